This is an optimization exercise on Yosys and OpenROAD, whose aim is small area and a short achievable clock period, not a production implementation. Where RTL was checked, it was by simulation tests only, not by an equivalence proof against the original. The runs stand in the order in which they began. Some may have run side by side, so a run need not build on the results above it, and the first need not be the original design. Some runs may be left out. An edit can pass the tests and still lose a function that they never use. Only the layout flow was run in runs 2 to 4 and 6; the RTL was not checked for function there.

### design/flow/design.v
module aes_pipe_ctrl #(
    parameter int DATA_W     = 128,
    parameter int FIFO_DEPTH = 16,
    parameter int KEY_GAP    = 2
) (
    input  logic              ap_clk,
    input  logic              ap_rst,
    input  logic [DATA_W-1:0] in_V_dout,
    input  logic              in_V_empty_n,
    output logic              in_V_read,
    output logic [DATA_W-1:0] out_V_din,
    input  logic              out_V_full_n,
    output logic              out_V_write,
    output logic              key_write,
    output logic [DATA_W-1:0] key_data,
    output logic              text_write,
    output logic [DATA_W-1:0] text_data,
    input  logic [DATA_W-1:0] enc_data,
    input  logic              enc_valid,
    output logic              busy,
    output logic              err
);
    localparam int AW = $clog2(FIFO_DEPTH);
    localparam int CW = AW + 1;
    localparam int GW = $clog2(KEY_GAP + 1) + 1;
    typedef enum logic [1:0] {HDR, DRAIN, KEY, TEXT} state_t;
    state_t            state, state_nx;
    logic [31:0]       rem_cnt;
    logic [GW-1:0]     gap_cnt;
    logic [CW-1:0]     in_flight, fifo_cnt;
    logic [AW-1:0]     wr_ptr, rd_ptr;
    logic [DATA_W-1:0] mem [FIFO_DEPTH];
    logic              en, rd, credit_ok, pop, bad, push;
    logic              hdr_rd, key_rd, text_rd;
    function automatic logic [DATA_W-1:0] byte_rev(input logic [DATA_W-1:0] w);
        logic [DATA_W-1:0] r;
        for (int i = 0; i < DATA_W / 8; i++) r[8*i +: 8] = w[DATA_W-8-8*i +: 8];
        byte_rev = r;
    endfunction
    assign credit_ok = ({1'b0, in_flight} + {1'b0, fifo_cnt}) < (CW + 1)'(FIFO_DEPTH);
    assign en = (state == HDR || state == KEY) ? 1'b1 :
                (state == TEXT) ? (gap_cnt == '0 && credit_ok) : 1'b0;
    assign rd      = in_V_empty_n && en && !ap_rst;
    assign hdr_rd  = rd && state == HDR;
    assign key_rd  = rd && state == KEY;
    assign text_rd = rd && state == TEXT;
    assign pop     = fifo_cnt != '0 && out_V_full_n && !ap_rst;
    assign bad     = enc_valid && (in_flight == '0 || (fifo_cnt == CW'(FIFO_DEPTH) && !pop));
    assign push    = enc_valid && !bad;
    assign in_V_read   = rd;
    assign out_V_write = pop;
    assign out_V_din   = mem[rd_ptr];
    assign busy        = state != HDR || in_flight != '0 || fifo_cnt != '0;
    always_comb begin
        state_nx = state;
        case (state)
            HDR:     if (rd) state_nx = DRAIN;
            DRAIN:   if (in_flight == '0) state_nx = KEY;
            KEY:     if (rd) state_nx = (rem_cnt == 32'd0) ? HDR : TEXT;
            TEXT:    if (rd && rem_cnt == 32'd1) state_nx = HDR;
            default: state_nx = HDR;
        endcase
    end
    always_ff @(posedge ap_clk) begin
        if (ap_rst) begin
            state      <= HDR;
            rem_cnt    <= '0;
            gap_cnt    <= '0;
            in_flight  <= '0;
            fifo_cnt   <= '0;
            wr_ptr     <= '0;
            rd_ptr     <= '0;
            err        <= 1'b0;
            key_write  <= 1'b0;
            text_write <= 1'b0;
            key_data   <= '0;
            text_data  <= '0;
        end else begin
            state <= state_nx;
            if (hdr_rd) rem_cnt <= in_V_dout[31:0];
            else if (text_rd) rem_cnt <= rem_cnt - 32'd1;
            if (key_rd) gap_cnt <= GW'(KEY_GAP);
            else if (gap_cnt != '0) gap_cnt <= gap_cnt - 1'b1;
            in_flight <= in_flight + CW'(text_rd) - CW'(push);
            fifo_cnt  <= fifo_cnt + CW'(push) - CW'(pop);
            if (push) wr_ptr <= wr_ptr + 1'b1;
            if (pop) rd_ptr <= rd_ptr + 1'b1;
            if (bad) err <= 1'b1;
            key_write  <= key_rd;
            text_write <= text_rd;
            if (key_rd) key_data <= byte_rev(in_V_dout);
            if (text_rd) text_data <= byte_rev(in_V_dout);
        end
    end
    always_ff @(posedge ap_clk) begin
        if (push) mem[wr_ptr] <= byte_rev(enc_data);
    end
endmodule
### design/flow/run.sh
#!/bin/bash
# synth_recipe.tcl (not shown) runs the flow's synth.tcl, then flattens the netlist and writes it again
# the make line also repeats each setting of config.mk as NAME=value (left out here)
make -C /OpenROAD-flow-scripts/flow DESIGN_CONFIG=/design/flow/config.mk WORK_HOME=/design/flow/orfs CLKGATE_MAP_FILE= SYNTH_SCRIPT=/design/flow/synth_recipe.tcl finish
### design/flow/config.mk
export PLATFORM = sky130hd
export DESIGN_NAME = aes_pipe_ctrl
export DESIGN_NICKNAME = aes_pipe_ctrl
export VERILOG_FILES = /design/flow/design.v
export SDC_FILE = /design/flow/constraint.sdc
export NUM_CORES = 4
export LEC_CHECK = 0
export CAP_MARGIN = 20
export CORE_MARGIN = 2
export CORE_UTILIZATION = 40
export SLEW_MARGIN = 20
### design/flow/constraint.sdc
create_clock -name core_clock -period 4.5 [get_ports {ap_clk}]
set_input_delay 0.9000 -clock core_clock [delete_from_list [all_inputs] [get_ports {ap_clk}]]
set_output_delay 0.9000 -clock core_clock [all_outputs]
set_load 0.01 [all_outputs]
==> metrics.log, run 1 <==
INFO  metric critical_path.max_fanout = 36
INFO  metric synth_compound_area_share = 2.36%
INFO  metric share_of_final_layout_standard_cells_stronger_than_drive_strength_1 = 22.1%
INFO  metric dpl.hpwl = 143000 µm
INFO  metric cts.clk_slew.worst_paths = 70 ps
INFO  metric yosys.area.top_type_share = ~70%
INFO  metric worst_slack = around 110 ps
INFO  metric grt_setup_unrepaired = yes
INFO  metric detailedRoute.firstIterationViolations = approximately 4200
INFO  metric timing_worst_setup_path_type = flop to output port
INFO  metric antenna_found_initial = 43
INFO  metric fin_crit_sh = 97.5%
INFO  metric postSynthRegisterBits = 2366
INFO  metric synth_simple_gate_area_share = 3.34%
INFO  metric vias_per_cell = 5.45
INFO  metric place.port_buffers = 650
INFO  metric cts-hold-fix-buffers = 0
INFO  metric htreeDepth = 4
INFO  metric avgSynthCellArea = 20.1 µm²
INFO  metric initial_core_util = 40.1%
INFO  metric worstSetupEndpointType = output port
INFO  metric core = about 220000 µm²
INFO  metric timing.final.hold_violations = 0
INFO  metric setup.worst_path.start_class = flop
INFO  metric timing.critical_path.required = 3600 ps
INFO  metric synthesized_area_fraction_occupied_by_xor_and_xnor_cells = 0.108%
INFO  metric clock_sinks = around 2400
INFO  metric fp.dieH = 475 µm
INFO  metric synth_comb_area_leader = multiplexers
INFO  metric preCtsSetupSlack = 281 ps
INFO  metric synth_warnings = 1
INFO  metric wire_per_inst = 28.4 µm
INFO  metric outcome = timing/DRC/antenna clean
INFO  metric maximum_clock_frequency = 228 MHz
INFO  metric tritoncts = built
INFO  metric timing.final.max_slew_violations = 0
INFO  metric synth.top_cells.by_count = sky130_fd_sc_hd__edfxtp_1, sky130_fd_sc_hd__mux4_2, sky130_fd_sc_hd__nand2_1
INFO  metric actual_slew_at_the_worst_max_slew_pin = a little under 900 ps
INFO  metric synthesis.instances = around 4400
INFO  metric io-pin-count = 651
INFO  metric floorplan.rows = 173
INFO  metric cts-root-buf = sky130_fd_sc_hd__clkbuf_16
INFO  metric area_growth_synth_to_finish = 22.2%
INFO  metric synth_adder_area_share = less than 1%
INFO  metric synth_fp_nets = 4707
INFO  metric synth-async-reset-ratio = 0%
INFO  metric grt_pass1_wl = between 300000 and 400000 µm
INFO  metric max_cap_viols = 0
INFO  metric detail-route-antenna-nets = 0
INFO  metric drt-pass1-iter-count = 5
INFO  metric routed_wirelength = 239000 µm
INFO  metric synth.top_cells.by_area = sky130_fd_sc_hd__edfxtp_1, sky130_fd_sc_hd__mux4_2, sky130_fd_sc_hd__dfxtp_1, sky130_fd_sc_hd__nand2_1, sky130_fd_sc_hd__a21oi_1
INFO  metric mappedNetlistArea = just under 90000 µm²
INFO  metric grt_max_degree = 123
INFO  metric clkLatencyLatePin = 890 ps
INFO  metric synthMuxAreaShare = 16.2%
INFO  metric grtUsageTotal = between 20% and 30%
INFO  metric clock_tree.buffer_depth = 3
INFO  metric setup-violations-final = 0
INFO  metric hold_path.class = flop to flop
INFO  metric post-synth-top-count-cell = sky130_fd_sc_hd__edfxtp_1
INFO  metric grt_remaining_overflow = 0
INFO  metric fill_count = 18100
INFO  metric cts_made_buffers = 237
INFO  metric timing.max_slew.rel_slack = 41.4%
INFO  metric first_global_vias = 46800
INFO  metric yosys.area.top_type = sky130_fd_sc_hd__edfxtp_1
INFO  metric finalCriticalPeriod = between 4000 and 5000 ps
INFO  metric synth_cell_type_count = 57
INFO  metric seq_area_frac_synth = about three quarters
INFO  metric die_area = between 200000 and 250000 µm²
INFO  metric number_of_synthesized_flops_with_an_enable_pin = 2048
INFO  metric gp_congestion = approximately 0.83
INFO  metric route.vias.total = roughly 46000
INFO  metric critPathArrivalTime = between 3000 and 4000 ps
INFO  metric drt_drc_violations_left = 0
INFO  metric dominantRegCellSynth = sky130_fd_sc_hd__edfxtp_1
INFO  metric finClkSkew = 100 ps
INFO  metric final_net_count = 5521
INFO  metric floorplan.die.width = 475 µm
metrics by stage:
step,utilization (%),std cells,hold WS (ps),TNS [ps],cell area [µm²]
after floorplan,-,4419,459,-1652630,89000
after global placement,45.4,7964,437,0,101000
after detailed placement,45.4,7964,443,0,101000
after CTS,49.0,8410,452,-146,109000
after global routing,49.0,8419,467,-341,109000
final,49.0,8421,452,0,109000
worst max-delay path: stages, from the launching register on:
cell and delay [ps]:
sky130_fd_sc_hd__dfxtp_4 420, sky130_fd_sc_hd__buf_16 220, sky130_fd_sc_hd__buf_16 290, sky130_fd_sc_hd__mux4_2 570, sky130_fd_sc_hd__mux4_2 520, sky130_fd_sc_hd__clkdlybuf4s50_1 510
flip-flops by register name, indices dropped and copies added (netlist names), named ones only:
name and flops:
rd_ptr 4, in_flight 5, mem 2048, key_write 1, text_data 128, fifo_cnt 5
wr_ptr 4, rem_cnt 32, text_write 1, err 1, state 2, key_data 128
gap_cnt 3
what timing repair did:
item / CTS / global route
cloned: 3 / 0
endpoints found under the setup margin: 81 / 28
resized for setup: 74 / 13
pin swaps: 0 / 0
hold endpoints to repair: 0 / 0
setup buffers: 3 / 0
cells in the final DEF (no fill, tap or decap), types with 59 or more instances in the layout:
master	count
sky130_fd_sc_hd__dlygate4sd2_1	60
sky130_fd_sc_hd__dfxtp_1	314
sky130_fd_sc_hd__edfxtp_1	2048
sky130_fd_sc_hd__nand2_1	550
sky130_fd_sc_hd__clkbuf_16	240
sky130_fd_sc_hd__clkinv_1	59
sky130_fd_sc_hd__clkdlybuf4s50_1	583
sky130_fd_sc_hd__buf_12	73
sky130_fd_sc_hd__mux4_2	634
sky130_fd_sc_hd__buf_4	92
sky130_fd_sc_hd__a21oi_1	170
sky130_fd_sc_hd__o21ai_0	147
path summary, 6_finish.rpt:
path         slack, ps          start             to  cells past startpoint
max                110           flop  out_V_din[76]                      5
min                450  text_data[52]  text_data[52]                      2
max reg2reg        980   in_flight[2]    fifo_cnt[4]                     16
min reg2reg        450  text_data[52]  text_data[52]                      2
logic make-up after synthesis:
family / count (synthesis)
AND/OR/NAND/NOR: 702
adder cells (fa/ha/maj): 27
flip-flops: 2366
buffers and inverters: 286
AO/OA/AOI/OAI: 384
multiplexers: 643
XOR/XNOR: 11
metal layers:
metal | wire (µm) | GRT usage (%)
met5 | 256 | 0
met4 | 9470 | 8.28
met3 | 17500 | 4.76
met2 | 117000 | 34.4
met1 | 94700 | 26.9
layout make-up:
type	count	area, µm²	area share (%)
flip-flops and latches	2366	67900	62.5
multi-input cells	1767	20100	18.5
repair buffers	831	9010	8.29
clock buffers	292	6290	5.79
well taps	2975	3720	3.43
clock inverters	148	1540	1.41
inverters	30	120	0.111
diodes	12	30.0	0.0276
Power of run 1 is not shown: the default activity estimate is doubtful for this run.
==> run 2, diff against run 1 <==
==> design/flow/design.v (replaced) <==
module aes_pipe_ctrl #(
    parameter int DATA_W     = 128,
    parameter int FIFO_DEPTH = 16,
    parameter int KEY_GAP    = 2
) (
    input  logic              ap_clk,
    input  logic              ap_rst,
    input  logic [DATA_W-1:0] in_V_dout,
    input  logic              in_V_empty_n,
    output logic              in_V_read,
    output logic [DATA_W-1:0] out_V_din,
    input  logic              out_V_full_n,
    output logic              out_V_write,
    output logic              key_write,
    output logic [DATA_W-1:0] key_data,
    output logic              text_write,
    output logic [DATA_W-1:0] text_data,
    input  logic [DATA_W-1:0] enc_data,
    input  logic              enc_valid,
    output logic              busy,
    output logic              err
);
    localparam int M  = FIFO_DEPTH - 1;           
    localparam int CW = $clog2(FIFO_DEPTH) + 1;
    function automatic logic [DATA_W-1:0] byte_rev(input logic [DATA_W-1:0] w);
        logic [DATA_W-1:0] r;
        for (int i = 0; i < DATA_W / 8; i++) r[8*i +: 8] = w[DATA_W-8-8*i +: 8];
        byte_rev = r;
    endfunction
    logic st_hdr, st_drain, st_key, st_text;
    logic en_q, text_en_q;                        
    logic [31:0]   rem_cnt;
    logic          rem0_q, rem1_q;                
    logic [1:0]    gap_cnt;
    logic [CW-1:0] in_flight, fifo_cnt, credit;   
    logic          empty_q, one_q, full_q, ge2_q;
    logic [M-1:0]  wr_oh, rd_oh;
    logic [M-1:0][DATA_W-1:0] mem;
    logic [DATA_W-1:0] out_q, head_nx;
    logic rd, hdr_rd, key_rd, text_rd, pop, bad, push, to_mem;
    assign rd      = in_V_empty_n && en_q && !ap_rst;
    assign hdr_rd  = in_V_empty_n && st_hdr && !ap_rst;
    assign key_rd  = in_V_empty_n && st_key && !ap_rst;
    assign text_rd = in_V_empty_n && text_en_q && !ap_rst;
    assign pop     = !empty_q && out_V_full_n && !ap_rst;
    assign bad     = enc_valid && (in_flight == '0 || (full_q && !pop));
    assign push    = enc_valid && !bad;
    assign to_mem  = push && !empty_q && !(one_q && pop);
    assign in_V_read   = rd;
    assign out_V_write = pop;
    assign out_V_din   = out_q;
    logic st_hdr_nx, st_drain_nx, st_key_nx, st_text_nx, text_en_nx, credit_ok_nx;
    logic [CW-1:0] in_flight_nx, fifo_cnt_nx, credit_nx;
    logic [1:0]    gap_nx;
    always_comb begin
        st_hdr_nx   = (st_hdr && !rd) || (st_key && rd && rem0_q) || (st_text && text_rd && rem1_q);
        st_drain_nx = (st_hdr && rd) || (st_drain && in_flight != '0);
        st_key_nx   = (st_drain && in_flight == '0) || (st_key && !rd);
        st_text_nx  = (st_key && rd && !rem0_q) || (st_text && !(text_rd && rem1_q));
        gap_nx      = key_rd ? 2'd2 : (gap_cnt != 2'd0 ? gap_cnt - 2'd1 : 2'd0);
        in_flight_nx = in_flight + CW'(text_rd) - CW'(push);
        fifo_cnt_nx  = fifo_cnt + CW'(push) - CW'(pop);
        credit_nx    = credit + CW'(text_rd) - CW'(pop);
        credit_ok_nx = credit_nx < CW'(FIFO_DEPTH);
        text_en_nx   = st_text_nx && gap_nx == 2'd0 && credit_ok_nx;
    end
    always_comb begin
        head_nx = ge2_q ? '0 : byte_rev(enc_data);
        for (int i = 0; i < M; i++) head_nx = head_nx | ({DATA_W{rd_oh[i] && ge2_q}} & mem[i]);
    end
    always_ff @(posedge ap_clk) begin
        if (ap_rst) begin
            st_hdr     <= 1'b1;
            st_drain   <= 1'b0;
            st_key     <= 1'b0;
            st_text    <= 1'b0;
            en_q       <= 1'b1;
            text_en_q  <= 1'b0;
            rem_cnt    <= '0;
            rem0_q     <= 1'b1;
            rem1_q     <= 1'b0;
            gap_cnt    <= '0;
            in_flight  <= '0;
            fifo_cnt   <= '0;
            credit     <= '0;
            empty_q    <= 1'b1;
            one_q      <= 1'b0;
            full_q     <= 1'b0;
            ge2_q      <= 1'b0;
            wr_oh      <= M'(1);
            rd_oh      <= M'(1);
            busy       <= 1'b0;
            err        <= 1'b0;
            key_write  <= 1'b0;
            text_write <= 1'b0;
            key_data   <= '0;
            text_data  <= '0;
        end else begin
            st_hdr    <= st_hdr_nx;
            st_drain  <= st_drain_nx;
            st_key    <= st_key_nx;
            st_text   <= st_text_nx;
            en_q      <= st_hdr_nx || st_key_nx || text_en_nx;
            text_en_q <= text_en_nx;
            if (hdr_rd) begin
                rem_cnt <= in_V_dout[31:0];
                rem0_q  <= in_V_dout[31:0] == 32'd0;
                rem1_q  <= in_V_dout[31:0] == 32'd1;
            end else if (text_rd) begin
                rem_cnt <= rem_cnt - 32'd1;
                rem0_q  <= rem1_q;
                rem1_q  <= rem_cnt == 32'd2;
            end
            gap_cnt   <= gap_nx;
            in_flight <= in_flight_nx;
            fifo_cnt  <= fifo_cnt_nx;
            credit    <= credit_nx;
            empty_q   <= fifo_cnt_nx == CW'(0);
            one_q     <= fifo_cnt_nx == CW'(1);
            full_q    <= fifo_cnt_nx == CW'(FIFO_DEPTH);
            ge2_q     <= fifo_cnt_nx >= CW'(2);
            if (to_mem) wr_oh <= {wr_oh[M-2:0], wr_oh[M-1]};
            if (pop && ge2_q) rd_oh <= {rd_oh[M-2:0], rd_oh[M-1]};
            busy      <= !st_hdr_nx || in_flight_nx != '0 || fifo_cnt_nx != '0;
            if (bad) err <= 1'b1;
            key_write  <= key_rd;
            text_write <= text_rd;
            if (key_rd) key_data <= byte_rev(in_V_dout);
            if (text_rd) text_data <= byte_rev(in_V_dout);
        end
    end
    always_ff @(posedge ap_clk) begin
        for (int i = 0; i < M; i++)
            if (wr_oh[i] && enc_valid && (!full_q || out_V_full_n)) mem[i] <= byte_rev(enc_data);
    end
    always_ff @(posedge ap_clk) begin
        if (empty_q || out_V_full_n) out_q <= head_nx;
    end
endmodule
==> run 2 against run 1 <==
Against the previous run: worst setup slack better by 760 ps; count of clock-buffer cells in the layout is 13 lower; highest routed layer unchanged; first-iteration DRC count is 52% higher; register-to-register slack better by 160 ps; area after synthesis is 3.0% lower; critical endpoint is now in_V_read; largest cell class unchanged; critical path depth stayed put.
==> metrics.log, run 2 <==
INFO  metric drt_drc_violations_left = 0
INFO  metric synth.top_cells.by_count = sky130_fd_sc_hd__edfxtp_1, sky130_fd_sc_hd__nand2_1, sky130_fd_sc_hd__a22oi_1
INFO  metric gp_congestion = between 0.8 and 0.9
INFO  metric floorplan.die.width = 468 µm
INFO  metric yosys.area.top_type_share = 71.3%
INFO  metric floorplan.rows = 170
INFO  metric multi_input_comb_area = between 15000 and 20000 µm²
INFO  metric critPathArrivalTime = approximately 2700 ps
INFO  metric clock_tree.buffer_depth = 3
INFO  metric setup_total_negative_slack = 0 ps
INFO  metric met3_usage = under 10%
INFO  metric tritoncts = built
INFO  metric largest_register_ff_count = 1920
INFO  metric htreeDepth = 4
INFO  metric synth_fp_nets = roughly 5600
INFO  metric finalCriticalPeriod = 3630 ps
INFO  metric die_area = 219000 µm²
INFO  metric postSynthRegisterBits = 2399
INFO  metric synth.top_cells.by_area = sky130_fd_sc_hd__edfxtp_1, sky130_fd_sc_hd__dfxtp_1, sky130_fd_sc_hd__a22oi_1, sky130_fd_sc_hd__nand2_1, sky130_fd_sc_hd__nand3_1
INFO  metric mostFrequentLayoutCell = sky130_fd_sc_hd__edfxtp_1
INFO  metric synth-async-reset-ratio = 0%
INFO  metric maximum_clock_frequency = 275 MHz
INFO  metric synth_cell_type_count = 65
INFO  metric grt_setup_unrepaired = no
INFO  metric grt_remaining_overflow = 0
INFO  metric io-pin-count = 651
INFO  metric routed_wirelength = approximately 270000 µm
INFO  metric fill_count = 17900
INFO  metric drt-pass1-iter-count = 8
INFO  metric wire_per_inst = 29.5 µm
INFO  metric detail-route-antenna-nets = 0
INFO  metric grtUsageTotal = 23.7%
INFO  metric actual_slew_at_the_worst_max_slew_pin = 1220 ps
INFO  metric grt_max_degree = about 130
INFO  metric mappedNetlistArea = 86200 µm²
INFO  metric layout.cells.most_common_list = sky130_fd_sc_hd__edfxtp_1, sky130_fd_sc_hd__clkdlybuf4s50_1, sky130_fd_sc_hd__nand2_1, sky130_fd_sc_hd__a22oi_1, sky130_fd_sc_hd__nand3_1
INFO  metric cts-hold-fix-buffers = 0
INFO  metric synth_warnings = 1
INFO  metric setup.worst_path.start_class = input pin
INFO  metric clock_sinks = approximately 2400
INFO  metric post-synth-top-count-cell = sky130_fd_sc_hd__edfxtp_1
INFO  metric seq_area_frac_synth = 79.5%
INFO  metric reg2reg_slack = 1140 ps
INFO  metric worstSetupEndpointType = output port
INFO  metric core = 214000 µm²
INFO  metric outcome = timing/DRC/antenna clean
INFO  metric groute.layer.met2.usage = 39.0%
INFO  metric sequential_cell_area = 68600 µm²
INFO  metric finClkSkew = between 40 and 50 ps
INFO  metric place.port_buffers = 650
INFO  metric cts-root-buf = sky130_fd_sc_hd__clkbuf_16
INFO  metric cts_setup_buffers = 0
INFO  metric timing.final.hold_violations = 0
INFO  metric share_of_final_layout_standard_cells_stronger_than_drive_strength_1 = under 10%
INFO  metric vias_per_cell = 5.88
INFO  metric cts_made_buffers = 235
INFO  metric synthesis.instances = 5367
INFO  metric timing.critical_path.required = 3600 ps
INFO  metric yosys.area.top_type = sky130_fd_sc_hd__edfxtp_1
INFO  metric fp.dieH = 468 µm
INFO  metric first_global_vias = 51500
INFO  metric initial_core_util = 40.2%
INFO  metric cts.clk_slew.worst_paths = 60 ps
INFO  metric route.vias.total = 53400
INFO  metric final_net_count = 6309
INFO  metric hold_path.class = input pin to flop
INFO  metric fin_crit_sh = 80.7%
INFO  metric detailedRoute.firstIterationViolations = about 6300
INFO  metric timing.final.max_slew_violations = 0
INFO  metric timing_worst_setup_path_type = input pin to output port
INFO  metric dominantRegCellSynth = sky130_fd_sc_hd__edfxtp_1
INFO  metric timing.max_slew.rel_slack = a little under a fifth
INFO  metric critical_path.max_fanout = 11
INFO  metric post_cts.resized_instances = 0
INFO  metric max_cap_viols = 0
INFO  metric dpl.hpwl = 148000 µm
INFO  metric grt_util_met1 = between 30% and 40%
INFO  metric grt.busiest_layer = met2
INFO  metric setup-violations-final = 0
INFO  metric number_of_synthesized_flops_with_an_enable_pin = about 2000
INFO  metric antenna_found_initial = 67
INFO  metric grt_pass1_wl = 377000 µm
INFO  metric largest-register = mem
INFO  metric area_growth_synth_to_finish = 21.2%
INFO  metric avgSynthCellArea = 16.1 µm²
INFO  metric clkLatencyLatePin = a little under 900 ps
==> run 2: changes by cell type after synthesis, sizes merged, moves of 139 or more <==
cell,before,now
mux4,634,0
a22oi,11,535
nand3,9,404
a22o,0,144
a222oi,0,162
a21oi,170,31
==> run 2: final timing paths <==
check          startpoint           to  depth (start not counted)
min                ap_rst  fifo_cnt[1]                          2
max          in_V_empty_n    in_V_read                          5
max reg2reg  in_flight[3]        one_q                         14
min reg2reg    gap_cnt[0]   gap_cnt[0]                          1
==> run 2: kinds of logic after synthesis <==
| group | Yosys count | share of synthesized area, % |
|---|---|---|
| DFF | 2399 | 79.5 |
| and+or+nand+nor | 1371 | 7.32 |
| AOI/OAI and AO/OA | 1143 | 10.7 |
| buffers and inverters | 394 | 1.77 |
| xor gates and xnor gates | 24 | 0.244 |
| adders and majority gates | 21 | 0.331 |
| muxes | 15 | 0.174 |
==> run 2: critical path, cell delays in order <==
cell and delay (ps):
sky130_fd_sc_hd__clkdlybuf4s50_1 720, sky130_fd_sc_hd__and2b_2 290, sky130_fd_sc_hd__nand2_1 80, sky130_fd_sc_hd__inv_1 120, sky130_fd_sc_hd__clkdlybuf4s50_1 620
==> run 2: through the flow <==
| step | area, µm² | hold WS (ps) | setup WS, ps | utilization (%) | instances |
|---|---|---|---|---|---|
| after global routing | 104000 | 279 | 739 | 48.7 | 9072 |
| after detailed placement | 96700 | 429 | 559 | 45.1 | 8628 |
| after floorplan | 86200 | 402 | 727 | - | 5367 |
| final | 105000 | 314 | 867 | 48.7 | 9088 |
| after global placement | 96700 | 410 | 628 | 45.1 | 8628 |
| after CTS | 104000 | 235 | 874 | 48.7 | 9066 |
==> run 2: area by class of cell <==
type	count	area share [%]
antenna	22	0.0527
clock buffer	279	5.89
clock inverter	159	1.54
inverter	30	0.122
multi-input combinational	2574	15.5
sequential	2399	65.6
tap	2838	3.40
timing repair buffer	787	7.85
==> run 2: per-layer routing <==
layer / wire, µm / vias to the layer above
li1: - / 22900
met1: 104000 / 27500
met2: 129000 / 2561
met3: 25100 / 482
met4: 9470 / 60
met5: 364 / -
Power of run 2 is not shown: the default activity estimate is doubtful for this run.
==> run 3, diff against run 2 <==
--- a/design/flow/config.mk
+++ b/design/flow/config.mk
@@ -9,3 +9,6 @@
 export CORE_MARGIN = 2
 export CORE_UTILIZATION = 40
+export CTS_BUF_LIST = sky130_fd_sc_hd__clkbuf_4 sky130_fd_sc_hd__clkbuf_8
+export CTS_CLUSTER_SIZE = 30
+export SETUP_SLACK_MARGIN = 2.2
 export SLEW_MARGIN = 20
==> run 3 against run 2 <==
Against the previous run: still clean; non-clock buffer count up 117; flip-flop and latch count unchanged; global-route usage rose by 1.2 points; register-to-register slack improved by 280 ps; fmax is 18% higher; worst setup slack improved by 550 ps; critical endpoint is now ge2_q.
==> metrics.log, run 3 <==
INFO  metric critical_path.reg2reg.startpoint = in_flight[2]
INFO  metric drt_drc_violations_left = 0
INFO  metric dominantRegCellSynth = sky130_fd_sc_hd__edfxtp_1
INFO  metric cts.clk_slew.worst_paths = 60 ps
INFO  metric mappedNetlistArea = 86200 µm²
INFO  metric route.vias.total = 55600
INFO  metric htreeDepth = 5
INFO  metric largest-register = mem
INFO  metric clkLatencyLatePin = 1090 ps
INFO  metric synth_cell_type_count = 65
INFO  metric clock_sinks = 2399
INFO  metric crit_top_cell = sky130_fd_sc_hd__inv_2
INFO  metric placement.cell_area = 96600 µm²
INFO  metric share_of_final_layout_standard_cells_stronger_than_drive_strength_1 = 25.0%
INFO  metric number_of_synthesized_flops_with_an_enable_pin = slightly above 2000
INFO  metric synth_warnings = 1
INFO  metric yosys.area.top_type_share = 71.3%
INFO  metric cp_slowest_stage_delay = approximately 460 ps
INFO  metric die_area = 219000 µm²
INFO  metric synth.top_cells.by_area = sky130_fd_sc_hd__edfxtp_1, sky130_fd_sc_hd__dfxtp_1, sky130_fd_sc_hd__a22oi_1, sky130_fd_sc_hd__nand2_1, sky130_fd_sc_hd__nand3_1
INFO  metric grt_setup_unrepaired = yes
INFO  metric synth_fp_nets = 5649
INFO  metric synth.top_cells.by_count = sky130_fd_sc_hd__edfxtp_1, sky130_fd_sc_hd__nand2_1, sky130_fd_sc_hd__a22oi_1
INFO  metric timing.critical_path.from = in_flight[2]
INFO  metric largest_register_ff_count = 1920
INFO  metric finClkSkew = around 120 ps
INFO  metric seq_area_frac_synth = between 70% and 80%
INFO  metric vias_per_cell = 5.86
INFO  metric maximum_clock_frequency = ~320 MHz
INFO  metric timing.final.hold_violations = 0
INFO  metric timing.critical_path.required = 5380 ps
INFO  metric cpLargestDelayFamily = simple AND/OR/NAND/NOR gates
INFO  metric critical_path.max_fanout = 3
INFO  metric antenna_found_initial = 63
INFO  metric finalCriticalPeriod = 3080 ps
INFO  metric critPathSlowestCell = sky130_fd_sc_hd__or4b_4
INFO  metric setup_total_negative_slack = 0 ps
INFO  metric io-pin-count = 651
INFO  metric fill_count = 18000
INFO  metric core = 214000 µm²
INFO  metric timing.final.max_slew_violations = 0
INFO  metric routed_wirelength = ~280000 µm
INFO  metric floorplan.die.width = 468 µm
INFO  metric area_growth_synth_to_finish = 23.9%
INFO  metric drt-pass1-iter-count = 9
INFO  metric critPathArrivalTime = 3960 ps
INFO  metric post-synth-top-count-cell = sky130_fd_sc_hd__edfxtp_1
INFO  metric detail-route-antenna-nets = 0
INFO  metric avgSynthCellArea = 16.1 µm²
INFO  metric cp_cell_instances = inv_2, ha_4, or4b_4, o211ai_1, ha_2, inv_2, ha_4, inv_2, fa_2, nand2b_4, a21oi_4, xnor2_2, or3_4, and2_4
INFO  metric timing_worst_setup_path_type = flop to flop
INFO  metric worstSetupEndpointType = flop
INFO  metric postSynthRegisterBits = roughly 2400
INFO  metric grt_remaining_overflow = 0
INFO  metric wire_per_inst = roughly 30 µm
INFO  metric cts_made_buffers = 402
INFO  metric layout.cells.most_common_list = sky130_fd_sc_hd__edfxtp_1, sky130_fd_sc_hd__nand2_1, sky130_fd_sc_hd__a22oi_1, sky130_fd_sc_hd__clkbuf_8, sky130_fd_sc_hd__nand3_1
INFO  metric mostFrequentLayoutCell = sky130_fd_sc_hd__edfxtp_1
INFO  metric tritoncts = built
INFO  metric dpl.hpwl = 149000 µm
INFO  metric finalCoreUtilization = 49.8%
INFO  metric outcome = timing/DRC/antenna clean
INFO  metric timing.max_slew.rel_slack = 27.6%
INFO  metric fin_crit_sh = 68.5%
INFO  metric actual_slew_at_the_worst_max_slew_pin = ~1100 ps
INFO  metric yosys.area.top_type = sky130_fd_sc_hd__edfxtp_1
INFO  metric setup.worst_path.start_class = flop
INFO  metric synthesis.instances = 5367
INFO  metric initial_core_util = 40.2%
INFO  metric setup-violations-final = 0
INFO  metric gp_congestion = 0.855
INFO  metric place.port_buffers = between 600 and 700
INFO  metric final_cell_area = 107000 µm²
INFO  metric hold_path.class = input pin to flop
INFO  metric grt_pass1_wl = 393000 µm
INFO  metric grtUsageTotal = about a quarter
INFO  metric fp.dieH = 468 µm
INFO  metric synth-async-reset-ratio = 0%
INFO  metric cts-hold-fix-buffers = 0
INFO  metric detailedRoute.firstIterationViolations = 6580
INFO  metric max_cap_viols = 0
INFO  metric cts-root-buf = sky130_fd_sc_hd__clkbuf_8
INFO  metric final_cell_count_no_fill = ~9500
INFO  metric worst-path-buf-inv = 3
INFO  metric final_net_count = 6598
INFO  metric floorplan.rows = 170
INFO  metric clock_tree.buffer_depth = 4
INFO  metric grt_max_degree = about 160
INFO  metric first_global_vias = 53700
INFO  metric holdCritStartpoint = ap_rst
INFO  metric place.detailed.instances = roughly 8600
-- run 3: routing by layer --
| layer | vias to the layer above | part of all wire [%] | GRT usage, % |
|---|---|---|---|
| met2 | 3088 | 48 | 40.7 |
| met3 | 571 | 9.9 | 5.85 |
| met4 | 56 | 4.1 | 10.7 |
| met5 | - | 0.12 | 0 |
| met1 | 28400 | 38 | 31.7 |
| li1 | 23500 | - | - |
-- run 3: cell type report --
cell class / count / area [µm²] / area share, %
diodes: 33 / 82.6 / 0.0773
clock buffers: 535 / 6680 / 6.25
clock inverters: 170 / 1380 / 1.30
inverters: 30 / 140 / 0.131
multi-input cells: 2579 / 16600 / 15.5
flip-flops and latches: 2399 / 69000 / 64.6
well taps: 2838 / 3550 / 3.32
repair buffers: 904 / 9460 / 8.85
-- run 3: logic make-up (layout without fill, tap and decap cells) --
group           count (synthesis)  count (layout)  share of synthesized area, %
compound gates               1143            1143                          10.7
xor+xnor                       24              24                         0.244
fa+ha+maj                      21              21                         0.331
buf+inv                       394            1639                          1.77
flops                        2399            2399                          79.5
mux                            15              15                         0.174
other cells                     0              33                             0
simple gates                 1371            1376                          7.32
-- run 3: final timing paths --
kind	end	slack [ps]	cells after the start
hold / removal	st_drain	230	2
hold reg to reg	gap_cnt[0]	420	1
setup / recovery	ge2_q	1420	14
setup reg to reg	ge2_q	1420	14
-- run 3: worst register-to-register path: stages (launching register included) --
cell,delay (ps)
sky130_fd_sc_hd__dfxtp_2,320
sky130_fd_sc_hd__inv_2,70
sky130_fd_sc_hd__ha_4,110
sky130_fd_sc_hd__or4b_4,460
sky130_fd_sc_hd__o211ai_1,140
sky130_fd_sc_hd__ha_2,320
sky130_fd_sc_hd__inv_2,60
sky130_fd_sc_hd__ha_4,130
sky130_fd_sc_hd__inv_2,40
sky130_fd_sc_hd__fa_2,350
sky130_fd_sc_hd__nand2b_4,160
sky130_fd_sc_hd__a21oi_4,140
sky130_fd_sc_hd__xnor2_2,120
sky130_fd_sc_hd__or3_4,360
sky130_fd_sc_hd__and2_4,170
-- run 3: stage by stage --
step | worst slack [ps] | hold slack (ps)
final | 1420 | 229
after global routing | 1310 | 174
after CTS | 1400 | 116
after detailed placement | 649 | 417
after global placement | 747 | 410
after floorplan | 1240 | 402
-- run 3: timing repair --
item | in CTS | in global routing
cloned | 6 | 2
setup buffers | 60 | 66
pin swaps | 29 | 25
resized for setup | 2277 | 43
endpoints found under the setup margin | 1267 | 557
Power of run 3 is not shown: the default activity estimate is doubtful for this run.
==> run 4, diff against run 3 <==
--- a/design/flow/design.v
+++ b/design/flow/design.v
@@ -34,5 +34,6 @@
     logic [1:0]    gap_cnt;
     logic [CW-1:0] in_flight, fifo_cnt, credit;   
-    logic          empty_q, one_q, full_q, ge2_q;
+    logic          empty_q, one_q, full_q, ge2_q, if0_q, if1_q;
+    logic          ne_q;                          
     logic [M-1:0]  wr_oh, rd_oh;
     logic [M-1:0][DATA_W-1:0] mem;
@@ -44,24 +45,41 @@
     assign text_rd = in_V_empty_n && text_en_q && !ap_rst;
     assign pop     = !empty_q && out_V_full_n && !ap_rst;
-    assign bad     = enc_valid && (in_flight == '0 || (full_q && !pop));
+    assign bad     = enc_valid && (if0_q || (full_q && !pop));
     assign push    = enc_valid && !bad;
     assign to_mem  = push && !empty_q && !(one_q && pop);
     assign in_V_read   = rd;
-    assign out_V_write = pop;
+    assign out_V_write = ne_q && out_V_full_n && !ap_rst;
     assign out_V_din   = out_q;
     logic st_hdr_nx, st_drain_nx, st_key_nx, st_text_nx, text_en_nx, credit_ok_nx;
-    logic [CW-1:0] in_flight_nx, fifo_cnt_nx, credit_nx;
-    logic [1:0]    gap_nx;
+    logic if0_nx, if1_nx, empty_nx, one_nx, ge2_nx, full_nx;
+    logic f_inc, f_dec, c_inc, c_dec, i_inc, i_dec;
+    logic if2, cnt2, cnt15, c_le14, c15, c16;
+    logic [1:0] gap_nx;
+    assign if2    = in_flight == CW'(2);
+    assign cnt2   = fifo_cnt == CW'(2);
+    assign cnt15  = fifo_cnt == CW'(FIFO_DEPTH - 1);
+    assign c_le14 = credit <= CW'(FIFO_DEPTH - 2);
+    assign c15    = credit == CW'(FIFO_DEPTH - 1);
+    assign c16    = credit == CW'(FIFO_DEPTH);
     always_comb begin
         st_hdr_nx   = (st_hdr && !rd) || (st_key && rd && rem0_q) || (st_text && text_rd && rem1_q);
-        st_drain_nx = (st_hdr && rd) || (st_drain && in_flight != '0);
-        st_key_nx   = (st_drain && in_flight == '0) || (st_key && !rd);
+        st_drain_nx = (st_hdr && rd) || (st_drain && !if0_q);
+        st_key_nx   = (st_drain && if0_q) || (st_key && !rd);
         st_text_nx  = (st_key && rd && !rem0_q) || (st_text && !(text_rd && rem1_q));
         gap_nx      = key_rd ? 2'd2 : (gap_cnt != 2'd0 ? gap_cnt - 2'd1 : 2'd0);
-        in_flight_nx = in_flight + CW'(text_rd) - CW'(push);
-        fifo_cnt_nx  = fifo_cnt + CW'(push) - CW'(pop);
-        credit_nx    = credit + CW'(text_rd) - CW'(pop);
-        credit_ok_nx = credit_nx < CW'(FIFO_DEPTH);
-        text_en_nx   = st_text_nx && gap_nx == 2'd0 && credit_ok_nx;
+        f_inc = push && !pop;
+        f_dec = pop && !push;
+        c_inc = text_rd && !pop;
+        c_dec = pop && !text_rd;
+        i_inc = text_rd && !push;
+        i_dec = push && !text_rd;
+        if0_nx   = (if0_q && !i_inc) || (if1_q && i_dec);
+        if1_nx   = (if0_q && i_inc) || (if1_q && !i_inc && !i_dec) || (if2 && i_dec);
+        empty_nx = (empty_q && !f_inc) || (one_q && f_dec);
+        one_nx   = (empty_q && f_inc) || (one_q && !f_inc && !f_dec) || (cnt2 && f_dec);
+        ge2_nx   = (ge2_q && !(cnt2 && f_dec)) || (one_q && f_inc);
+        full_nx  = (full_q && !f_dec) || (cnt15 && f_inc);
+        credit_ok_nx = c_le14 || (c15 && !c_inc) || (c16 && c_dec);
+        text_en_nx   = st_text && !(text_rd && rem1_q) && gap_cnt <= 2'd1 && credit_ok_nx;
     end
     always_comb begin
@@ -85,4 +103,7 @@
             credit     <= '0;
             empty_q    <= 1'b1;
+            ne_q       <= 1'b0;
+            if0_q      <= 1'b1;
+            if1_q      <= 1'b0;
             one_q      <= 1'b0;
             full_q     <= 1'b0;
@@ -113,14 +134,17 @@
             end
             gap_cnt   <= gap_nx;
-            in_flight <= in_flight_nx;
-            fifo_cnt  <= fifo_cnt_nx;
-            credit    <= credit_nx;
-            empty_q   <= fifo_cnt_nx == CW'(0);
-            one_q     <= fifo_cnt_nx == CW'(1);
-            full_q    <= fifo_cnt_nx == CW'(FIFO_DEPTH);
-            ge2_q     <= fifo_cnt_nx >= CW'(2);
+            in_flight <= in_flight + CW'(text_rd) - CW'(push);
+            fifo_cnt  <= fifo_cnt + CW'(push) - CW'(pop);
+            credit    <= credit + CW'(text_rd) - CW'(pop);
+            if0_q     <= if0_nx;
+            if1_q     <= if1_nx;
+            empty_q   <= empty_nx;
+            ne_q      <= !empty_nx;
+            one_q     <= one_nx;
+            full_q    <= full_nx;
+            ge2_q     <= ge2_nx;
             if (to_mem) wr_oh <= {wr_oh[M-2:0], wr_oh[M-1]};
             if (pop && ge2_q) rd_oh <= {rd_oh[M-2:0], rd_oh[M-1]};
-            busy      <= !st_hdr_nx || in_flight_nx != '0 || fifo_cnt_nx != '0;
+            busy      <= !st_hdr_nx || !if0_nx || !empty_nx;
             if (bad) err <= 1'b1;
             key_write  <= key_rd;
--- a/design/flow/config.mk
+++ b/design/flow/config.mk
@@ -9,6 +9,7 @@
 export CORE_MARGIN = 2
 export CORE_UTILIZATION = 40
-export CTS_BUF_LIST = sky130_fd_sc_hd__clkbuf_4 sky130_fd_sc_hd__clkbuf_8
-export CTS_CLUSTER_SIZE = 30
-export SETUP_SLACK_MARGIN = 2.2
+export CTS_CLUSTER_DIAMETER = 100
+export CTS_CLUSTER_SIZE = 20
+export SETUP_SLACK_MARGIN = 2.3
 export SLEW_MARGIN = 20
+export TNS_END_PERCENT = 10
==> run 4 against run 3 <==
Against the previous run: still clean; die area is 1.5% higher; global-route usage is 0.33 points lower; routed wire length is 0.87% lower; clock skew is 75 ps lower; register-to-register slack better by 520 ps; critical path depth is 3 lower; fmax is 20% higher; first-iteration DRC count is 6.5% lower; final cell count is 1.2% lower; sequential share of layout area is 2.0 points higher; largest cell class unchanged.
==> metrics.log, run 4 <==
INFO  metric floorplan.rows = 171
INFO  metric critPathArrivalTime = 3320 ps
INFO  metric synth.top_cells.by_area = sky130_fd_sc_hd__edfxtp_1, sky130_fd_sc_hd__dfxtp_1, sky130_fd_sc_hd__a22oi_1, sky130_fd_sc_hd__nand2_1, sky130_fd_sc_hd__nand3_1
INFO  metric share_of_final_layout_standard_cells_stronger_than_drive_strength_1 = roughly 14%
INFO  metric largest_register_ff_count = around 1900
INFO  metric synth_fp_nets = 6078
INFO  metric grt_max_degree = 169
INFO  metric mappedNetlistArea = 87500 µm²
INFO  metric worstSetupEndpointType = flop
INFO  metric synthesis.instances = 5786
INFO  metric grt_pass1_wl = 396000 µm
INFO  metric antenna_found_initial = 39
INFO  metric htreeDepth = 4
INFO  metric critical_path.max_fanout = 3
INFO  metric grt.busiest_layer = met2
INFO  metric cts.clk_slew.worst_paths = around 90 ps
INFO  metric cp_slowest_stage_delay = 410 ps
INFO  metric fill_count = 18600
INFO  metric postSynthRegisterBits = 2402
INFO  metric cts-hold-fix-buffers = 0
INFO  metric groute.layer.met2.usage = between 40% and 50%
INFO  metric vias_per_cell = about 5.9
INFO  metric timing_worst_setup_path_type = flop to flop
INFO  metric tritoncts = built
INFO  metric setup.worst_path.start_class = flop
INFO  metric wire_per_inst = 30.0 µm
INFO  metric io-pin-count = roughly 650
INFO  metric gp_congestion = 0.855
INFO  metric synth_warnings = 1
INFO  metric initial_core_util = 40.3%
INFO  metric routed_wirelength = 282000 µm
INFO  metric maximum_clock_frequency = 390 MHz
INFO  metric post-synth-top-count-cell = sky130_fd_sc_hd__edfxtp_1
INFO  metric cp_cell_instances = or3b_4, a21oi_4, nand2_4, ha_4, inv_2, ha_4, fa_2, a21oi_2, nor2_1, or3_1, a21oi_2
INFO  metric place.port_buffers = 650
INFO  metric final_cell_area = 103000 µm²
INFO  metric cts-root-buf = sky130_fd_sc_hd__clkbuf_16
INFO  metric yosys.area.top_type = sky130_fd_sc_hd__edfxtp_1
INFO  metric detailedRoute.firstIterationViolations = 6151
INFO  metric met3_usage = approximately 4.2%
INFO  metric fp.dieH = about 470 µm
INFO  metric hold_path.class = input pin to flop
INFO  metric mostFrequentLayoutCell = sky130_fd_sc_hd__edfxtp_1
INFO  metric timing.critical_path.required = 5260 ps
INFO  metric actual_slew_at_the_worst_max_slew_pin = 868 ps
INFO  metric largest-register = mem
INFO  metric clkLatencyLatePin = 830 ps
INFO  metric critPathSlowestCell = sky130_fd_sc_hd__or3b_4
INFO  metric route.vias.total = between 50000 and 60000
INFO  metric clock_tree.buffer_depth = 3
INFO  metric clock_sinks = between 2000 and 2500
INFO  metric layout.cells.most_common_list = sky130_fd_sc_hd__edfxtp_1, sky130_fd_sc_hd__nand2_1, sky130_fd_sc_hd__a22oi_1, sky130_fd_sc_hd__nand3_1, sky130_fd_sc_hd__clkdlybuf4s50_1
INFO  metric grt_setup_unrepaired = yes
INFO  metric dominantRegCellSynth = sky130_fd_sc_hd__edfxtp_1
INFO  metric core = around 220000 µm²
INFO  metric timing.max_slew.rel_slack = 42.2%
INFO  metric area_growth_synth_to_finish = 18.3%
INFO  metric final_net_count = roughly 6800
INFO  metric yosys.area.top_type_share = 70.3%
INFO  metric timing.final.max_slew_violations = 0
INFO  metric dpl.hpwl = approximately 150000 µm
INFO  metric detail-route-antenna-nets = 0
INFO  metric number_of_synthesized_flops_with_an_enable_pin = 2048
INFO  metric drt_drc_violations_left = 0
INFO  metric setup_total_negative_slack = 0 ps
INFO  metric max_cap_viols = 0
INFO  metric grt_util_met1 = 33.2%
INFO  metric timing.final.hold_violations = 0
INFO  metric seq_area_frac_synth = 78.4%
INFO  metric die_area = 222000 µm²
INFO  metric synth_cell_type_count = 70
INFO  metric grtUsageTotal = 24.6%
INFO  metric setup-violations-final = 0
INFO  metric floorplan.die.width = 472 µm
INFO  metric fin_crit_sh = approximately 57%
INFO  metric grt_remaining_overflow = 0
INFO  metric outcome = timing/DRC/antenna clean
INFO  metric cts_made_buffers = about 140
INFO  metric first_global_vias = 53400
INFO  metric finalCriticalPeriod = 2560 ps
INFO  metric placement.cell_area = ~98000 µm²
INFO  metric synth.top_cells.by_count = sky130_fd_sc_hd__edfxtp_1, sky130_fd_sc_hd__nand2_1, sky130_fd_sc_hd__a22oi_1
INFO  metric synth-async-reset-ratio = 0%
INFO  metric drt-pass1-iter-count = 6
INFO  metric reg2reg_slack = a little under 2000 ps
INFO  metric avgSynthCellArea = 15.1 µm²
INFO  metric finClkSkew = 42.5 ps
run 4: changes by cell type after synthesis, moves of 49 or more:
cell and change:
sky130_fd_sc_hd__a22oi_1 +284, sky130_fd_sc_hd__nand3_1 +79, sky130_fd_sc_hd__nand2_1 +257, sky130_fd_sc_hd__a22o_1 -106
sky130_fd_sc_hd__o22a_1 -73, sky130_fd_sc_hd__nor3_1 +63, sky130_fd_sc_hd__nor2b_1 +66, sky130_fd_sc_hd__nand4_1 -49
sky130_fd_sc_hd__a222oi_1 -154, sky130_fd_sc_hd__o21a_1 +62
run 4: final timing paths:
| path | from | endpoint | depth (start not counted) |
|---|---|---|---|
| hold / removal | ap_rst | gap_cnt[0] | 3 |
| hold reg to reg | gap_cnt[0] | gap_cnt[0] | 1 |
| setup / recovery | empty_q | fifo_cnt[4] | 11 |
| setup reg to reg | empty_q | fifo_cnt[4] | 11 |
run 4: layer usage:
layer	wire, µm	vias up	share of wire (%)
li1	-	23600	-
met1	114000	28500	40
met2	134000	2648	48
met3	23800	368	8.5
met4	9480	24	3.4
met5	159	-	0.056
run 4: worst max-delay path: cells and delay by family (launching register included):
kind,cells,cell delay (ps)
AND/OR/NAND/NOR,4,900
adder cells (fa/ha/maj),3,790
AO/OA/AOI/OAI,3,420
flip-flops,1,350
buffers and inverters,1,40
run 4: timing repair:
item	in CTS	in global routing
gates resized for setup	1150	400
setup buffers	83	24
gates cloned	8	3
endpoints found under the hold margin	0	0
pin swaps	17	13
endpoints found under the setup margin	2576	1677
run 4: final cells by class:
type | instances | area (µm²) | area share (%)
Inverter | 38 | 164 | 0.158
Clock buffer | 157 | 3660 | 3.54
Clock inverter | 23 | 285 | 0.276
Sequential cell | 2402 | 68800 | 66.5
Antenna cell | 7 | 17.5 | 0.0169
Multi-Input combinational cell | 2991 | 17700 | 17.1
Tap cell | 2854 | 3570 | 3.45
Timing Repair Buffer | 903 | 9240 | 8.93
run 4: stage by stage:
step | setup slack (ps) | hold WS, ps | instances | utilization (%)
after CTS | 1900 | 288 | 9341 | 47.6
after floorplan | 1470 | 402 | 5786 | -
final | 1940 | 342 | 9375 | 47.7
after global routing | 1830 | 319 | 9370 | 47.7
after global placement | 706 | 410 | 9068 | 45.1
after detailed placement | 811 | 419 | 9070 | 45.2
run 4: cells by family after synthesis:
group / Yosys count / synth area share (%)
flip-flops: 2402 / 78.4
buffers and inverters: 398 / 1.74
XOR/XNOR: 24 / 0.240
adder cells (fa/ha/maj): 31 / 0.469
AND/OR/NAND/NOR: 1760 / 9.13
multiplexers: 14 / 0.160
AO/OA/AOI/OAI: 1157 / 9.85
Power of run 4 is not shown: the default activity estimate is doubtful for this run.
==> run 5, diff against run 4 <==
--- a/design/flow/design.v
+++ b/design/flow/design.v
@@ -35,5 +35,4 @@
     logic [CW-1:0] in_flight, fifo_cnt, credit;   
     logic          empty_q, one_q, full_q, ge2_q, if0_q, if1_q;
-    logic          ne_q;                          
     logic [M-1:0]  wr_oh, rd_oh;
     logic [M-1:0][DATA_W-1:0] mem;
@@ -49,5 +48,5 @@
     assign to_mem  = push && !empty_q && !(one_q && pop);
     assign in_V_read   = rd;
-    assign out_V_write = ne_q && out_V_full_n && !ap_rst;
+    assign out_V_write = pop;
     assign out_V_din   = out_q;
     logic st_hdr_nx, st_drain_nx, st_key_nx, st_text_nx, text_en_nx, credit_ok_nx;
@@ -103,5 +102,4 @@
             credit     <= '0;
             empty_q    <= 1'b1;
-            ne_q       <= 1'b0;
             if0_q      <= 1'b1;
             if1_q      <= 1'b0;
@@ -140,5 +138,4 @@
             if1_q     <= if1_nx;
             empty_q   <= empty_nx;
-            ne_q      <= !empty_nx;
             one_q     <= one_nx;
             full_q    <= full_nx;
--- a/design/flow/config.mk
+++ b/design/flow/config.mk
@@ -9,7 +9,4 @@
 export CORE_MARGIN = 2
 export CORE_UTILIZATION = 40
-export CTS_CLUSTER_DIAMETER = 100
-export CTS_CLUSTER_SIZE = 20
-export SETUP_SLACK_MARGIN = 2.3
+export SETUP_SLACK_MARGIN = 2.2
 export SLEW_MARGIN = 20
-export TNS_END_PERCENT = 10
==> run 5 against run 4 <==
Against the previous run: utilization increased by 1.5 points; worst setup slack got worse by 130 ps; fmax shrank 4.7%; highest routed layer unchanged; die area shrank 1.2%; critical path type is now input pin to output port; cell area up 1.8%; synthesized cell count is 6.6% lower; hold slack improved by 81 ps; clock skew up 57 ps.
==> metrics.log, run 5 <==
INFO  metric cp_cell_instances = buf_4, or3b_4, inv_4, buf_6
INFO  metric synthesis.instances = 5404
INFO  metric fin_crit_sh = between 50% and 60%
INFO  metric max_cap_viols = 0
INFO  metric outcome = timing/DRC/antenna clean
INFO  metric yosys.area.top_type_share = 71.2%
INFO  metric cp_slowest_stage_delay = between 400 and 500 ps
INFO  metric clock_tree.buffer_depth = 3
INFO  metric place.port_buffers = 650
INFO  metric setup_total_negative_slack = 0 ps
INFO  metric synth_warnings = 1
INFO  metric share_of_final_layout_standard_cells_stronger_than_drive_strength_1 = 18.6%
INFO  metric fill_count = about 18000
INFO  metric drt-pass1-iter-count = 7
INFO  metric synth-async-reset-ratio = 0%
INFO  metric cts-root-buf = sky130_fd_sc_hd__clkbuf_16
INFO  metric grt_pass1_wl = around 400000 µm
INFO  metric detailedRoute.firstIterationViolations = 6272
INFO  metric number_of_synthesized_flops_with_an_enable_pin = 2048
INFO  metric seq_area_frac_synth = 79.4%
INFO  metric avgSynthCellArea = roughly 16 µm²
INFO  metric synth_fp_nets = 5696
INFO  metric synth.top_cells.by_count = sky130_fd_sc_hd__edfxtp_1, sky130_fd_sc_hd__nand2_1, sky130_fd_sc_hd__a221oi_1
INFO  metric setup-violations-final = 0
INFO  metric grtUsageTotal = 25.7%
INFO  metric timing_worst_setup_path_type = input pin to output port
INFO  metric largest-register = mem
INFO  metric cts_made_buffers = between 200 and 250
INFO  metric largest_register_ff_count = 1920
INFO  metric worstSetupEndpointType = output port
INFO  metric htreeDepth = 4
INFO  metric mappedNetlistArea = 86400 µm²
INFO  metric synth_cell_type_count = 64
INFO  metric tritoncts = built
INFO  metric dpl.hpwl = 160000 µm
INFO  metric clock_sinks = 2401
INFO  metric critPathArrivalTime = 1790 ps
INFO  metric routed_wirelength = approximately 290000 µm
INFO  metric postSynthRegisterBits = 2401
INFO  metric initial_core_util = about two fifths
INFO  metric detail-route-antenna-nets = 0
INFO  metric cts.clk_slew.worst_paths = 60 ps
INFO  metric post-synth-top-count-cell = sky130_fd_sc_hd__edfxtp_1
INFO  metric fp.dieH = approximately 470 µm
INFO  metric final_net_count = 6500
INFO  metric route.vias.total = 54700
INFO  metric mostFrequentLayoutCell = sky130_fd_sc_hd__edfxtp_1
INFO  metric timing.max_slew.rel_slack = 32.0%
INFO  metric timing.critical_path.required = 3600 ps
INFO  metric critical_path.max_fanout = 30
INFO  metric grt_remaining_overflow = 0
INFO  metric gp_congestion = 0.857
INFO  metric maximum_clock_frequency = 372 MHz
INFO  metric floorplan.die.width = roughly 470 µm
INFO  metric dominantRegCellSynth = sky130_fd_sc_hd__edfxtp_1
INFO  metric antenna_found_initial = 49
INFO  metric grt_setup_unrepaired = yes
INFO  metric floorplan.rows = 170
INFO  metric first_global_vias = 52700
INFO  metric finClkSkew = 99.3 ps
INFO  metric timing.final.max_slew_violations = 0
INFO  metric critPathSlowestCell = sky130_fd_sc_hd__or3b_4
INFO  metric actual_slew_at_the_worst_max_slew_pin = 1020 ps
INFO  metric timing.final.hold_violations = 0
INFO  metric area_growth_synth_to_finish = 22.0%
INFO  metric synth.top_cells.by_area = sky130_fd_sc_hd__edfxtp_1, sky130_fd_sc_hd__dfxtp_1, sky130_fd_sc_hd__a221oi_1, sky130_fd_sc_hd__a22o_1, sky130_fd_sc_hd__nand2_1
INFO  metric yosys.area.top_type = sky130_fd_sc_hd__edfxtp_1
INFO  metric wire_per_inst = 31.4 µm
INFO  metric vias_per_cell = a little under 6
INFO  metric die_area = 220000 µm²
INFO  metric finalCriticalPeriod = roughly 2700 ps
INFO  metric setup.worst_path.start_class = input pin
INFO  metric clkLatencyLatePin = between 900 and 1000 ps
INFO  metric grt_max_degree = 148
INFO  metric drt_drc_violations_left = 0
INFO  metric layout.cells.most_common_list = sky130_fd_sc_hd__edfxtp_1, sky130_fd_sc_hd__nand2_1, sky130_fd_sc_hd__a221oi_1, sky130_fd_sc_hd__a22o_1, sky130_fd_sc_hd__buf_2
INFO  metric core = 215000 µm²
INFO  metric hold_path.class = flop to flop
INFO  metric io-pin-count = 651
## run 5: cell count changes after synthesis, sizes merged, moves of 94 or more
cell,change
a22o,+349
nor3,-94
a21oi,+130
nand2,-195
o21ai,+116
a22oi,-803
nor2,+133
nand3,-350
a221oi,+478
## run 5: cells by family after synthesis
| family | Yosys count | synth area share, % |
|---|---|---|
| AOI/OAI and AO/OA | 1280 | 11.6 |
| muxes | 16 | 0.185 |
| adders and majority gates | 31 | 0.475 |
| buffers and inverters | 393 | 1.73 |
| DFF | 2401 | 79.4 |
| and+or+nand+nor | 1263 | 6.47 |
| xor gates and xnor gates | 20 | 0.203 |
## run 5: cell type report
class	count	area, µm²	area share (%)
antenna	14	35.0	0.0332
clock buffer	288	6190	5.87
clock inverter	154	1830	1.74
inverter	33	141	0.134
multi-input combinational	2634	16800	15.9
sequential	2401	68700	65.2
tap	2838	3550	3.37
timing repair buffer	903	8130	7.71
## run 5: final timing paths
kind	start	to	slack, ps	depth (start not counted)
setup reg to reg	empty_q	fifo_cnt[4]	1910	13
hold / removal	gap_cnt[0]	gap_cnt[0]	420	1
setup / recovery	ap_rst	out_V_write	1810	4
hold reg to reg	gap_cnt[0]	gap_cnt[0]	420	1
## run 5: layer usage
layer  GRT usage, %  share of wire (%)  vias to the layer above
met1           33.2                 39                    28100
met4           9.78                3.8                       48
met2           42.2                 48                     2790
met3           5.68                9.2                      485
li1               -                  -                    23200
met5              0               0.11                        -
## run 5: metrics by stage
stage               std cells  utilization [%]  hold WS (ps)  area (µm²)  worst slack (ps)
finish                   9265             49.1           423      105000              1810
floorplan                5404                -           402       86500              1550
CTS                      9237             48.9           383      105000              1750
detailed placement       8697             45.3           421       97300               753
global placement         8697             45.3           411       97300               697
global route             9258             49.1           416      105000              1750
## run 5: repair_timing
action	4_1_cts	5_1_grt
cloned	25	3
hold buffers	0	0
setup endpoints to repair	1447	287
pin swaps	34	17
gates resized for setup	1825	59
setup buffers	73	11
## run 5: critical path, delay by kind of cell
kind                   cells  cell delay [ps]
AND/OR/NAND/NOR            1              450
buffers and inverters      3              420
Power of run 5 is not shown: the default activity estimate is doubtful for this run.
==> run 6, diff against run 5 <==
==> design/flow/design.v (replaced) <==
module aes_pipe_ctrl #(
    parameter int DATA_W     = 128,
    parameter int FIFO_DEPTH = 16,
    parameter int KEY_GAP    = 2
) (
    input  logic              ap_clk,
    input  logic              ap_rst,
    input  logic [DATA_W-1:0] in_V_dout,
    input  logic              in_V_empty_n,
    output logic              in_V_read,
    output logic [DATA_W-1:0] out_V_din,
    input  logic              out_V_full_n,
    output logic              out_V_write,
    output logic              key_write,
    output logic [DATA_W-1:0] key_data,
    output logic              text_write,
    output logic [DATA_W-1:0] text_data,
    input  logic [DATA_W-1:0] enc_data,
    input  logic              enc_valid,
    output logic              busy,
    output logic              err
);
    localparam int D = FIFO_DEPTH;
    localparam int M = FIFO_DEPTH - 1;            
    function automatic logic [DATA_W-1:0] byte_rev(input logic [DATA_W-1:0] w);
        logic [DATA_W-1:0] r;
        for (int i = 0; i < DATA_W / 8; i++) r[8*i +: 8] = w[DATA_W-8-8*i +: 8];
        byte_rev = r;
    endfunction
    function automatic logic [D-1:0] th_step(input logic [D-1:0] t, input logic inc, input logic dec);
        th_step = inc ? {t[D-2:0], 1'b1} : dec ? {1'b0, t[D-1:1]} : t;
    endfunction
    logic st_hdr, st_drain, st_key, st_text;
    logic en_q, text_en_q;                        
    logic [31:0]   rem_cnt;
    logic          rem0_q, rem1_q;                
    logic [1:0]    gap_cnt;
    logic [D-1:0]  fifo_th, ifl_th, cred_th;      
    logic [M-1:0]  wr_oh, rd_oh;
    logic [M-1:0][DATA_W-1:0] mem;
    logic [DATA_W-1:0] out_q, head_nx;
    logic empty, one, ge2, full, if0;
    logic rd, hdr_rd, key_rd, text_rd, pop, bad, push, to_mem;
    assign empty = !fifo_th[0];
    assign one   = fifo_th[0] && !fifo_th[1];
    assign ge2   = fifo_th[1];
    assign full  = fifo_th[D-1];
    assign if0   = !ifl_th[0];
    assign rd      = in_V_empty_n && en_q;
    assign hdr_rd  = in_V_empty_n && st_hdr;
    assign key_rd  = in_V_empty_n && st_key;
    assign text_rd = in_V_empty_n && text_en_q;
    assign pop     = fifo_th[0] && out_V_full_n;
    assign bad     = enc_valid && (if0 || (full && !pop));
    assign push    = enc_valid && !bad;
    assign to_mem  = push && !empty && !(one && pop);
    assign in_V_read   = rd && !ap_rst;
    assign out_V_write = pop && !ap_rst;
    assign out_V_din   = out_q;
    logic st_hdr_nx, st_drain_nx, st_key_nx, st_text_nx, text_en_nx;
    logic [D-1:0] fifo_nx, ifl_nx, cred_nx;
    logic [1:0]   gap_nx;
    always_comb begin
        st_hdr_nx   = (st_hdr && !rd) || (st_key && rd && rem0_q) || (st_text && text_rd && rem1_q);
        st_drain_nx = (st_hdr && rd) || (st_drain && !if0);
        st_key_nx   = (st_drain && if0) || (st_key && !rd);
        st_text_nx  = (st_key && rd && !rem0_q) || (st_text && !(text_rd && rem1_q));
        gap_nx      = key_rd ? 2'd2 : (gap_cnt != 2'd0 ? gap_cnt - 2'd1 : 2'd0);
        fifo_nx     = th_step(fifo_th, push && !pop, pop && !push);
        ifl_nx      = th_step(ifl_th, text_rd && !push, push && !text_rd);
        cred_nx     = th_step(cred_th, text_rd && !pop, pop && !text_rd);
        text_en_nx  = st_text && !(text_rd && rem1_q) && gap_cnt <= 2'd1 && !cred_nx[D-1];
    end
    always_comb begin
        head_nx = ge2 ? '0 : byte_rev(enc_data);
        for (int i = 0; i < M; i++) head_nx = head_nx | ({DATA_W{rd_oh[i] && ge2}} & mem[i]);
    end
    always_ff @(posedge ap_clk) begin
        if (ap_rst) begin
            st_hdr     <= 1'b1;
            st_drain   <= 1'b0;
            st_key     <= 1'b0;
            st_text    <= 1'b0;
            en_q       <= 1'b1;
            text_en_q  <= 1'b0;
            rem_cnt    <= '0;
            rem0_q     <= 1'b1;
            rem1_q     <= 1'b0;
            gap_cnt    <= '0;
            fifo_th    <= '0;
            ifl_th     <= '0;
            cred_th    <= '0;
            wr_oh      <= M'(1);
            rd_oh      <= M'(1);
            busy       <= 1'b0;
            err        <= 1'b0;
            key_write  <= 1'b0;
            text_write <= 1'b0;
            key_data   <= '0;
            text_data  <= '0;
        end else begin
            st_hdr    <= st_hdr_nx;
            st_drain  <= st_drain_nx;
            st_key    <= st_key_nx;
            st_text   <= st_text_nx;
            en_q      <= st_hdr_nx || st_key_nx || text_en_nx;
            text_en_q <= text_en_nx;
            if (hdr_rd) begin
                rem_cnt <= in_V_dout[31:0];
                rem0_q  <= in_V_dout[31:0] == 32'd0;
                rem1_q  <= in_V_dout[31:0] == 32'd1;
            end else if (text_rd) begin
                rem_cnt <= rem_cnt - 32'd1;
                rem0_q  <= rem1_q;
                rem1_q  <= rem_cnt == 32'd2;
            end
            gap_cnt   <= gap_nx;
            fifo_th   <= fifo_nx;
            ifl_th    <= ifl_nx;
            cred_th   <= cred_nx;
            if (to_mem) wr_oh <= {wr_oh[M-2:0], wr_oh[M-1]};
            if (pop && ge2) rd_oh <= {rd_oh[M-2:0], rd_oh[M-1]};
            busy      <= !st_hdr_nx || ifl_nx[0] || fifo_nx[0];
            if (bad) err <= 1'b1;
            key_write  <= key_rd;
            text_write <= text_rd;
            if (key_rd) key_data <= byte_rev(in_V_dout);
            if (text_rd) text_data <= byte_rev(in_V_dout);
        end
    end
    always_ff @(posedge ap_clk) begin
        for (int i = 0; i < M; i++)
            if (wr_oh[i] && enc_valid && (!full || out_V_full_n)) mem[i] <= byte_rev(enc_data);
    end
    always_ff @(posedge ap_clk) begin
        if (empty || out_V_full_n) out_q <= head_nx;
    end
endmodule
--- a/design/flow/config.mk
+++ b/design/flow/config.mk
@@ -9,4 +9,7 @@
 export CORE_MARGIN = 2
 export CORE_UTILIZATION = 40
-export SETUP_SLACK_MARGIN = 2.2
+export CTS_CLUSTER_DIAMETER = 100
+export CTS_CLUSTER_SIZE = 20
+export SETUP_SLACK_MARGIN = 2.3
 export SLEW_MARGIN = 20
+export TNS_END_PERCENT = 10
==> run 6 against run 5 <==
Against the previous run: area after synthesis is 1.3% higher; synthesized cell count rose by 3.3%; largest cell class unchanged; final cell count grew 0.33%; utilization is 0.13 points lower; non-clock buffer count up 85; global-route usage grew 0.87 points; highest routed layer unchanged.
==> metrics.log, run 6 <==
INFO  metric grt_remaining_overflow = 0
INFO  metric postSynthRegisterBits = between 2000 and 2500
INFO  metric place.port_buffers = 650
INFO  metric layout.cells.most_common_list = sky130_fd_sc_hd__edfxtp_1, sky130_fd_sc_hd__nand2_1, sky130_fd_sc_hd__a21oi_1, sky130_fd_sc_hd__a221oi_1, sky130_fd_sc_hd__a22o_1
INFO  metric dpl.hpwl = 157000 µm
INFO  metric finClkSkew = 48.1 ps
INFO  metric worstSetupEndpointType = output port
INFO  metric grtUsageTotal = a little over a quarter
INFO  metric largest_register_ff_count = 1920
INFO  metric fill_count = 18200
INFO  metric sequential_cell_area = between 60000 and 70000 µm²
INFO  metric critPathArrivalTime = 1690 ps
INFO  metric timing_worst_setup_path_type = flop to output port
INFO  metric route.vias.total = 56800
INFO  metric max_cap_viols = 0
INFO  metric outcome = timing/DRC/antenna clean
INFO  metric detail-route-antenna-nets = 0
INFO  metric grt_pass1_wl = 422000 µm
INFO  metric hold_ws = around 440 ps
INFO  metric setup-violations-final = 0
INFO  metric cpLargestDelayFamily = flip-flops
INFO  metric clkLatencyLatePin = 870 ps
INFO  metric met1_routed_length = 117000 µm
INFO  metric cts-hold-fix-buffers = 0
INFO  metric die_area = 222000 µm²
INFO  metric avgSynthCellArea = 15.7 µm²
INFO  metric drt-pass1-iter-count = 6
INFO  metric timing.final.hold_violations = 0
INFO  metric core = 217000 µm²
INFO  metric finalCriticalPeriod = 2590 ps
INFO  metric yosys.area.top_type_share = 70.3%
INFO  metric cts.clk_slew.worst_paths = about 90 ps
INFO  metric antenna_found_initial = 42
INFO  metric cp_slowest_stage_delay = 630 ps
INFO  metric tritoncts = built
INFO  metric largest-register = mem
INFO  metric detailedRoute.firstIterationViolations = ~7100
INFO  metric critPathSlowestCell = sky130_fd_sc_hd__edfxtp_1
INFO  metric actual_slew_at_the_worst_max_slew_pin = 1100 ps
INFO  metric first_global_vias = around 54000
INFO  metric grt_max_degree = 194
INFO  metric synth_warnings = 1
INFO  metric dominantRegCellSynth = sky130_fd_sc_hd__edfxtp_1
INFO  metric cts-root-buf = sky130_fd_sc_hd__clkbuf_16
INFO  metric share_of_final_layout_standard_cells_stronger_than_drive_strength_1 = 12.8%
INFO  metric htreeDepth = 4
INFO  metric synth-async-reset-ratio = 0%
INFO  metric mostFrequentLayoutCell = sky130_fd_sc_hd__edfxtp_1
INFO  metric multi_input_comb_area = 18200 µm²
INFO  metric fp.dieH = 472 µm
INFO  metric wire_per_inst = 32.8 µm
INFO  metric worst-path-buf-inv = 1
INFO  metric io-pin-count = about 650
INFO  metric area_growth_synth_to_finish = 21.6%
INFO  metric setup.worst_path.start_class = flop
INFO  metric vias_per_cell = 6.11
INFO  metric synth.top_cells.by_count = sky130_fd_sc_hd__edfxtp_1, sky130_fd_sc_hd__nand2_1, sky130_fd_sc_hd__a221oi_1
INFO  metric cts_made_buffers = 142
INFO  metric timing.final.max_slew_violations = 0
INFO  metric floorplan.die.width = 472 µm
INFO  metric synth_fp_nets = 5853
INFO  metric met3RoutedLength = 30500 µm
INFO  metric number_of_synthesized_flops_with_an_enable_pin = just over 2000
INFO  metric floorplan.rows = 171
INFO  metric highest-signal-layer = met5
INFO  metric setup_total_negative_slack = 0 ps
INFO  metric cp_cell_instances = buf_2
INFO  metric timing.critical_path.required = 3600 ps
INFO  metric seq_area_frac_synth = about four fifths
INFO  metric initial_core_util = 40.3%
INFO  metric timing.max_slew.rel_slack = 26.7%
INFO  metric critical_path.max_fanout = 1
INFO  metric drt_drc_violations_left = 0
INFO  metric synth.top_cells.by_area = sky130_fd_sc_hd__edfxtp_1, sky130_fd_sc_hd__dfxtp_1, sky130_fd_sc_hd__a221oi_1, sky130_fd_sc_hd__a22o_1, sky130_fd_sc_hd__nand2_1
INFO  metric grt_setup_unrepaired = yes
INFO  metric final_net_count = 6642
INFO  metric hold_path.class = flop to flop
INFO  metric yosys.area.top_type = sky130_fd_sc_hd__edfxtp_1
INFO  metric mappedNetlistArea = 87500 µm²
INFO  metric fin_crit_sh = 57.5%
INFO  metric gp_congestion = a little over 0.8
INFO  metric routed_wirelength = 305000 µm
INFO  metric synth_cell_type_count = 55
INFO  metric clock_sinks = ~2400
INFO  metric maximum_clock_frequency = 386 MHz
INFO  metric post-synth-top-count-cell = sky130_fd_sc_hd__edfxtp_1
INFO  metric met2RoutedLength = 145000 µm
INFO  metric synthesis.instances = 5584
INFO  metric clock_tree.buffer_depth = 3
run 6: cell types whose count changed after synthesis, sizes merged, moves of 16 or more:
cell / change
a21oi: +323
clkbuf: +16
dfxtp: +27
ha: -20
inv: -22
nand2: +42
nand3: -122
nand3b: +41
nor2: +28
o21ai: -135
run 6: final cells by class:
type / instances / share of cell area [%]
flip-flops and latches: 2428 / 65.0
multi-input cells: 2803 / 17.1
repair buffers: 988 / 10.6
clock buffers: 173 / 3.56
well taps: 2854 / 3.36
clock inverters: 19 / 0.276
diodes: 21 / 0.0494
inverters: 10 / 0.0400
run 6: worst paths after layout:
path | slack [ps] | from | depth (start not counted) | to
max | 1910 | out_q[120] | 1 | out_V_din[120]
min | 440 | gap_cnt[0] | 1 | gap_cnt[0]
max reg2reg | 2100 | fifo_th[0] | 9 | busy
min reg2reg | 440 | gap_cnt[0] | 1 | gap_cnt[0]
run 6: logic make-up after synthesis:
kind of cell | after synthesis | share of synthesized area (%)
multiplexers | 17 | 0.195
XOR/XNOR | 19 | 0.199
buffers and inverters | 392 | 1.73
flip-flops | 2428 | 79.0
AO/OA/AOI/OAI | 1458 | 12.3
adder cells (fa/ha/maj) | 8 | 0.114
AND/OR/NAND/NOR | 1262 | 6.41
run 6: what timing repair did:
item,CTS,global route
setup buffers,127,7
pin swaps,87,4
resized for setup,756,221
gates cloned,74,2
setup endpoints to repair,2578,2166
run 6: per-stage QoR:
step           instances  setup WS, ps  utilization, %  area [µm²]
6_report            9296          1910            49.0      106000
5_1_grt             9285          1930            49.0      106000
4_1_cts             9266          1870            48.9      106000
3_5_place_dp        8873           584            45.3       98400
3_3_place_gp        8872           612            45.3       98400
2_1_floorplan       5584          1850               -       87500
run 6: routing by layer:
layer / GRT usage [%] / vias up
li1: - / 23700
met4: 9.95 / 32
met1: 34.8 / 29100
met3: 5.59 / 579
met2: 43.5 / 3394
met5: 0 / -
Power of run 6 is not shown: the default activity estimate is doubtful for this run.
==> run 7, diff against run 6 <==
--- a/design/flow/design.v
+++ b/design/flow/design.v
@@ -37,5 +37,6 @@
     logic [1:0]    gap_cnt;
     logic [D-1:0]  fifo_th, ifl_th, cred_th;      
-    logic [M-1:0]  wr_oh, rd_oh;
+    logic [M-1:0]  wr_oh, rd_oh, rd_oh_nx;
+    logic [M:0]    hsel_q;                        
     logic [M-1:0][DATA_W-1:0] mem;
     logic [DATA_W-1:0] out_q, head_nx;
@@ -52,5 +53,5 @@
     assign text_rd = in_V_empty_n && text_en_q;
     assign pop     = fifo_th[0] && out_V_full_n;
-    assign bad     = enc_valid && (if0 || (full && !pop));
+    assign bad     = enc_valid && if0;             
     assign push    = enc_valid && !bad;
     assign to_mem  = push && !empty && !(one && pop);
@@ -70,9 +71,14 @@
         ifl_nx      = th_step(ifl_th, text_rd && !push, push && !text_rd);
         cred_nx     = th_step(cred_th, text_rd && !pop, pop && !text_rd);
+        rd_oh_nx    = (pop && ge2) ? {rd_oh[M-2:0], rd_oh[M-1]} : rd_oh;
         text_en_nx  = st_text && !(text_rd && rem1_q) && gap_cnt <= 2'd1 && !cred_nx[D-1];
     end
+    logic         head_ld;
+    logic [M:0]   hsel;
+    assign head_ld = empty || out_V_full_n;
+    assign hsel    = hsel_q & {(M + 1){head_ld}};
     always_comb begin
-        head_nx = ge2 ? '0 : byte_rev(enc_data);
-        for (int i = 0; i < M; i++) head_nx = head_nx | ({DATA_W{rd_oh[i] && ge2}} & mem[i]);
+        head_nx = ({DATA_W{!head_ld}} & out_q) | ({DATA_W{hsel[M]}} & byte_rev(enc_data));
+        for (int i = 0; i < M; i++) head_nx = head_nx | ({DATA_W{hsel[i]}} & mem[i]);
     end
     always_ff @(posedge ap_clk) begin
@@ -93,4 +99,5 @@
             wr_oh      <= M'(1);
             rd_oh      <= M'(1);
+            hsel_q     <= {1'b1, M'(0)};
             busy       <= 1'b0;
             err        <= 1'b0;
@@ -120,5 +127,6 @@
             cred_th   <= cred_nx;
             if (to_mem) wr_oh <= {wr_oh[M-2:0], wr_oh[M-1]};
-            if (pop && ge2) rd_oh <= {rd_oh[M-2:0], rd_oh[M-1]};
+            rd_oh     <= rd_oh_nx;
+            hsel_q    <= {!fifo_nx[1], rd_oh_nx & {M{fifo_nx[1]}}};
             busy      <= !st_hdr_nx || ifl_nx[0] || fifo_nx[0];
             if (bad) err <= 1'b1;
@@ -131,8 +139,6 @@
     always_ff @(posedge ap_clk) begin
         for (int i = 0; i < M; i++)
-            if (wr_oh[i] && enc_valid && (!full || out_V_full_n)) mem[i] <= byte_rev(enc_data);
+            if (wr_oh[i] && !full) mem[i] <= byte_rev(enc_data);
     end
-    always_ff @(posedge ap_clk) begin
-        if (empty || out_V_full_n) out_q <= head_nx;
-    end
+    always_ff @(posedge ap_clk) out_q <= head_nx;
 endmodule
==> design/flow/flow/run.sh (new file) <==
#!/bin/bash
set -euo pipefail
cat >> config.mk <<'EOC'
export BUFFER_PORTS_ARGS = -buffer_cell sky130_fd_sc_hd__buf_1
EOC
bash standard.sh > standard_flow.log 2>&1
==> design/flow/standard.sh (new file) <==
#!/bin/bash
# synth_recipe.tcl (not shown) runs the flow's synth.tcl, then flattens the netlist and writes it again
# the make line also repeats each setting of config.mk as NAME=value (left out here)
make -C /OpenROAD-flow-scripts/flow DESIGN_CONFIG=/design/flow/config.mk WORK_HOME=/design/flow/orfs CLKGATE_MAP_FILE= SYNTH_SCRIPT=/design/flow/synth_recipe.tcl "${@:-finish}"
--- a/design/flow/config.mk
+++ b/design/flow/config.mk
@@ -14,2 +14,3 @@
 export SLEW_MARGIN = 20
 export TNS_END_PERCENT = 10
+export BUFFER_PORTS_ARGS = -buffer_cell sky130_fd_sc_hd__buf_1
removed: design/flow/run.sh
==> run 7 against run 6 <==
Against the previous run: still clean on timing, DRC and antenna; worst setup slack improved by 150 ps; first-iteration DRC count shrank 3.1%; sequential share of layout area up 4.5 points; hold slack got worse by 140 ps; synthesized cell count increased by 2.0%; clock skew grew 14 ps; area after synthesis shrank 0.78%; global-route usage down 1.8 points; register-to-register slack improved by 100 ps; critical path depth unchanged; non-clock buffer count shrank 208; utilization shrank 3.3 points; largest cell class unchanged.
==> metrics.log, run 7 <==
INFO  metric timing.critical_path.required = between 3000 and 4000 ps
INFO  metric setup.worst_path.start_class = flop
INFO  metric finClkSkew = about 62 ps
INFO  metric timing.final.max_slew_violations = 0
INFO  metric postSynthRegisterBits = 2444
INFO  metric place.detailed.instances = 8890
INFO  metric routed_wirelength = 287000 µm
INFO  metric fp.dieH = 470 µm
INFO  metric logic_depth_of_the_worst_register_to_register_path = 7
INFO  metric cts-hold-fix-buffers = 0
INFO  metric path_length_in_cells_of_the_critical_path = 1
INFO  metric antenna_found_initial = 64
INFO  metric cts-root-buf = sky130_fd_sc_hd__clkbuf_16
INFO  metric hold_ws = 293 ps
INFO  metric detail-route-antenna-nets = 0
INFO  metric synth.top_cells.by_area = sky130_fd_sc_hd__edfxtp_1, sky130_fd_sc_hd__dfxtp_1, sky130_fd_sc_hd__a22oi_1, sky130_fd_sc_hd__nand2_1, sky130_fd_sc_hd__a21oi_1
INFO  metric dominantRegCellSynth = sky130_fd_sc_hd__edfxtp_1
INFO  metric maximum_clock_frequency = 410 MHz
INFO  metric clkLatencyLatePin = between 800 and 900 ps
INFO  metric number_of_synthesized_flops_with_an_enable_pin = 1920
INFO  metric critPathArrivalTime = 1540 ps
INFO  metric min_to = text_data[6]
INFO  metric synth_fp_nets = a little under 6000
INFO  metric hold_path.class = input pin to flop
INFO  metric cp_cell_instances = buf_1
INFO  metric worstSetupEndpointType = output port
INFO  metric grt_max_degree = ~200
INFO  metric mostFrequentLayoutCell = sky130_fd_sc_hd__edfxtp_1
INFO  metric grtUsageTotal = 24.7%
INFO  metric cts_made_buffers = 144
INFO  metric setup-violations-final = 0
INFO  metric grt_setup_unrepaired = yes
INFO  metric holdCritStartpoint = in_V_dout[126]
INFO  metric post-synth-top-count-cell = sky130_fd_sc_hd__edfxtp_1
INFO  metric avgSynthCellArea = ~15 µm²
INFO  metric grt_pass1_wl = 396000 µm
INFO  metric synth_warnings = 1
INFO  metric clock_tree.buffer_depth = 3
INFO  metric holdPathStages = 3
INFO  metric wire_per_inst = 31.2 µm
INFO  metric max_cap_viols = 0
INFO  metric core = between 200000 and 250000 µm²
INFO  metric dpl.hpwl = roughly 160000 µm
INFO  metric tritoncts = built
INFO  metric reg2reg_slack = about 2200 ps
INFO  metric yosys.area.top_type_share = 66.4%
INFO  metric layout.cells.most_common_list = sky130_fd_sc_hd__edfxtp_1, sky130_fd_sc_hd__a22oi_1, sky130_fd_sc_hd__nand2_1, sky130_fd_sc_hd__buf_1, sky130_fd_sc_hd__dfxtp_1
INFO  metric die_area = around 220000 µm²
INFO  metric seq_area_frac_synth = 78.5%
INFO  metric synth.top_cells.by_count = sky130_fd_sc_hd__edfxtp_1, sky130_fd_sc_hd__a22oi_1, sky130_fd_sc_hd__nand2_1
INFO  metric vias_per_cell = approximately 6
INFO  metric cpLargestDelayFamily = flip-flops
INFO  metric finalCriticalPeriod = 2440 ps
INFO  metric share_of_final_layout_standard_cells_stronger_than_drive_strength_1 = 7.36%
INFO  metric yosys.area.top_type = sky130_fd_sc_hd__edfxtp_1
INFO  metric grt_remaining_overflow = 0
INFO  metric fin_crit_sh = between 50 and 60%
INFO  metric largest_register_ff_count = about 1900
INFO  metric cp_slowest_stage_delay = 510 ps
INFO  metric critical_path.reg2reg.startpoint = text_en_q
INFO  metric area_growth_synth_to_finish = 13.2%
INFO  metric drt_drc_violations_left = 0
INFO  metric timing.max_slew.rel_slack = 26.2%
INFO  metric worst-path-buf-inv = 1
INFO  metric critical_path.max_fanout = 2
INFO  metric place.port_buffers = 650
INFO  metric synth-async-reset-ratio = 0%
INFO  metric gp_congestion = 0.899
INFO  metric mappedNetlistArea = 86800 µm²
INFO  metric timing.final.hold_violations = 0
INFO  metric timing_worst_setup_path_type = flop to output port
INFO  metric synthesis.instances = approximately 5700
INFO  metric final_cell_count_no_fill = 9201
INFO  metric clock_sinks = 2444
INFO  metric floorplan.rows = 170
INFO  metric detailedRoute.firstIterationViolations = 6873
INFO  metric largest-register = mem
INFO  metric initial_core_util = 40.4%
INFO  metric htreeDepth = 4
INFO  metric final_net_count = 6501
INFO  metric outcome = timing/DRC/antenna clean
INFO  metric critPathSlowestCell = sky130_fd_sc_hd__dfxtp_1
INFO  metric rr_endpoint = en_q
INFO  metric io-pin-count = around 650
INFO  metric synth_cell_type_count = between 50 and 60
INFO  metric route.vias.total = roughly 56000
INFO  metric floorplan.die.width = 470 µm
INFO  metric first_global_vias = approximately 53000
INFO  metric drt-pass1-iter-count = 6
INFO  metric cts.clk_slew.worst_paths = approximately 80 ps
INFO  metric actual_slew_at_the_worst_max_slew_pin = 1100 ps
INFO  metric setup_total_negative_slack = 0 ps
==> run 7: cell types whose count changed after synthesis, moves of 122 or more <==
cell	previous run	this run
sky130_fd_sc_hd__a22oi_1	23	702
sky130_fd_sc_hd__a221oi_1	513	108
sky130_fd_sc_hd__a22o_1	384	109
sky130_fd_sc_hd__nand3_1	10	217
sky130_fd_sc_hd__dfxtp_1	380	524
sky130_fd_sc_hd__a21oi_1	494	363
sky130_fd_sc_hd__edfxtp_1	2048	1920
sky130_fd_sc_hd__nand2_1	737	612
sky130_fd_sc_hd__o21ai_0	8	130
==> run 7: stage by stage <==
stage	worst slack (ps)	instance area (µm²)	util, %
after floorplan	1570	86900	-
after global placement	1110	92900	43.2
after detailed placement	1140	92900	43.2
after CTS	2000	97900	45.5
after global routing	2020	98200	45.7
final	2060	98300	45.7
==> run 7: area by class of cell <==
| type | instances | area (µm²) |
|---|---|---|
| Fill cell | 18800 | 117000 |
| Sequential cell | 2444 | 68300 |
| Multi-Input combinational cell | 2851 | 17400 |
| Timing Repair Buffer | 780 | 4540 |
| Clock buffer | 227 | 3960 |
| Tap cell | 2838 | 3550 |
| Clock inverter | 22 | 350 |
| Antenna cell | 28 | 70.1 |
| Inverter | 11 | 43.8 |
==> run 7: metal layers <==
layer / up-vias / track usage (%) / part of all wire, %
li1: 23500 / - / -
met2: 3044 / 41.7 / 49
met5: - / 0 / 0.081
met4: 36 / 9.78 / 4.1
met3: 486 / 5.49 / 10
met1: 28700 / 30.9 / 37
==> run 7: cells by family after synthesis <==
group,after synthesis,share of synthesized area (%)
simple gates,1237,6.54
fa+ha+maj,8,0.115
buf+inv,409,1.77
mux,16,0.185
xor+xnor,24,0.242
flops,2444,78.5
compound gates,1556,12.6
==> run 7: worst max path at each step <==
stage,endpoint,slack [ps],start
2_1_floorplan,mem[0],1570,fifo_th[15]
3_3_place_gp,out_q[81],1110,out_V_full_n
3_5_place_dp,out_q[91],1140,out_V_full_n
4_1_cts,in_V_read,2000,en_q
5_1_grt,in_V_read,2020,en_q
6_report,out_V_din[64],2060,out_q[64]
==> run 7: what timing repair did <==
item	4_1_cts	5_1_grt
setup buffers	13	9
pin swaps	6	2
hold endpoints to repair	0	0
gates resized for setup	193	41
endpoints found under the setup margin	731	816
cloned	3	9
Power of run 7 is not shown: the default activity estimate is doubtful for this run.
==> run 8, diff against run 7 <==
--- a/design/flow/design.v
+++ b/design/flow/design.v
@@ -37,6 +37,5 @@
     logic [1:0]    gap_cnt;
     logic [D-1:0]  fifo_th, ifl_th, cred_th;      
-    logic [M-1:0]  wr_oh, rd_oh, rd_oh_nx;
-    logic [M:0]    hsel_q;                        
+    logic [M-1:0]  wr_oh, rd_oh;
     logic [M-1:0][DATA_W-1:0] mem;
     logic [DATA_W-1:0] out_q, head_nx;
@@ -71,14 +70,9 @@
         ifl_nx      = th_step(ifl_th, text_rd && !push, push && !text_rd);
         cred_nx     = th_step(cred_th, text_rd && !pop, pop && !text_rd);
-        rd_oh_nx    = (pop && ge2) ? {rd_oh[M-2:0], rd_oh[M-1]} : rd_oh;
         text_en_nx  = st_text && !(text_rd && rem1_q) && gap_cnt <= 2'd1 && !cred_nx[D-1];
     end
-    logic         head_ld;
-    logic [M:0]   hsel;
-    assign head_ld = empty || out_V_full_n;
-    assign hsel    = hsel_q & {(M + 1){head_ld}};
     always_comb begin
-        head_nx = ({DATA_W{!head_ld}} & out_q) | ({DATA_W{hsel[M]}} & byte_rev(enc_data));
-        for (int i = 0; i < M; i++) head_nx = head_nx | ({DATA_W{hsel[i]}} & mem[i]);
+        head_nx = ge2 ? '0 : byte_rev(enc_data);
+        for (int i = 0; i < M; i++) head_nx = head_nx | ({DATA_W{rd_oh[i] && ge2}} & mem[i]);
     end
     always_ff @(posedge ap_clk) begin
@@ -99,5 +93,4 @@
             wr_oh      <= M'(1);
             rd_oh      <= M'(1);
-            hsel_q     <= {1'b1, M'(0)};
             busy       <= 1'b0;
             err        <= 1'b0;
@@ -127,6 +120,5 @@
             cred_th   <= cred_nx;
             if (to_mem) wr_oh <= {wr_oh[M-2:0], wr_oh[M-1]};
-            rd_oh     <= rd_oh_nx;
-            hsel_q    <= {!fifo_nx[1], rd_oh_nx & {M{fifo_nx[1]}}};
+            if (pop && ge2) rd_oh <= {rd_oh[M-2:0], rd_oh[M-1]};
             busy      <= !st_hdr_nx || ifl_nx[0] || fifo_nx[0];
             if (bad) err <= 1'b1;
@@ -141,4 +133,6 @@
             if (wr_oh[i] && !full) mem[i] <= byte_rev(enc_data);
     end
-    always_ff @(posedge ap_clk) out_q <= head_nx;
+    always_ff @(posedge ap_clk) begin
+        if (empty || out_V_full_n) out_q <= head_nx;
+    end
 endmodule
==> run 8 against run 7 <==
Against the previous run: still clean; utilization is essentially flat; count of clock-buffer cells in the layout fell by 63; die area grew 2.3%; sequential share of layout area shrank 0.67 points; global-route usage down 0.22 points; non-clock buffer count grew 22; hold slack better by 14 ps; fmax up 0.38%; register-to-register slack improved by 30 ps; critical path depth is 2 higher; synthesized cell count grew 6.4%; clock skew decreased by 20 ps; critical endpoint is now in_V_read; largest cell class unchanged.
==> metrics.log, run 8 <==
INFO  metric seq_area_frac_synth = 77.8%
INFO  metric final_net_count = 6899
INFO  metric route.vias.total = 56000
INFO  metric grt_max_degree = 204
INFO  metric largest-register = mem
INFO  metric cts.clk_slew.worst_paths = around 80 ps
INFO  metric timing.critical_path.required = 3600 ps
INFO  metric final_cell_area = 101000 µm²
INFO  metric placement.cell_area = 95200 µm²
INFO  metric layout.cells.most_common_list = sky130_fd_sc_hd__edfxtp_1, sky130_fd_sc_hd__nand2_1, sky130_fd_sc_hd__a22oi_1, sky130_fd_sc_hd__buf_1, sky130_fd_sc_hd__a21oi_1
INFO  metric htreeDepth = 4
INFO  metric cts-root-buf = sky130_fd_sc_hd__clkbuf_16
INFO  metric yosys.area.top_type = sky130_fd_sc_hd__edfxtp_1
INFO  metric synth-async-reset-ratio = 0%
INFO  metric synth_cell_type_count = 52
INFO  metric die_area = 226000 µm²
INFO  metric synthesis.instances = 6058
INFO  metric yosys.area.top_type_share = just under 70%
INFO  metric post-synth-top-count-cell = sky130_fd_sc_hd__edfxtp_1
INFO  metric clock_sinks = ~2400
INFO  metric dpl.hpwl = 147000 µm
INFO  metric cts-hold-fix-buffers = 0
INFO  metric setup.worst_path.start_class = input pin
INFO  metric tritoncts = built
INFO  metric setup-violations-final = 0
INFO  metric vias_per_cell = about 5.8
INFO  metric max_cap_viols = 0
INFO  metric timing.final.max_slew_violations = 0
INFO  metric timing.final.hold_violations = 0
INFO  metric detail-route-antenna-nets = 0
INFO  metric synth.top_cells.by_area = sky130_fd_sc_hd__edfxtp_1, sky130_fd_sc_hd__dfxtp_1, sky130_fd_sc_hd__a22oi_1, sky130_fd_sc_hd__nand2_1, sky130_fd_sc_hd__a21oi_1
INFO  metric grt_setup_unrepaired = yes
INFO  metric floorplan.rows = 172
INFO  metric hold_path.class = input pin to flop
INFO  metric critPathSlowestCell = sky130_fd_sc_hd__buf_8
INFO  metric fill_count = 19300
INFO  metric grtUsageTotal = roughly 25%
INFO  metric mostFrequentLayoutCell = sky130_fd_sc_hd__edfxtp_1
INFO  metric synth_warnings = 1
INFO  metric postSynthRegisterBits = 2428
INFO  metric drt_drc_violations_left = 0
INFO  metric synth.top_cells.by_count = sky130_fd_sc_hd__edfxtp_1, sky130_fd_sc_hd__nand2_1, sky130_fd_sc_hd__a22oi_1
INFO  metric gp_congestion = 0.844
INFO  metric fin_crit_sh = 54.0%
INFO  metric routed_wirelength = 285000 µm
INFO  metric outcome = timing/DRC/antenna clean
INFO  metric core = 220000 µm²
INFO  metric cp_cell_instances = buf_8, nor2_4, buf_6
INFO  metric wire_per_inst = 29.5 µm
INFO  metric clock_tree.buffer_depth = 3
INFO  metric cp_slowest_stage_delay = 360 ps
INFO  metric antenna_found_initial = 45
INFO  metric largest_register_ff_count = around 1900
INFO  metric timing.max_slew.rel_slack = between 20% and 30%
INFO  metric mappedNetlistArea = 88800 µm²
INFO  metric detailedRoute.firstIterationViolations = roughly 5600
INFO  metric worstSetupEndpointType = output port
INFO  metric fp.dieH = 475 µm
INFO  metric initial_core_util = 40.3%
INFO  metric actual_slew_at_the_worst_max_slew_pin = 1060 ps
INFO  metric critPathArrivalTime = 1530 ps
INFO  metric timing_worst_setup_path_type = input pin to output port
INFO  metric finalCoreUtilization = 45.7%
INFO  metric clkLatencyLatePin = 830 ps
INFO  metric drt-pass1-iter-count = 5
INFO  metric number_of_synthesized_flops_with_an_enable_pin = 2048
INFO  metric place.port_buffers = 650
INFO  metric io-pin-count = 651
INFO  metric maximum_clock_frequency = around 410 MHz
INFO  metric synth_fp_nets = 6327
INFO  metric multi_input_comb_area = roughly 18000 µm²
INFO  metric area_growth_synth_to_finish = 13.3%
INFO  metric grt_remaining_overflow = 0
INFO  metric cts_made_buffers = 144
INFO  metric sequential_cell_area = 69300 µm²
INFO  metric share_of_final_layout_standard_cells_stronger_than_drive_strength_1 = between 7 and 8%
INFO  metric grt_pass1_wl = 396000 µm
INFO  metric finClkSkew = 42.1 ps
INFO  metric finalCriticalPeriod = 2430 ps
INFO  metric avgSynthCellArea = between 10 and 15 µm²
INFO  metric setup_total_negative_slack = 0 ps
INFO  metric critical_path.max_fanout = 64
INFO  metric dominantRegCellSynth = sky130_fd_sc_hd__edfxtp_1
INFO  metric floorplan.die.width = 475 µm
INFO  metric first_global_vias = 52900
[run 8: changes by cell type in the layout (fill, tap and decap cells not counted), moves of 104 or more]
cell | before | now
sky130_fd_sc_hd__a221oi_1 | 108 | 2
sky130_fd_sc_hd__a22o_1 | 109 | 5
sky130_fd_sc_hd__a22oi_1 | 702 | 893
sky130_fd_sc_hd__dfxtp_1 | 463 | 316
sky130_fd_sc_hd__edfxtp_1 | 1920 | 2048
sky130_fd_sc_hd__nand2_1 | 606 | 988
sky130_fd_sc_hd__nor2b_1 | 18 | 130
sky130_fd_sc_hd__nor3_1 | 30 | 137
sky130_fd_sc_hd__o21a_1 | 0 | 126
sky130_fd_sc_hd__o21ai_0 | 130 | 5
[run 8: area by class of cell]
| class | count | area share [%] |
|---|---|---|
| well taps | 2958 | 3.68 |
| diodes | 20 | 0.0497 |
| inverters | 10 | 0.0398 |
| flip-flops and latches | 2428 | 68.8 |
| repair buffers | 802 | 5.03 |
| multi-input cells | 3244 | 18.3 |
| clock inverters | 22 | 0.315 |
| clock buffers | 164 | 3.75 |
[run 8: stage by stage]
stage | hold slack (ps) | setup slack (ps) | instances
floorplan | 400 | 1570 | 6058
global placement | 409 | 1150 | 9407
detailed placement | 418 | 1200 | 9409
CTS | 247 | 2000 | 9622
global route | 277 | 2030 | 9639
finish | 307 | 2070 | 9648
[run 8: final timing paths]
path / from / endpoint / slack (ps) / depth (start not counted)
setup / recovery: ap_rst / in_V_read / 2070 / 3
hold / removal: in_V_dout[37] / text_data[93] / 310 / 3
hold reg to reg: gap_cnt[0] / gap_cnt[0] / 430 / 1
setup reg to reg: rd_oh[1] / out_q[65] / 2230 / 6
[run 8: timing repair]
item / CTS / global route
pin swaps: 2 / 2
endpoints found under the setup margin: 757 / 781
cloned: 0 / 0
resized for setup: 144 / 174
setup buffers: 27 / 6
[run 8: cells by family (layout without fill, tap and decap cells)]
group | Yosys count | in the layout | synth area share (%)
DFF | 2428 | 2428 | 77.8
and+or+nand+nor | 1755 | 1755 | 8.83
AOI/OAI and AO/OA | 1439 | 1439 | 11.1
buffers and inverters | 386 | 998 | 1.65
xor gates and xnor gates | 27 | 27 | 0.266
muxes | 15 | 15 | 0.169
adders and majority gates | 8 | 8 | 0.113
other | 0 | 20 | 0
[run 8: metal layers]
metal | wire length [µm] | global-route usage, % | vias up
met5 | 327 | 0 | -
met4 | 10200 | 8.99 | 50
met3 | 24600 | 4.98 | 420
met2 | 136000 | 40.2 | 2437
met1 | 113000 | 32.2 | 29000
li1 | - | - | 24200
[run 8: critical path, delay by kind of cell]
family | cells | cell delay (ps)
buffers and inverters | 2 | 510
AND/OR/NAND/NOR | 1 | 100
Power of run 8 is not shown: the default activity estimate is doubtful for this run.
==> run 9, diff against run 8 <==
--- a/design/flow/design.v
+++ b/design/flow/design.v
@@ -37,5 +37,6 @@
     logic [1:0]    gap_cnt;
     logic [D-1:0]  fifo_th, ifl_th, cred_th;      
-    logic [M-1:0]  wr_oh, rd_oh;
+    logic [M-1:0]  wr_oh, rd_oh, rd_oh_nx;
+    logic [M:0]    hsel_q;                        
     logic [M-1:0][DATA_W-1:0] mem;
     logic [DATA_W-1:0] out_q, head_nx;
@@ -70,9 +71,14 @@
         ifl_nx      = th_step(ifl_th, text_rd && !push, push && !text_rd);
         cred_nx     = th_step(cred_th, text_rd && !pop, pop && !text_rd);
+        rd_oh_nx    = (pop && ge2) ? {rd_oh[M-2:0], rd_oh[M-1]} : rd_oh;
         text_en_nx  = st_text && !(text_rd && rem1_q) && gap_cnt <= 2'd1 && !cred_nx[D-1];
     end
+    logic         head_ld;
+    logic [M:0]   hsel;
+    assign head_ld = empty || out_V_full_n;
+    assign hsel    = hsel_q & {(M + 1){head_ld}};
     always_comb begin
-        head_nx = ge2 ? '0 : byte_rev(enc_data);
-        for (int i = 0; i < M; i++) head_nx = head_nx | ({DATA_W{rd_oh[i] && ge2}} & mem[i]);
+        head_nx = ({DATA_W{!head_ld}} & out_q) | ({DATA_W{hsel[M]}} & byte_rev(enc_data));
+        for (int i = 0; i < M; i++) head_nx = head_nx | ({DATA_W{hsel[i]}} & mem[i]);
     end
     always_ff @(posedge ap_clk) begin
@@ -93,4 +99,5 @@
             wr_oh      <= M'(1);
             rd_oh      <= M'(1);
+            hsel_q     <= {1'b1, M'(0)};
             busy       <= 1'b0;
             err        <= 1'b0;
@@ -120,5 +127,6 @@
             cred_th   <= cred_nx;
             if (to_mem) wr_oh <= {wr_oh[M-2:0], wr_oh[M-1]};
-            if (pop && ge2) rd_oh <= {rd_oh[M-2:0], rd_oh[M-1]};
+            rd_oh     <= rd_oh_nx;
+            hsel_q    <= {!fifo_nx[1], rd_oh_nx & {M{fifo_nx[1]}}};
             busy      <= !st_hdr_nx || ifl_nx[0] || fifo_nx[0];
             if (bad) err <= 1'b1;
@@ -133,6 +141,4 @@
             if (wr_oh[i] && !full) mem[i] <= byte_rev(enc_data);
     end
-    always_ff @(posedge ap_clk) begin
-        if (empty || out_V_full_n) out_q <= head_nx;
-    end
+    always_ff @(posedge ap_clk) out_q <= head_nx;
 endmodule
==> design/flow/flow/run.sh (replaced) <==
#!/bin/bash
set -euo pipefail
here=$(pwd)
cat >> config.mk <<EOC
export BUFFER_PORTS_ARGS = -buffer_cell sky130_fd_sc_hd__buf_1
export POST_RESIZE_TCL = $here/flow/iso.tcl
EOC
bash standard.sh > standard_flow.log 2>&1
==> design/flow/flow/iso.tcl (new file) <==
# POST_RESIZE hook: keep the combinational input-to-output paths short. For the logic gate
# that drives each such output port (through its port buffer), every input is traced back
# through plain buffers to the net right after the input port's own buffer; the gate is
# moved onto that net and the net's other loads are put behind one new buffer.
set block [ord::get_db_block]

proc iso_driver {net} {
  set d [get_pins -quiet -of_objects $net -filter "direction==output"]
  if {[llength $d] != 1} { return "" }
  return $d
}

proc iso_is_port_net {name} {
  return [expr {[llength [get_ports -quiet $name]] == 1}]
}

set iso_n 0
set iso_keep {}
proc iso_gate {gate depth} {
  global block iso_n iso_keep
  foreach ipin [get_pins -of_objects $gate -filter "direction==input"] {
    set net [get_nets -quiet -of_objects $ipin]
    if {$net eq ""} { continue }
    # walk back through single-input buffers, stopping at the port buffer's output net
    while {1} {
      set d [iso_driver $net]
      if {$d eq ""} { break }
      set c [get_cells -of_objects $d]
      set ref [get_property $c ref_name]
      if {![string match "sky130_fd_sc_hd__*buf_*" $ref]} { break }
      set cin [get_pins -of_objects $c -filter "direction==input"]
      if {[llength $cin] != 1} { break }
      set up [get_nets -quiet -of_objects $cin]
      if {$up eq "" || [iso_is_port_net [get_full_name $up]]} { break }
      set net $up
    }
    set pin_name [get_full_name $ipin]
    lappend iso_keep $pin_name
    set cur [get_nets -of_objects $ipin]
    if {[get_full_name $cur] ne [get_full_name $net]} {
      set it [sta::sta_to_db_pin $ipin]
      $it disconnect
      $it connect [sta::sta_to_db_net $net]
    }
    set loads {}
    foreach p [get_pins -quiet -of_objects $net -filter "direction==input"] {
      if {[lsearch -exact $iso_keep [get_full_name $p]] < 0} { lappend loads $p }
    }
    set d [iso_driver $net]
    if {$d eq ""} { continue }
    set dc [get_cells -of_objects $d]
    if {[llength $loads] >= 2} {
      set loc [[sta::sta_to_db_inst $dc] getLocation]
      insert_buffer -buffer_cell sky130_fd_sc_hd__buf_4 -net [get_full_name $net] -load_pins $loads \
        -location [list [expr {[lindex $loc 0] / 1000.0}] [expr {[lindex $loc 1] / 1000.0}]]
      incr iso_n
      puts "iso: [get_full_name $net] -> [get_full_name $gate]: [llength $loads] other loads behind a buffer"
    }
    # go one level further into a driving logic gate (not a flip-flop or a port buffer)
    set ref [get_property $dc ref_name]
    if {$depth > 1 && ![string match "*df*" $ref] && ![string match "*buf_*" $ref]} {
      iso_gate $dc [expr {$depth - 1}]
    }
  }
}

foreach port {in_V_read out_V_write} {
  set onet [get_nets -quiet $port]
  if {$onet eq ""} { continue }
  set obuf_pin [iso_driver $onet]
  if {$obuf_pin eq ""} { continue }
  set obuf [get_cells -of_objects $obuf_pin]
  set gnet [get_nets -of_objects [get_pins -of_objects $obuf -filter "direction==input"]]
  set gpin [iso_driver $gnet]
  if {$gpin eq ""} { continue }
  iso_gate [get_cells -of_objects $gpin] 2
}
puts "iso: $iso_n buffers inserted"
--- a/design/flow/config.mk
+++ b/design/flow/config.mk
@@ -15,2 +15,3 @@
 export TNS_END_PERCENT = 10
 export BUFFER_PORTS_ARGS = -buffer_cell sky130_fd_sc_hd__buf_1
+export POST_RESIZE_TCL = /design/flow/flow/iso.tcl
==> run 9 against run 8 <==
Against the previous run: register-to-register slack got worse by 30 ps; non-clock buffer count fell by 22; synthesized cell count fell by 6.0%; global-route usage rose by 0.54 points; utilization barely moved; die area fell by 2.2%; count of clock-buffer cells in the layout rose by 65; critical endpoint is now out_V_din[117]; largest cell class unchanged.
==> metrics.log, run 9 <==
INFO  metric outcome = timing/DRC/antenna clean
INFO  metric fin_crit_sh = 53.6%
INFO  metric synth-async-reset-ratio = 0%
INFO  metric route.vias.total = 56100
INFO  metric htreeDepth = 4
INFO  metric hold_path.class = input pin to flop
INFO  metric synth_compound_area_share = 12.6%
INFO  metric grt_max_degree = around 200
INFO  metric postSynthRegisterBits = 2444
INFO  metric place.port_buffers = 650
INFO  metric synth_simple_gate_area_share = 6.54%
INFO  metric initial_core_util = approximately two fifths
INFO  metric worst-path-buf-inv = 1
INFO  metric cp_slowest_stage_delay = 490 ps
INFO  metric finClkSkew = 31.9 ps
INFO  metric timing.critical_path.from = out_q[117]
INFO  metric cts.clk_slew.worst_paths = ~90 ps
INFO  metric finalCriticalPeriod = between 2000 and 2500 ps
INFO  metric antenna_found_initial = 63
INFO  metric synth.top_cells.by_count = sky130_fd_sc_hd__edfxtp_1, sky130_fd_sc_hd__a22oi_1, sky130_fd_sc_hd__nand2_1
INFO  metric wire_per_inst = around 31 µm
INFO  metric worstSetupEndpointType = output port
INFO  metric final_net_count = about 6500
INFO  metric area_growth_synth_to_finish = 13.1%
INFO  metric synth_adder_area_share = 0.115%
INFO  metric drt-pass1-iter-count = 7
INFO  metric clkLatencyLatePin = just over 800 ps
INFO  metric post-synth-top-count-cell = sky130_fd_sc_hd__edfxtp_1
INFO  metric tritoncts = built
INFO  metric final_cell_count_no_fill = 9191
INFO  metric cts-root-buf = sky130_fd_sc_hd__clkbuf_16
INFO  metric largest_register_ff_count = between 1500 and 2000
INFO  metric die_area = 221000 µm²
INFO  metric routed_wirelength = roughly 290000 µm
INFO  metric critPathSlowestCell = sky130_fd_sc_hd__dfxtp_1
INFO  metric maximum_clock_frequency = 414 MHz
INFO  metric synth_warnings = 1
INFO  metric largest-register = mem
INFO  metric logic_depth_of_the_worst_register_to_register_path = 2
INFO  metric setup_total_negative_slack = 0 ps
INFO  metric fill_count = 18700
INFO  metric grt_remaining_overflow = 0
INFO  metric multi_input_comb_area = approximately 17000 µm²
INFO  metric setup.worst_path.start_class = flop
INFO  metric sequential_cell_area = 68300 µm²
INFO  metric timing.final.max_slew_violations = 0
INFO  metric synthesis.instances = 5694
INFO  metric place.detailed.instances = 8897
INFO  metric core = between 200000 and 250000 µm²
INFO  metric synthMuxAreaShare = less than 1%
INFO  metric detailedRoute.firstIterationViolations = 6748
INFO  metric cts_made_buffers = 143
INFO  metric timing.critical_path.required = 3600 ps
INFO  metric cp_cell_instances = buf_1
INFO  metric cts-hold-fix-buffers = 0
INFO  metric floorplan.rows = 170
INFO  metric seq_area_frac_synth = 78.5%
INFO  metric mappedNetlistArea = 86800 µm²
INFO  metric clock_tree.buffer_depth = 3
INFO  metric grt_pass1_wl = 400000 µm
INFO  metric gp_congestion = 0.899
INFO  metric vias_per_cell = roughly 6.1
INFO  metric grt_setup_unrepaired = yes
INFO  metric drt_drc_violations_left = 0
INFO  metric critPathArrivalTime = 1510 ps
INFO  metric timing_worst_setup_path_type = flop to output port
INFO  metric dpl.hpwl = between 150000 and 200000 µm
INFO  metric critical_path.max_fanout = 3
INFO  metric avgSynthCellArea = 15.2 µm²
INFO  metric actual_slew_at_the_worst_max_slew_pin = 1130 ps
INFO  metric fp.dieH = 470 µm
INFO  metric clock_sinks = 2444
INFO  metric number_of_synthesized_flops_with_an_enable_pin = around 1900
INFO  metric yosys.area.top_type = sky130_fd_sc_hd__edfxtp_1
INFO  metric detail-route-antenna-nets = 0
INFO  metric yosys.area.top_type_share = 66.4%
INFO  metric io-pin-count = 651
INFO  metric cpLargestDelayFamily = flip-flops
INFO  metric synth_cell_type_count = 51
INFO  metric synthesized_area_fraction_occupied_by_xor_and_xnor_cells = 0.242%
INFO  metric holdCritStartpoint = in_V_dout[113]
INFO  metric final_cell_area = between 90000 and 100000 µm²
INFO  metric holdPathStages = 3
INFO  metric synth_fp_nets = 5963
INFO  metric critical_path.reg2reg.startpoint = fifo_th[15]
INFO  metric dominantRegCellSynth = sky130_fd_sc_hd__edfxtp_1
INFO  metric timing.max_slew.rel_slack = 24.6%
INFO  metric path_length_in_cells_of_the_critical_path = 1
INFO  metric layout.cells.most_common_list = sky130_fd_sc_hd__edfxtp_1, sky130_fd_sc_hd__a22oi_1, sky130_fd_sc_hd__nand2_1, sky130_fd_sc_hd__buf_1, sky130_fd_sc_hd__dfxtp_1
INFO  metric synth.top_cells.by_area = sky130_fd_sc_hd__edfxtp_1, sky130_fd_sc_hd__dfxtp_1, sky130_fd_sc_hd__a22oi_1, sky130_fd_sc_hd__nand2_1, sky130_fd_sc_hd__a21oi_1
INFO  metric mostFrequentLayoutCell = sky130_fd_sc_hd__edfxtp_1
INFO  metric placement.cell_area = between 90000 and 100000 µm²
INFO  metric first_global_vias = 53200
INFO  metric share_of_final_layout_standard_cells_stronger_than_drive_strength_1 = 7.52%
INFO  metric floorplan.die.width = 470 µm
INFO  metric grtUsageTotal = 25.0%
INFO  metric max_cap_viols = 0
INFO  metric setup-violations-final = 0
INFO  metric timing.final.hold_violations = 0
INFO  metric synth_comb_area_leader = compound AO/OA/AOI/OAI gates
run 9: cell count changes after synthesis, sizes merged, moves of 104 or more:
cell,delta
nor2b,-111
nor3,-110
a221oi,+106
a22oi,-191
edfxtp,-128
a22o,+104
o21a,-127
dfxtp,+144
nand2,-380
o21ai,+124
run 9: what timing repair did:
action	CTS	global route
setup buffers	15	1
pin swaps	6	2
setup endpoints to repair	736	773
resized for setup	181	97
gates cloned	8	1
run 9: cell families (layout without fill, tap and decap cells):
kind of cell / after synthesis / count (layout)
DFF: 2444 / 2444
AOI/OAI and AO/OA: 1556 / 1556
and+or+nand+nor: 1237 / 1245
buffers and inverters: 409 / 1035
xor gates and xnor gates: 24 / 24
muxes: 16 / 16
adders and majority gates: 8 / 8
other: 0 / 25
run 9: worst paths after layout:
kind	endpoint	slack, ps
max reg2reg	mem[1106]	2200
max	out_V_din[117]	2090
min	text_data[9]	290
min reg2reg	gap_cnt[0]	430
run 9: area by class of cell:
class	count	share of cell area, %
multi-input combinational	2849	17.7
sequential	2444	69.6
timing repair buffer	780	4.64
tap	2838	3.62
clock buffer	229	4.06
antenna	25	0.0637
clock inverter	15	0.252
inverter	11	0.0446
run 9: metal layers:
| metal | GRT usage [%] | wire length, µm |
|---|---|---|
| met1 | 31.4 | 106000 |
| met2 | 42.5 | 140000 |
| met3 | 5.24 | 27300 |
| met4 | 9.75 | 11600 |
| met5 | 0 | 275 |
run 9: metrics by stage:
stage                     util, %  hold WS, ps  worst slack (ps)
after floorplan                 -          400              1570
after global placement       43.2          410              1110
after detailed placement     43.2          419              1210
after CTS                    45.5          235              2010
after global routing         45.6          280              2040
final                        45.7          295              2090
Power of run 9 is not shown: the default activity estimate is doubtful for this run.
==> run 10, diff against run 9 <==
--- a/design/flow/config.mk
+++ b/design/flow/config.mk
@@ -8,5 +8,5 @@
 export CAP_MARGIN = 20
 export CORE_MARGIN = 2
-export CORE_UTILIZATION = 40
+export CORE_UTILIZATION = 52
 export CTS_CLUSTER_DIAMETER = 100
 export CTS_CLUSTER_SIZE = 20
==> run 10 against run 9 <==
Against the previous run: cell area down 0.65%; register-to-register slack lost 20 ps; critical endpoint is now out_V_write; global-route usage up 6.6 points; synthesized cell count did not move; highest routed layer unchanged; non-clock buffer count rose by 26; first-iteration DRC count grew 7.7%; worst setup slack gained 41 ps; flip-flop and latch count unchanged.
==> metrics.log, run 10 <==
INFO  metric outcome = timing/DRC/antenna clean
INFO  metric critPathArrivalTime = 1470 ps
INFO  metric synth.top_cells.by_count = sky130_fd_sc_hd__edfxtp_1, sky130_fd_sc_hd__a22oi_1, sky130_fd_sc_hd__nand2_1
INFO  metric holdCritStartpoint = in_V_dout[89]
INFO  metric setup-violations-final = 0
INFO  metric worstSetupEndpointType = output port
INFO  metric finClkSkew = between 20 and 25 ps
INFO  metric synthesis.instances = 5694
INFO  metric grt_max_degree = 202
INFO  metric synth_cell_type_count = 51
INFO  metric number_of_synthesized_flops_with_an_enable_pin = 1920
INFO  metric io-pin-count = ~650
INFO  metric grt_pass1_wl = 385000 µm
INFO  metric tritoncts = built
INFO  metric postSynthRegisterBits = 2444
INFO  metric fin_crit_sh = between 50% and 60%
INFO  metric min_to = text_data[33]
INFO  metric grt_setup_unrepaired = yes
INFO  metric dominantRegCellSynth = sky130_fd_sc_hd__edfxtp_1
INFO  metric final_net_count = 6518
INFO  metric final_cell_count_no_fill = 8560
INFO  metric largest_register_ff_count = 1920
INFO  metric largest-register = mem
INFO  metric grtUsageTotal = a little under a third
INFO  metric cts-root-buf = sky130_fd_sc_hd__clkbuf_16
INFO  metric clock_tree.buffer_depth = 3
INFO  metric logic_depth_of_the_worst_register_to_register_path = 2
INFO  metric synth.top_cells.by_area = sky130_fd_sc_hd__edfxtp_1, sky130_fd_sc_hd__dfxtp_1, sky130_fd_sc_hd__a22oi_1, sky130_fd_sc_hd__nand2_1, sky130_fd_sc_hd__a21oi_1
INFO  metric synth-async-reset-ratio = 0%
INFO  metric initial_core_util = between 50% and 60%
INFO  metric post-synth-top-count-cell = sky130_fd_sc_hd__edfxtp_1
INFO  metric fp.dieH = slightly above 400 µm
INFO  metric mappedNetlistArea = 86800 µm²
INFO  metric setup.worst_path.start_class = flop
INFO  metric clock_sinks = between 2000 and 2500
INFO  metric setup_total_negative_slack = 0 ps
INFO  metric first_global_vias = roughly 52000
INFO  metric grt_remaining_overflow = 0
INFO  metric timing.final.max_slew_violations = 0
INFO  metric hold_path.class = input pin to flop
INFO  metric maximum_clock_frequency = 421 MHz
INFO  metric synth_fp_nets = between 5000 and 6000
INFO  metric timing.critical_path.required = 3600 ps
INFO  metric seq_area_frac_synth = 78.5%
INFO  metric critical_path.max_fanout = 2
INFO  metric detailedRoute.firstIterationViolations = roughly 7300
INFO  metric vias_per_cell = 6.44
INFO  metric antenna_found_initial = between 40 and 50
INFO  metric mostFrequentLayoutCell = sky130_fd_sc_hd__edfxtp_1
INFO  metric timing.max_slew.rel_slack = 18.6%
INFO  metric floorplan.rows = 149
INFO  metric layout.cells.most_common_list = sky130_fd_sc_hd__edfxtp_1, sky130_fd_sc_hd__a22oi_1, sky130_fd_sc_hd__nand2_1, sky130_fd_sc_hd__buf_1, sky130_fd_sc_hd__dfxtp_1
INFO  metric floorplan.die.width = 413 µm
INFO  metric timing_worst_setup_path_type = flop to output port
INFO  metric htreeDepth = 4
INFO  metric detail-route-antenna-nets = 0
INFO  metric die_area = ~170000 µm²
INFO  metric avgSynthCellArea = 15.2 µm²
INFO  metric reg2reg_slack = 2180 ps
INFO  metric gp_congestion = between 0.9 and 1
INFO  metric placement.cell_area = 92300 µm²
INFO  metric place.port_buffers = 650
INFO  metric rr_endpoint = mem[1027]
INFO  metric share_of_final_layout_standard_cells_stronger_than_drive_strength_1 = 8.30%
INFO  metric final_cell_area = between 90000 and 100000 µm²
INFO  metric area_growth_synth_to_finish = 12.4%
INFO  metric clkLatencyLatePin = ~790 ps
INFO  metric yosys.area.top_type = sky130_fd_sc_hd__edfxtp_1
INFO  metric cts.clk_slew.worst_paths = ~90 ps
INFO  metric wire_per_inst = 32.1 µm
INFO  metric routed_wirelength = 275000 µm
INFO  metric synth_warnings = 1
INFO  metric drt-pass1-iter-count = 6
INFO  metric yosys.area.top_type_share = roughly two thirds
INFO  metric max_cap_viols = 0
INFO  metric actual_slew_at_the_worst_max_slew_pin = 1220 ps
INFO  metric drt_drc_violations_left = 0
INFO  metric cts-hold-fix-buffers = 0
INFO  metric route.vias.total = 55200
INFO  metric cts_made_buffers = 140
INFO  metric holdPathStages = 3
INFO  metric timing.final.hold_violations = 0
INFO  metric finalCriticalPeriod = 2370 ps
INFO  metric hold_ws = 326 ps
INFO  metric core = 165000 µm²
INFO  metric dpl.hpwl = 148000 µm
INFO  metric critical_path.reg2reg.startpoint = fifo_th[15]
INFO  metric place.detailed.instances = 8273
[run 10: cell count changes in the layout (fill, tap and decap cells not counted), moves of 3 or more]
cell / previous run / this run
sky130_fd_sc_hd__buf_4: 70 / 103
sky130_fd_sc_hd__buf_1: 595 / 580
sky130_fd_sc_hd__buf_6: 55 / 70
sky130_fd_sc_hd__dfxtp_1: 454 / 439
sky130_fd_sc_hd__dfxtp_4: 33 / 44
sky130_fd_sc_hd__clkbuf_1: 82 / 89
sky130_fd_sc_hd__diode_2: 25 / 19
sky130_fd_sc_hd__buf_8: 5 / 1
sky130_fd_sc_hd__clkbuf_16: 148 / 144
sky130_fd_sc_hd__dfxtp_2: 37 / 41
sky130_fd_sc_hd__buf_12: 49 / 46
sky130_fd_sc_hd__ha_1: 5 / 2
[run 10: layout make-up]
cell class,count,area [µm²]
tap,2189,2740
inverter,11,48.8
clock buffer,233,3940
clock inverter,12,184
fill,12900,67800
timing repair buffer,806,4770
multi-input combinational,2846,17500
antenna,19,47.5
sequential,2444,68400
[run 10: metal layers]
metal / vias up / GRT usage [%] / wire [µm]
met4: 30 / 10.7 / 9450
met1: 28200 / 42.6 / 106000
met2: 2950 / 51.7 / 132000
li1: 23500 / - / -
met5: - / 0 / 183
met3: 441 / 6.32 / 27700
[run 10: critical path, stage by stage, from the launching register on]
cell                      delay [ps]
sky130_fd_sc_hd__dfxtp_2         360
sky130_fd_sc_hd__nand2_4          70
sky130_fd_sc_hd__nor2_4          130
sky130_fd_sc_hd__buf_6           120
[run 10: timing repair]
| item | in CTS | in global routing |
|---|---|---|
| gates resized for setup | 213 | 136 |
| gates cloned | 5 | 0 |
| endpoints found under the setup margin | 907 | 944 |
| pin swaps | 5 | 2 |
| setup buffers | 16 | 2 |
[run 10: worst max-delay path by stage]
stage | from | endpoint | slack, ps | depth (start not counted)
6_report | fifo_th[0] | out_V_write | 2130 | 3
5_1_grt | fifo_th[0] | out_V_write | 2070 | 3
4_1_cts | fifo_th[0] | out_V_write | 2050 | 3
3_5_place_dp | in_V_empty_n | busy | 1190 | 9
3_3_place_gp | in_V_empty_n | en_q | 1110 | 8
2_1_floorplan | fifo_th[15] | mem[0] | 1570 | 2
[run 10: cell families (layout without fill, tap and decap cells)]
group / Yosys count / count (layout) / synth area share (%)
fa+ha+maj: 8 / 8 / 0.115
xor+xnor: 24 / 24 / 0.242
other cells: 0 / 19 / 0
compound gates: 1556 / 1556 / 12.6
simple gates: 1237 / 1242 / 6.54
buf+inv: 409 / 1062 / 1.77
mux: 16 / 16 / 0.185
flops: 2444 / 2444 / 78.5
[run 10: stage by stage]
step                setup WS (ps)  util [%]
floorplan                    1570         -
global placement             1110      55.7
detailed placement           1190      55.8
CTS                          2050      58.8
global route                 2070      59.0
finish                       2130      59.0
Power of run 10 is not shown: the default activity estimate is doubtful for this run.
==> run 11, diff against run 10 <==
--- a/design/flow/flow/iso.tcl
+++ b/design/flow/flow/iso.tcl
@@ -3,5 +3,5 @@
 # through plain buffers to the net right after the input port's own buffer; the gate is
 # moved onto that net and the net's other loads are put behind one new buffer.
-set block [ord::get_db_block]
+
 
 proc iso_driver {net} {
@@ -15,8 +15,8 @@
 }
 
-set iso_n 0
-set iso_keep {}
+set ::iso_n 0
+set ::iso_keep {}
 proc iso_gate {gate depth} {
-  global block iso_n iso_keep
+  global iso_n iso_keep
   foreach ipin [get_pins -of_objects $gate -filter "direction==input"] {
     set net [get_nets -quiet -of_objects $ipin]
@@ -76,3 +76,3 @@
   iso_gate [get_cells -of_objects $gpin] 2
 }
-puts "iso: $iso_n buffers inserted"
+puts "iso: $::iso_n buffers inserted"
==> run 11 against run 10 <==
Against the previous run: utilization unchanged; area after synthesis unchanged; hold slack unchanged; die area unchanged; register-to-register slack about the same; synthesized cell count unchanged; largest cell class unchanged; still clean.
==> metrics.log, run 11 <==
INFO  metric outcome = timing/DRC/antenna clean
INFO  metric placement.cell_area = 92300 µm²
INFO  metric area_growth_synth_to_finish = 12.4%
INFO  metric fin_crit_sh = 52.7%
INFO  metric io-pin-count = 651
INFO  metric drt_drc_violations_left = 0
INFO  metric setup.worst_path.start_class = flop
INFO  metric cts.clk_slew.worst_paths = 90 ps
INFO  metric dominantRegCellSynth = sky130_fd_sc_hd__edfxtp_1
INFO  metric die_area = 170000 µm²
INFO  metric finalCriticalPeriod = 2370 ps
INFO  metric largest_register_ff_count = 1920
INFO  metric synth.top_cells.by_count = sky130_fd_sc_hd__edfxtp_1, sky130_fd_sc_hd__a22oi_1, sky130_fd_sc_hd__nand2_1
INFO  metric vias_per_cell = approximately 6.4
INFO  metric cts-root-buf = sky130_fd_sc_hd__clkbuf_16
INFO  metric timing.final.max_slew_violations = 0
INFO  metric route.vias.total = approximately 55000
INFO  metric grt_setup_unrepaired = yes
INFO  metric place.port_buffers = 650
INFO  metric detail-route-antenna-nets = 0
INFO  metric maximum_clock_frequency = between 400 and 500 MHz
INFO  metric synthesis.instances = 5694
INFO  metric drt-pass1-iter-count = 6
INFO  metric max_cap_viols = 0
INFO  metric timing_worst_setup_path_type = flop to output port
INFO  metric antenna_found_initial = 46
INFO  metric timing.final.hold_violations = 0
INFO  metric dpl.hpwl = 148000 µm
INFO  metric fill_count = around 13000
INFO  metric cp-endpoint = out_V_write
INFO  metric grt_remaining_overflow = 0
INFO  metric setup-violations-final = 0
INFO  metric floorplan.die.width = 413 µm
INFO  metric worstSetupEndpointType = output port
INFO  metric finClkSkew = 21.8 ps
INFO  metric synth_cell_type_count = 51
INFO  metric critical_path.reg2reg.startpoint = fifo_th[15]
INFO  metric actual_slew_at_the_worst_max_slew_pin = 1220 ps
INFO  metric path_length_in_cells_of_the_critical_path = 3
INFO  metric mostFrequentLayoutCell = sky130_fd_sc_hd__edfxtp_1
INFO  metric synth.top_cells.by_area = sky130_fd_sc_hd__edfxtp_1, sky130_fd_sc_hd__dfxtp_1, sky130_fd_sc_hd__a22oi_1, sky130_fd_sc_hd__nand2_1, sky130_fd_sc_hd__a21oi_1
INFO  metric wire_per_inst = 32.1 µm
INFO  metric timing.critical_path.from = fifo_th[0]
INFO  metric initial_core_util = 52.5%
INFO  metric grt_max_degree = ~200
INFO  metric avgSynthCellArea = ~15 µm²
INFO  metric critPathSlowestCell = sky130_fd_sc_hd__dfxtp_2
INFO  metric holdPathStages = 3
INFO  metric logic_depth_of_the_worst_register_to_register_path = 2
INFO  metric synth-async-reset-ratio = 0%
INFO  metric synth_fp_nets = 5963
INFO  metric reg2reg_slack = 2180 ps
INFO  metric rr_endpoint = mem[1027]
INFO  metric cts_made_buffers = 140
INFO  metric synth_warnings = 1
INFO  metric hold_path.class = input pin to flop
INFO  metric postSynthRegisterBits = 2444
INFO  metric largest-register = mem
INFO  metric cp_slowest_stage_delay = 360 ps
INFO  metric mappedNetlistArea = 86800 µm²
INFO  metric grt_pass1_wl = 385000 µm
INFO  metric post-synth-top-count-cell = sky130_fd_sc_hd__edfxtp_1
INFO  metric clkLatencyLatePin = 790 ps
INFO  metric worst-path-buf-inv = 1
INFO  metric routed_wirelength = roughly 270000 µm
INFO  metric yosys.area.top_type_share = about two thirds
INFO  metric seq_area_frac_synth = 78.5%
INFO  metric tritoncts = built
INFO  metric fp.dieH = 413 µm
INFO  metric core = between 150000 and 200000 µm²
INFO  metric grtUsageTotal = 31.7%
INFO  metric floorplan.rows = 149
INFO  metric layout.cells.most_common_list = sky130_fd_sc_hd__edfxtp_1, sky130_fd_sc_hd__a22oi_1, sky130_fd_sc_hd__nand2_1, sky130_fd_sc_hd__buf_1, sky130_fd_sc_hd__dfxtp_1
INFO  metric gp_congestion = around 0.90
INFO  metric cpLargestDelayFamily = flip-flops
INFO  metric clock_sinks = 2444
INFO  metric share_of_final_layout_standard_cells_stronger_than_drive_strength_1 = 8.30%
INFO  metric yosys.area.top_type = sky130_fd_sc_hd__edfxtp_1
INFO  metric critPathArrivalTime = around 1500 ps
INFO  metric first_global_vias = 52100
INFO  metric timing.critical_path.required = 3600 ps
INFO  metric detailedRoute.firstIterationViolations = a little over 7000
INFO  metric final_cell_area = 97500 µm²
INFO  metric final_net_count = 6518
INFO  metric cp_cell_instances = nand2_4, nor2_4, buf_6
INFO  metric clock_tree.buffer_depth = 3
INFO  metric critical_path.max_fanout = 2
INFO  metric number_of_synthesized_flops_with_an_enable_pin = 1920
INFO  metric timing.max_slew.rel_slack = 18.6%
INFO  metric htreeDepth = 4
INFO  metric setup_total_negative_slack = 0 ps
-- run 11: logic make-up after synthesis --
kind of cell / count (synthesis) / share of synthesized area, %
flops: 2444 / 78.5
fa+ha+maj: 8 / 0.115
buf+inv: 409 / 1.77
xor+xnor: 24 / 0.242
compound gates: 1556 / 12.6
simple gates: 1237 / 6.54
mux: 16 / 0.185
-- run 11: how the worst min path moves through the flow --
stage                  startpoint       endpoint  slack (ps)
floorplan              gap_cnt[0]     gap_cnt[0]         400
global placement       gap_cnt[0]     gap_cnt[0]         410
detailed placement     gap_cnt[0]     gap_cnt[0]         420
CTS                 in_V_dout[66]   key_data[58]         280
global route        in_V_dout[89]   key_data[33]         310
finish              in_V_dout[89]  text_data[33]         330
-- run 11: routing by layer --
layer | track usage [%] | vias up | wire [µm]
met5 | 0 | - | 183
met1 | 42.6 | 28200 | 106000
met3 | 6.32 | 441 | 27700
met4 | 10.7 | 30 | 9450
met2 | 51.7 | 2950 | 132000
li1 | - | 23500 | -
-- run 11: layout make-up --
class | instances | area, µm² | area share, %
flip-flops and latches | 2444 | 68400 | 70.1
repair buffers | 806 | 4770 | 4.89
well taps | 2189 | 2740 | 2.81
multi-input cells | 2846 | 17500 | 17.9
inverters | 11 | 48.8 | 0.0500
diodes | 19 | 47.5 | 0.0487
clock buffers | 233 | 3940 | 4.04
clock inverters | 12 | 184 | 0.189
-- run 11: repair_timing --
action,4_1_cts,5_1_grt
gates resized for setup,213,136
endpoints found under the setup margin,907,944
gates cloned,5,0
setup buffers,16,2
pin swaps,5,2
hold buffers,0,0
-- run 11: worst register-to-register path, stage by stage, from the launching register on --
cell                      delay (ps)
sky130_fd_sc_hd__dfxtp_4         500
sky130_fd_sc_hd__nor2b_4         500
sky130_fd_sc_hd__buf_12          630
-- run 11: stage by stage --
step	hold WS, ps	util, %	worst slack [ps]	std cells
after floorplan	400	-	1570	5694
after global placement	408	55.7	1110	8265
after detailed placement	418	55.8	1190	8273
after CTS	279	58.8	2050	8539
after global routing	308	59.0	2070	8553
final	326	59.0	2130	8560
Power of run 11 is not shown: the default activity estimate is doubtful for this run.
==> run 12, diff against run 11 <==
--- a/design/flow/design.v
+++ b/design/flow/design.v
@@ -37,5 +37,6 @@
     logic [1:0]    gap_cnt;
     logic [D-1:0]  fifo_th, ifl_th, cred_th;      
-    logic [M-1:0]  wr_oh, rd_oh, rd_oh_nx;
+    logic [M-1:0]  wr_oh, rd_oh, rd_oh_nx, wr_oh_nx;
+    logic [M-1:0]  we_q;                          
     logic [M:0]    hsel_q;                        
     logic [M-1:0][DATA_W-1:0] mem;
@@ -71,4 +72,5 @@
         ifl_nx      = th_step(ifl_th, text_rd && !push, push && !text_rd);
         cred_nx     = th_step(cred_th, text_rd && !pop, pop && !text_rd);
+        wr_oh_nx    = to_mem ? {wr_oh[M-2:0], wr_oh[M-1]} : wr_oh;
         rd_oh_nx    = (pop && ge2) ? {rd_oh[M-2:0], rd_oh[M-1]} : rd_oh;
         text_en_nx  = st_text && !(text_rd && rem1_q) && gap_cnt <= 2'd1 && !cred_nx[D-1];
@@ -98,4 +100,5 @@
             cred_th    <= '0;
             wr_oh      <= M'(1);
+            we_q       <= M'(1);
             rd_oh      <= M'(1);
             hsel_q     <= {1'b1, M'(0)};
@@ -126,5 +129,6 @@
             ifl_th    <= ifl_nx;
             cred_th   <= cred_nx;
-            if (to_mem) wr_oh <= {wr_oh[M-2:0], wr_oh[M-1]};
+            wr_oh     <= wr_oh_nx;
+            we_q      <= wr_oh_nx & {M{!fifo_nx[D-1]}};
             rd_oh     <= rd_oh_nx;
             hsel_q    <= {!fifo_nx[1], rd_oh_nx & {M{fifo_nx[1]}}};
@@ -139,5 +143,5 @@
     always_ff @(posedge ap_clk) begin
         for (int i = 0; i < M; i++)
-            if (wr_oh[i] && !full) mem[i] <= byte_rev(enc_data);
+            if (we_q[i]) mem[i] <= byte_rev(enc_data);
     end
     always_ff @(posedge ap_clk) out_q <= head_nx;
--- a/design/flow/config.mk
+++ b/design/flow/config.mk
@@ -8,7 +8,7 @@
 export CAP_MARGIN = 20
 export CORE_MARGIN = 2
-export CORE_UTILIZATION = 52
+export CORE_UTILIZATION = 56
 export CTS_CLUSTER_DIAMETER = 100
-export CTS_CLUSTER_SIZE = 20
+export CTS_CLUSTER_SIZE = 25
 export SETUP_SLACK_MARGIN = 2.3
 export SLEW_MARGIN = 20
==> run 12 against run 11 <==
Against the previous run: register-to-register slack improved by 60 ps; routed wire length increased by 0.14%; critical endpoint is now out_V_din[88]; still clean; hold slack improved by 19 ps; critical path type unchanged.
==> metrics.log, run 12 <==
INFO  metric detailedRoute.firstIterationViolations = 7527
INFO  metric cpLargestDelayFamily = flip-flops
INFO  metric grt.busiest_layer = met2
INFO  metric grt_max_degree = 209
INFO  metric dpl.hpwl = 141000 µm
INFO  metric cts.clk_slew.worst_paths = ~100 ps
INFO  metric avgSynthCellArea = about 15 µm²
INFO  metric max_cap_viols = 0
INFO  metric synth.top_cells.by_count = sky130_fd_sc_hd__edfxtp_1, sky130_fd_sc_hd__a22oi_1, sky130_fd_sc_hd__nand2_1
INFO  metric reg2reg_slack = 2240 ps
INFO  metric floorplan.die.width = 399 µm
INFO  metric actual_slew_at_the_worst_max_slew_pin = approximately 1200 ps
INFO  metric setup-violations-final = 0
INFO  metric postSynthRegisterBits = between 2000 and 2500
INFO  metric tritoncts = built
INFO  metric worst-path-buf-inv = 1
INFO  metric first_global_vias = 51100
INFO  metric synth-async-reset-ratio = 0%
INFO  metric synthesis.instances = 5729
INFO  metric setup.worst_path.start_class = flop
INFO  metric clock_tree.buffer_depth = 3
INFO  metric fp.dieH = 399 µm
INFO  metric grt_setup_unrepaired = yes
INFO  metric number_of_synthesized_flops_with_an_enable_pin = 1920
INFO  metric synth_cell_type_count = 59
INFO  metric synth_fp_nets = ~6000
INFO  metric antenna_found_initial = 40
INFO  metric route.vias.total = 55500
INFO  metric gp_congestion = 0.837
INFO  metric htreeDepth = 3
INFO  metric routed_wirelength = 275000 µm
INFO  metric grt_pass1_wl = between 300000 and 400000 µm
INFO  metric yosys.area.top_type = sky130_fd_sc_hd__edfxtp_1
INFO  metric vias_per_cell = 6.63
INFO  metric seq_area_frac_synth = 78.4%
INFO  metric dominantRegCellSynth = sky130_fd_sc_hd__edfxtp_1
INFO  metric clock_sinks = 2459
INFO  metric clkLatencyLatePin = 780 ps
INFO  metric grt_remaining_overflow = 0
INFO  metric timing_worst_setup_path_type = flop to output port
INFO  metric mappedNetlistArea = 87300 µm²
INFO  metric fin_crit_sh = ~52%
INFO  metric wire_per_inst = 32.9 µm
INFO  metric timing.final.hold_violations = 0
INFO  metric maximum_clock_frequency = approximately 430 MHz
INFO  metric drt-pass1-iter-count = 8
INFO  metric critPathArrivalTime = 1420 ps
INFO  metric drt_drc_violations_left = 0
INFO  metric grtUsageTotal = around 34%
INFO  metric io-pin-count = 651
INFO  metric critical_path.max_fanout = 2
INFO  metric synth.top_cells.by_area = sky130_fd_sc_hd__edfxtp_1, sky130_fd_sc_hd__dfxtp_1, sky130_fd_sc_hd__a22oi_1, sky130_fd_sc_hd__nand2_1, sky130_fd_sc_hd__a21oi_1
INFO  metric layout.cells.most_common_list = sky130_fd_sc_hd__edfxtp_1, sky130_fd_sc_hd__a22oi_1, sky130_fd_sc_hd__nand2_1, sky130_fd_sc_hd__buf_1, sky130_fd_sc_hd__dfxtp_1
INFO  metric area_growth_synth_to_finish = 10.1%
INFO  metric worstSetupEndpointType = output port
INFO  metric outcome = timing/DRC/antenna clean
INFO  metric yosys.area.top_type_share = 66.0%
INFO  metric timing.critical_path.required = roughly 3600 ps
INFO  metric initial_core_util = between 50% and 60%
INFO  metric cp_cell_instances = buf_1
INFO  metric floorplan.rows = 144
INFO  metric core = around 150000 µm²
INFO  metric groute.layer.met2.usage = between 50% and 60%
INFO  metric finClkSkew = 40.5 ps
INFO  metric synth_warnings = 1
INFO  metric die_area = 159000 µm²
INFO  metric post-synth-top-count-cell = sky130_fd_sc_hd__edfxtp_1
INFO  metric setup_total_negative_slack = 0 ps
INFO  metric place.port_buffers = 650
INFO  metric share_of_final_layout_standard_cells_stronger_than_drive_strength_1 = 6.91%
INFO  metric final_net_count = 6492
INFO  metric fill_count = 11700
INFO  metric met3_usage = 6.11%
INFO  metric critPathSlowestCell = sky130_fd_sc_hd__dfxtp_1
INFO  metric largest-register = mem
INFO  metric grt_util_met1 = 47.2%
INFO  metric mostFrequentLayoutCell = sky130_fd_sc_hd__edfxtp_1
INFO  metric timing.final.max_slew_violations = 0
INFO  metric timing.max_slew.rel_slack = 22.0%
INFO  metric finalCriticalPeriod = 2320 ps
INFO  metric largest_register_ff_count = roughly 1900
INFO  metric cp_slowest_stage_delay = 470 ps
INFO  metric hold_path.class = input pin to flop
INFO  metric cts_made_buffers = 108
INFO  metric hold_ws = around 350 ps
INFO  metric detail-route-antenna-nets = 0
INFO  metric cts-root-buf = sky130_fd_sc_hd__clkbuf_16
run 12: stage by stage:
step | setup WS [ps] | instance area, µm² | util (%) | std cells
after global routing | 2150 | 96100 | 62.2 | 8359
final | 2180 | 96100 | 62.2 | 8366
after global placement | 1200 | 92100 | 59.6 | 8126
after CTS | 2060 | 95700 | 62.0 | 8349
after detailed placement | 1280 | 92100 | 59.7 | 8133
after floorplan | 2190 | 87500 | - | 5729
run 12: path summary, 6_finish.rpt:
kind,startpoint,to,cells past startpoint
worst min-delay path,in_V_dout[111],text_data[23],3
worst max register to register,hsel_q[13],out_q[46],3
worst min register to register,gap_cnt[0],gap_cnt[0],1
worst max-delay path,out_q[88],out_V_din[88],1
run 12: cells by family after synthesis:
| group | after synthesis | synth area share, % |
|---|---|---|
| buffers and inverters | 413 | 1.90 |
| XOR/XNOR | 21 | 0.211 |
| AND/OR/NAND/NOR | 1276 | 6.73 |
| adder cells (fa/ha/maj) | 8 | 0.115 |
| flip-flops | 2459 | 78.4 |
| AO/OA/AOI/OAI | 1535 | 12.5 |
| multiplexers | 17 | 0.195 |
run 12: area by class of cell:
class	instances	area, µm²	area share (%)
Inverter	11	46.3	0.0482
Sequential cell	2459	68700	71.5
Tap cell	2044	2560	2.66
Timing Repair Buffer	774	4190	4.36
Clock inverter	5	72.6	0.0755
Antenna cell	14	35.0	0.0365
Multi-Input combinational cell	2869	17500	18.2
Clock buffer	190	3050	3.18
run 12: per-layer routing:
| metal | up-vias | part of all wire (%) |
|---|---|---|
| met5 | - | 0.10 |
| met4 | 40 | 3.6 |
| met3 | 432 | 11 |
| met2 | 3186 | 48 |
| met1 | 28400 | 38 |
| li1 | 23500 | - |
run 12: repair_timing:
item / in CTS / in global routing
pin swaps: 6 / 0
hold buffers: 0 / 0
cloned: 12 / 0
hold endpoints to repair: 0 / 0
setup endpoints to repair: 623 / 614
resized for setup: 85 / 178
setup buffers: 9 / 3
Power of run 12 is not shown: the default activity estimate is doubtful for this run.

-- port drivers added, routing unchanged --
In the flow no input, the clock included, has a driving cell. The finished layouts below were timed again as built, in two steps.
Step 1 sets driving cells, clkbuf_16 on the clock port and buf_2 on the other inputs (assumed; they add their load-dependent delay and slew).
Step 2 moves the port delays by t, midway between the first and last clock arrival at a register: inputs arrive t later, outputs are due t later. That takes back most of the time a late clock gives input paths.
Slacks: ideal ports / drivers / drivers and shift; pairs: ideal ports / drivers.
run	t (ns)	setup WS [ns]	latest minus earliest clock arrival (ns)	slew at the worst register clock pin (ns)	pins driven straight from the clock port
run 1	0.932	0.111 / 0.023 / 0.180	0.102 / 0.101	0.07 / 0.07	1
run 2	0.945	0.867 / 0.811 / 0.502	0.055 / 0.054	0.07 / 0.07	1
run 3	1.115	1.419 / 1.419 / 0.871	0.120 / 0.121	0.07 / 0.07	1
run 4	0.891	1.939 / 1.939 / 1.092	0.044 / 0.043	0.09 / 0.09	1
run 5	0.954	1.814 / 1.730 / 1.000	0.106 / 0.106	0.07 / 0.07	1
run 6	0.934	1.913 / 1.819 / 1.259	0.052 / 0.052	0.09 / 0.09	1
run 7	0.917	2.059 / 1.963 / 1.329	0.065 / 0.065	0.09 / 0.09	1
run 8	0.901	2.069 / 1.996 / 1.534	0.045 / 0.045	0.09 / 0.09	1
run 9	0.914	2.086 / 1.985 / 1.433	0.040 / 0.040	0.09 / 0.09	1
run 10	0.865	2.127 / 2.045 / 1.414	0.026 / 0.027	0.09 / 0.09	1
run 11	0.865	2.127 / 2.045 / 1.414	0.026 / 0.027	0.09 / 0.09	1
run 12	0.851	2.176 / 2.086 / 1.489	0.041 / 0.041	0.11 / 0.11	1
After both steps setup and hold are still met in every run listed. For run 4, which loses most, drivers alone change the setup slack by 0.000 ns; drivers and shift together by -0.847 ns.
